This design comes from an exercise in tuning for small area on the open sky130 flow, not from production work.
Where RTL was checked, it was by simulation tests only, not by an equivalence proof against the original.
Runs are listed by start time; runs that overlapped did not see each other's results, and the first one shown may already differ from the original design.
The series may have gaps, and a smaller design here may also do less where the tests do not look.
Only the layout flow was run in runs 1 to 3; the RTL was not checked for function there.
Power figures rest on the tool's default switching activity, not on a simulated workload.

==> design.v <==
package sys_pkg;
   localparam int num_timers  = 8;                     
   localparam int timer_w     = 20;
   localparam int timer_idx_w = $clog2(num_timers);
   localparam logic [7:0] reg_cpu_speed    = 8'h00;
   localparam logic [7:0] reg_timer_index  = 8'h01;
   localparam logic [7:0] reg_ticks_lo     = 8'h02;
   localparam logic [7:0] reg_ticks_mid    = 8'h03;
   localparam logic [7:0] reg_ticks_hi     = 8'h04;
   localparam logic [7:0] reg_timer_load   = 8'h05;
   localparam logic [7:0] reg_timer_enable = 8'h06;
   localparam logic [7:0] reg_irq          = 8'h07;   
   localparam logic [7:0] reg_uart_status  = 8'h08;
   localparam logic [7:0] reg_uart_data    = 8'h09;
   localparam int speed_w    = 3;
   localparam int throttle_w = 5;
   localparam int uart_clks_per_bit = 16;              
   localparam int uart_cnt_w        = $clog2(uart_clks_per_bit);
endpackage
`timescale 1ns/100ps
module sys_regs (
   input  logic                               sys_clk,
   input  logic                               reset_n,
   input  logic                               bus_sel,
   input  logic                               bus_wr_en,
   input  logic                               bus_rd_req,
   input  logic [7:0]                         bus_addr,
   input  logic [7:0]                         bus_wr_data,
   output logic [7:0]                         bus_rd_data,
   output logic                               bus_ready,
   output logic                               rst,
   output logic [7:0]                         wd,
   output logic [sys_pkg::speed_w-1:0]        cpu_speed,
   output logic [sys_pkg::num_timers-1:0]     we_lo,
   output logic [sys_pkg::num_timers-1:0]     we_mid,
   output logic [sys_pkg::num_timers-1:0]     we_hi,
   output logic [sys_pkg::num_timers-1:0]     we_en,
   output logic [sys_pkg::num_timers-1:0]     timer_load,
   output logic [sys_pkg::num_timers-1:0]     timer_ack,
   input  logic [sys_pkg::num_timers-1:0][sys_pkg::timer_w-1:0] timer_value,
   input  logic [sys_pkg::num_timers-1:0]     timer_enable,
   input  logic [sys_pkg::num_timers-1:0]     timer_irq,
   output logic                               tx_start,
   input  logic                               tx_busy,
   output logic                               rx_pop,
   input  logic [7:0]                         rx_data,
   input  logic                               rx_avail,
   input  logic                               rx_wait
);
   localparam int nt = sys_pkg::num_timers;
   localparam int tw = sys_pkg::timer_w;
   logic                            wr;
   logic                            hi0;
   logic [9:0]                      a;
   logic [sys_pkg::timer_idx_w-1:0] timer_index;
   logic [nt-1:0]                   idx;
   logic [tw-1:0]                   cnt;
   logic                            en_sel;
   logic [7:0]                      rd;
   logic                            rd_req_q;
   logic                            rd_rise;
   logic                            rd_active;
   logic                            rd_settle;
   assign rst = !reset_n;
   assign wd  = bus_wr_data & {8{reset_n}};
   assign wr  = bus_sel & bus_wr_en;
   assign hi0 = bus_addr[7:4] == 4'h0;
   for (genvar k = 0; k < 10; k++) begin : gen_addr
      assign a[k] = hi0 && bus_addr[3:0] == 4'(k);
   end
   for (genvar i = 0; i < nt; i++) begin : gen_idx
      assign idx[i]        = timer_index == 3'(i);
      assign we_lo[i]      = rst | (wr & a[2] & idx[i]);
      assign we_mid[i]     = rst | (wr & a[3] & idx[i]);
      assign we_hi[i]      = rst | (wr & a[4] & idx[i]);
      assign we_en[i]      = rst | (wr & a[6] & idx[i]);
      assign timer_load[i] = wr & a[5] & idx[i];
      assign timer_ack[i]  = wr & a[7] & idx[i];
   end
   always_ff @(posedge sys_clk) begin
      if (rst | (wr & a[0])) cpu_speed   <= wd[sys_pkg::speed_w-1:0];
      if (rst | (wr & a[1])) timer_index <= wd[sys_pkg::timer_idx_w-1:0];
   end
   assign tx_start = wr & a[9] & !tx_busy;   
   always_comb begin
      cnt    = '0;
      en_sel = 1'b0;
      for (int i = 0; i < nt; i++) begin
         cnt    = cnt | (timer_value[i] & {tw{idx[i]}});
         en_sel = en_sel | (timer_enable[i] & idx[i]);
      end
   end
   always_comb begin
      rd = 8'h00;
      for (int i = 0; i < nt; i++) begin
         rd[i] = a[7] & timer_irq[nt-1-i];    
      end
      rd = rd | ({8{a[0]}} & 8'(cpu_speed))
              | ({8{a[1]}} & 8'(timer_index))
              | ({8{a[2]}} & cnt[7:0])
              | ({8{a[3]}} & cnt[15:8])
              | ({8{a[4]}} & 8'(cnt[tw-1:16]))
              | ({8{a[6]}} & 8'(en_sel))
              | ({8{a[8]}} & {6'b0, tx_busy, rx_avail})
              | ({8{a[9]}} & rx_data);
   end
   always_ff @(posedge sys_clk) begin
      bus_rd_data <= rd;
   end
   assign rd_rise = bus_sel & bus_rd_req & ~rd_req_q;
   always_ff @(posedge sys_clk) begin
      if (rst) begin
         rd_req_q  <= 1'b0;
         rd_active <= 1'b0;
         rd_settle <= 1'b0;
         rx_pop    <= 1'b0;
      end else begin
         rd_req_q <= bus_rd_req;
         rx_pop   <= rd_rise && a[9];
         if (rd_rise) begin
            rd_active <= 1'b1;
            rd_settle <= 1'b1;
         end else if (rd_active) begin
            rd_settle <= 1'b0;
            if (!rd_settle && !rx_pop && !rx_wait) begin
               rd_active <= 1'b0;    
            end
         end
      end
   end
   assign bus_ready = ~rd_active;
endmodule
`timescale 1ns/100ps
module sys_timer (
   input  logic                        sys_clk,
   input  logic                        rst,
   input  logic                        we_lo,
   input  logic                        we_mid,
   input  logic                        we_hi,
   input  logic                        we_en,
   input  logic                        load,
   input  logic                        ack,
   input  logic [7:0]                  wd,
   output logic [sys_pkg::timer_w-1:0] value,
   output logic                        enable,
   output logic                        irq
);
   localparam int w = sys_pkg::timer_w;
   logic [w-1:0] limit;
   logic [w:0]   carry;
   logic         terminal;
   logic         clr;
   always_ff @(posedge sys_clk) begin
      if (we_lo)  limit[7:0]   <= wd;
      if (we_mid) limit[15:8]  <= wd;
      if (we_hi)  limit[w-1:16] <= wd[w-17:0];
      if (we_en)  enable       <= wd[0];
   end
   assign terminal = enable && !load && value == limit;
   assign clr      = rst | load | terminal;
   assign carry[0] = enable;
   for (genvar i = 0; i < w; i++) begin : gen_carry
      assign carry[i+1] = carry[i] & value[i];
   end
   always_ff @(posedge sys_clk) begin
      value <= clr ? '0 : value ^ carry[w-1:0];
   end
   always_ff @(posedge sys_clk) begin
      irq <= !rst && (terminal || (irq && !ack));
   end
endmodule
`timescale 1ns/100ps
module cpu_throttle (
   input  logic                        sys_clk,
   input  logic                        rst,
   input  logic [sys_pkg::speed_w-1:0] speed,
   output logic                        clk_en
);
   logic [sys_pkg::throttle_w-1:0] div_cnt;
   logic [sys_pkg::throttle_w-1:0] phase;
   logic                           sel_phase;
   logic                           sel_phase_q;
   always_ff @(posedge sys_clk) begin
      if (rst) begin
         div_cnt <= '0;
      end else begin
         div_cnt <= div_cnt + 1'b1;
      end
   end
   assign phase = ~div_cnt;
   always_comb begin
      case (speed)
         3'd0:    sel_phase = 1'b1;
         3'd1:    sel_phase = phase[0];
         3'd2:    sel_phase = phase[1];
         3'd3:    sel_phase = phase[2];
         3'd4:    sel_phase = phase[3];
         default: sel_phase = phase[4];     
      endcase
   end
   always_ff @(posedge sys_clk) begin
      if (rst) begin
         sel_phase_q <= 1'b0;
         clk_en      <= 1'b1;
      end else begin
         sel_phase_q <= sel_phase;
         clk_en      <= (speed == '0) | (sel_phase & ~sel_phase_q);
      end
   end
endmodule
`timescale 1ns/100ps
module uart (
   input  logic       sys_clk,
   input  logic       rst,
   input  logic       rx,
   output logic       tx,
   input  logic [7:0] tx_data,
   input  logic       tx_start,
   output logic       tx_busy,
   output logic [7:0] rx_data,
   output logic       rx_avail,
   input  logic       rx_pop,
   output logic       rx_wait
);
   logic [10:0] tx_shift;
   logic [3:0]  tx_cnt;      
   assign tx      = tx_shift[0];
   assign tx_busy = tx_shift[1] | tx_shift[2] | tx_shift[4] | tx_shift[6] |
                    tx_shift[8] | tx_shift[10];
   always_ff @(posedge sys_clk) begin
      if (rst) begin
         tx_shift <= 11'd1;
      end else if (tx_start) begin
         tx_shift <= {2'b11, tx_data, 1'b0};
      end else if (tx_busy && tx_cnt == 4'd15) begin
         tx_shift <= {1'b0, tx_shift[10:1]};
      end
   end
   always_ff @(posedge sys_clk) begin
      if (rst) begin
         tx_cnt <= '0;
      end else if (tx_busy) begin
         tx_cnt <= tx_cnt + 1'b1;
      end
   end
   logic [1:0] rx_sync;
   logic       rx_s;
   logic       rx_busy;
   logic       rx_first;     
   logic [3:0] rx_cnt;
   logic [8:0] rx_shift;
   logic       tick;
   logic       store;
   assign rx_s  = rx_sync[1];
   assign tick  = rx_cnt == 4'd15;
   assign store = rx_busy && tick && !rx_first && rx_shift[0] && rx_s;
   always_ff @(posedge sys_clk) begin
      if (rst) begin
         rx_sync  <= 2'b11;
         rx_busy  <= 1'b0;
         rx_avail <= 1'b0;
         rx_wait  <= 1'b0;
      end else begin
         rx_sync <= {rx_sync[0], rx};
         rx_wait <= rx_pop;
         if (!rx_busy) begin
            rx_busy <= !rx_s;
         end else if (tick && (rx_first ? rx_s : rx_shift[0])) begin
            rx_busy <= 1'b0;
         end
         rx_avail <= store || (rx_avail && !rx_pop);
      end
   end
   always_ff @(posedge sys_clk) begin
      if (!rx_busy) begin
         rx_cnt   <= 4'd8;
         rx_first <= 1'b1;
         rx_shift <= 9'h100;
      end else begin
         rx_cnt <= rx_cnt + 1'b1;
         if (tick) begin
            rx_first <= 1'b0;
            if (!rx_first) rx_shift <= {rx_s, rx_shift[8:1]};
         end
      end
   end
   always_ff @(posedge sys_clk) begin
      if (store) rx_data <= rx_shift[8:1];
   end
endmodule
`timescale 1ns/100ps
module sys_periph (
   input  logic       sys_clk,
   input  logic       reset_n,
   input  logic       bus_sel,
   input  logic       bus_wr_en,
   input  logic       bus_rd_req,
   input  logic [7:0] bus_addr,
   input  logic [7:0] bus_wr_data,
   output logic [7:0] bus_rd_data,
   output logic       bus_ready,
   input  logic       uart_rx,
   output logic       uart_tx,
   output logic       cpu_clk_en,
   output logic       irq_n
);
   localparam int nt = sys_pkg::num_timers;
   logic                           rst;
   logic [7:0]                     wd;
   logic [sys_pkg::speed_w-1:0]    cpu_speed;
   logic [nt-1:0]                  we_lo;
   logic [nt-1:0]                  we_mid;
   logic [nt-1:0]                  we_hi;
   logic [nt-1:0]                  we_en;
   logic [nt-1:0]                  timer_enable;
   logic [nt-1:0]                  timer_load;
   logic [nt-1:0]                  timer_ack;
   logic [nt-1:0]                  timer_irq;
   logic [nt-1:0][sys_pkg::timer_w-1:0] timer_value;
   logic                           tx_start;
   logic                           tx_busy;
   logic                           rx_pop;
   logic [7:0]                     rx_data;
   logic                           rx_avail;
   logic                           rx_wait;
   sys_regs regs0 (
      .sys_clk      (sys_clk),
      .reset_n      (reset_n),
      .bus_sel      (bus_sel),
      .bus_wr_en    (bus_wr_en),
      .bus_rd_req   (bus_rd_req),
      .bus_addr     (bus_addr),
      .bus_wr_data  (bus_wr_data),
      .bus_rd_data  (bus_rd_data),
      .bus_ready    (bus_ready),
      .rst          (rst),
      .wd           (wd),
      .cpu_speed    (cpu_speed),
      .we_lo        (we_lo),
      .we_mid       (we_mid),
      .we_hi        (we_hi),
      .we_en        (we_en),
      .timer_load   (timer_load),
      .timer_ack    (timer_ack),
      .timer_value  (timer_value),
      .timer_enable (timer_enable),
      .timer_irq    (timer_irq),
      .tx_start     (tx_start),
      .tx_busy      (tx_busy),
      .rx_pop       (rx_pop),
      .rx_data      (rx_data),
      .rx_avail     (rx_avail),
      .rx_wait      (rx_wait)
   );
   for (genvar i = 0; i < nt; i++) begin : gen_timers
      sys_timer timer0 (
         .sys_clk (sys_clk),
         .rst     (rst),
         .we_lo   (we_lo[i]),
         .we_mid  (we_mid[i]),
         .we_hi   (we_hi[i]),
         .we_en   (we_en[i]),
         .load    (timer_load[i]),
         .ack     (timer_ack[i]),
         .wd      (wd),
         .value   (timer_value[i]),
         .enable  (timer_enable[i]),
         .irq     (timer_irq[i])
      );
   end
   cpu_throttle throttle0 (
      .sys_clk (sys_clk),
      .rst     (rst),
      .speed   (cpu_speed),
      .clk_en  (cpu_clk_en)
   );
   uart uart0 (
      .sys_clk  (sys_clk),
      .rst      (rst),
      .rx       (uart_rx),
      .tx       (uart_tx),
      .tx_data  (bus_wr_data),
      .tx_start (tx_start),
      .tx_busy  (tx_busy),
      .rx_data  (rx_data),
      .rx_avail (rx_avail),
      .rx_pop   (rx_pop),
      .rx_wait  (rx_wait)
   );
   assign irq_n = ~|timer_irq;    
endmodule
==> run.sh <==
#!/bin/bash
# synth_recipe.tcl (not shown) runs the flow's synth.tcl, then flattens the netlist and writes it again
# the make line also repeats each setting of config.mk as NAME=value (left out here)
make -C /OpenROAD-flow-scripts/flow DESIGN_CONFIG=/design/flow/config.mk WORK_HOME=/design/flow/orfs CLKGATE_MAP_FILE= SYNTH_SCRIPT=/design/flow/synth_recipe.tcl finish
==> config.mk <==
export PLATFORM = sky130hd
export DESIGN_NAME = sys_periph
export DESIGN_NICKNAME = sys_periph
export VERILOG_FILES = /design/flow/design.v
export SDC_FILE = /design/flow/constraint.sdc
export NUM_CORES = 4
export LEC_CHECK = 0
export CAP_MARGIN = 20
export CORE_MARGIN = 2
export CORE_UTILIZATION = 40
export SLEW_MARGIN = 20
==> constraint.sdc <==
create_clock -name core_clock -period 10.0 [get_ports {sys_clk}]
set_input_delay 2.0000 -clock core_clock [delete_from_list [all_inputs] [get_ports {sys_clk}]]
set_output_delay 2.0000 -clock core_clock [all_outputs]
set_load 0.01 [all_outputs]
==> run summary, run 1 <==
status no timing/DRC/antenna violations; RSZ-0062 raised after global routing no; CP Capture Type flop; first-pass GRT wire length 74,800 um; final worst setup slack 4760 ps; H-tree Lvls 2; initial antenna violation count 2; post-cts sizing count 0; DRT Pass-1 Iters 5; register area share after synthesis 0.545; Via density 5.62; Hold Vio Cnt, Final 0; Fillers 4,158; register share of total power 0.508; Least-Margin Pin Slew 1160 ps; DRT iter0 DRCs 1,211; clock latency on the worst-skew pair 570 ps; Pwr Density 177 nW/um2; register bit total from synthesis 403; top cell type by total area after synthesis edfxtp_1; max cap viols 0; EDFF count, synth 182; fraction of registers with async set/reset 0; cts-stage hold buffer count 0; vias in the first global route 11,414; Post-Layout Cell Count 2,111; share of the clock period used by the worst path 0.524; pin count of the biggest net entering global routing 66; IR Drop Worst-Case VDD 0.132 mV; Setup Skew 19.1 ps; WL/cell 24.2 um; Clock transition at path regs 60 ps; CP top delay family simple AND/OR/NAND/NOR gates; crit path cell chain clkdlybuf4s50_1 -> nor4_2 -> nand4_1 -> o21ai_0; fin util 0.453; post-synth cell types 65; simple-gate portion of the synthesized area 0.135; number of cells after detailed placement 2,027; clock sinks 403; startpoint types input pin; hpwl dp 36,700 um; Net Sw Frac 0.228; TritonCTS clock tree done; row count 78; full die area 47,100 um2; CP peak stage delay 1210 ps; # Post-CTS Setup Buffers 0; Adder-Cell Fraction of Synth Area 0.107; GR Overflow Total 0; fraction of layout cells with a size suffix above 1 0.0887; highest net fanout along the worst path 11; Leak 8.03 nW; Clock power frac 0.435; critical path arrival 5410 ps; Core Area 45,100 um2; Post-Synthesis Cells 1,455; Initial Utilization 0.403; Synth Area per Inst 12.5 um2; final wirelength 51,000 um; CP Buf/Inv Count 1; CTS max path bufs 3; Slew Limit Fails 0; pre-CTS setup slack 4350 ps; Layout area overhead 12.6%; Int Pwr 0.00280 W; Fmax 0.191 GHz; XOR/XNOR Fraction of Synth Area 0.0849; Routed Antenna Nets 0; post-synthesis instance area 18,200 um2; root buf cell clkbuf_16; share of the synthesized area in the top cell type 0.301; kind of critical path in2reg; GRT Total Usage 0.219; Syn Nets 1,632; Most used DFF post-synth dfxtp_1; final net count 1,652; combinational group share of total power 0.057; post-synthesis mux area share 0.0435; count of input and output buffers 33; Routability Congestion 0.941; min Tclk post-route 5240 ps; worst hold slack 447 ps; Critical Path RT 10,170 ps; Die Y 217 um; TritonCTS buffer count 43; Vias 11,863; die width 217 um; Crit-path slowest cell o21ai_0; slew margin rel. 0.230; Hold Crit Class reg2reg; commonest non-fill, non-tap cell in the layout dfxtp_1; synth warn 4; Compound-Gate Fraction of Synth Area 0.0620; largest family of logic cells by synthesized area simple AND/OR/NAND/NOR gates; final setup fails 0; top cells by area, synth edfxtp_1, dfxtp_1, ha_1, nor3b_1, xnor2_1; Fin Setup TNS 0 ps; I/O pins 34; Psw 0.000826 W; highest-count cells in the layout ignoring fill and taps dfxtp_1, edfxtp_1, ha_1; Remaining DRCs 0
==> metrics by stage <==
stage	cell area, um2	power [W]
after floorplan	18200	0.00201
after global placement	19000	0.00208
after detailed placement	19000	0.00208
after CTS	20400	0.00366
after global routing	20400	0.00375
final	20400	0.00363
==> worst reg2reg max path, delay by kind of cell, from the launching register on <==
family	cells	cell delay, ps
AND/OR/NAND/NOR	1	130
adder cells (fa/ha/maj)	19	3730
flip-flops	1	470
==> per-layer routing <==
layer | vias up | track usage | share of wire
li1 | 5443 | - | -
met1 | 5831 | 0.300 | 0.43
met2 | 472 | 0.334 | 0.44
met3 | 117 | 0.0463 | 0.082
met4 | 0 | 0.0947 | 0.044
met5 | - | 0 | 0
==> synth_stat cells, drive strengths merged, types with 3 or more instances <==
master / instances
nor2: 32
nor3b: 135
a31oi: 5
o21a: 8
clkbuf: 38
and4: 3
a211oi: 3
or4: 4
inv: 27
and2: 14
a21boi: 8
nor4: 24
a22o: 6
and3: 16
mux2: 23
nand2: 56
xor2: 70
nor2b: 8
edfxtp: 182
a32oi: 4
nor3: 33
nand3: 18
mux2i: 14
a21oi: 21
ha: 155
mux4: 17
nand4: 40
o221a: 5
o31ai: 3
a221oi: 10
buf: 34
a22oi: 21
o211ai: 6
o21ai: 49
xnor2: 106
dfxtp: 221
nand2b: 7
==> state kept, by name, indices dropped and copies added (netlist names), 2 cells and up <==
| name | cells |
|---|---|
| uart0.rx_sync | 2 |
| uart0.rx_shift | 9 |
| uart0.tx_shift | 11 |
| uart0.rx_cnt | 4 |
| gen_timers.timer0.limit | 160 |
| gen_timers.timer0.irq | 8 |
| uart0.rx_data | 8 |
| regs0.bus_rd_data | 8 |
| gen_timers.timer0.value | 160 |
| regs0.timer_index | 3 |
| gen_timers.timer0.enable | 8 |
| throttle0.div_cnt | 5 |
| regs0.cpu_speed | 3 |
| uart0.tx_cnt | 4 |
==> logic make-up after synthesis <==
kind of cell    Yosys count
xor+xnor                176
simple gates            401
fa+ha+maj               155
mux                      54
buf+inv                 100
compound gates          166
flops                   403
==> power groups by stage <==
stage               registers (W)  clock network (W)  logic (W)
global route              0.00185            0.00168   0.000224
floorplan                 0.00186                  0   0.000145
CTS                       0.00184            0.00161   0.000205
finish                    0.00184            0.00158   0.000207
detailed placement        0.00188                  0   0.000204
global placement          0.00188                  0   0.000202
==> path summary, 6_finish.rpt <==
check | startpoint | to | slack [ps] | depth (start not counted)
max | bus_addr[5] | gen_timers[0].timer0.limit[14] | 4760 | 4
min | uart0.rx_sync[0] | uart0.rx_sync[1] | 450 | 1
max reg2reg | gen_timers[5].timer0.enable | gen_timers[5].timer0.value[18] | 5540 | 20
min reg2reg | uart0.rx_sync[0] | uart0.rx_sync[1] | 450 | 1
==> area by class of cell <==
| type | instances | area (um2) | area share |
|---|---|---|---|
| flip-flops and latches | 403 | 9890 | 0.484 |
| multi-input cells | 952 | 7860 | 0.384 |
| clock buffers | 60 | 1280 | 0.0627 |
| well taps | 600 | 751 | 0.0367 |
| repair buffers | 47 | 423 | 0.0207 |
| clock inverters | 20 | 136 | 0.00667 |
| inverters | 28 | 105 | 0.00514 |
| diodes | 1 | 2.50 | 0.000122 |
==> run 2: changes to the inputs <==
--- a/design.v
+++ b/design.v
@@ -53,7 +53,8 @@
    logic                            hi0;
    logic [9:0]                      a;
    logic [sys_pkg::timer_idx_w-1:0] timer_index;
-   logic [nt-1:0]                   idx;
+   logic [nt-1:0]                   idx;        
+   logic [nt-1:0]                   idx_d;
    logic [tw-1:0]                   cnt;
    logic                            en_sel;
    logic [7:0]                      rd;
@@ -69,7 +70,7 @@
       assign a[k] = hi0 && bus_addr[3:0] == 4'(k);
    end
    for (genvar i = 0; i < nt; i++) begin : gen_idx
-      assign idx[i]        = timer_index == 3'(i);
+      assign idx_d[i]      = rst ? (i == 0) : bus_wr_data[sys_pkg::timer_idx_w-1:0] == 3'(i);
       assign we_lo[i]      = rst | (wr & a[2] & idx[i]);
       assign we_mid[i]     = rst | (wr & a[3] & idx[i]);
       assign we_hi[i]      = rst | (wr & a[4] & idx[i]);
@@ -79,10 +80,16 @@
    end
    always_ff @(posedge sys_clk) begin
       if (rst | (wr & a[0])) cpu_speed   <= wd[sys_pkg::speed_w-1:0];
-      if (rst | (wr & a[1])) timer_index <= wd[sys_pkg::timer_idx_w-1:0];
+      if (rst | (wr & a[1])) idx         <= idx_d;
    end
    assign tx_start = wr & a[9] & !tx_busy;   
    always_comb begin
+      timer_index = '0;
+      for (int i = 0; i < nt; i++) begin
+         timer_index = timer_index | ({sys_pkg::timer_idx_w{idx[i]}} & sys_pkg::timer_idx_w'(i));
+      end
+   end
+   always_comb begin
       cnt    = '0;
       en_sel = 1'b0;
       for (int i = 0; i < nt; i++) begin
@@ -253,7 +260,7 @@
    logic       store;
    assign rx_s  = rx_sync[1];
    assign tick  = rx_cnt == 4'd15;
-   assign store = rx_busy && tick && !rx_first && rx_shift[0] && rx_s;
+   assign store = !rst && rx_busy && tick && !rx_first && rx_shift[0] && rx_s;
    always_ff @(posedge sys_clk) begin
       if (rst) begin
          rx_sync  <= 2'b11;
--- a/config.mk
+++ b/config.mk
@@ -8,4 +8,7 @@
 export CAP_MARGIN = 20
 export CORE_MARGIN = 2
 export CORE_UTILIZATION = 40
+export CTS_BUF_LIST = sky130_fd_sc_hd__clkbuf_16
+export CTS_CLUSTER_DIAMETER = 80
+export CTS_CLUSTER_SIZE = 25
 export SLEW_MARGIN = 20
==> run 2 against run 1 <==
  * Critical endpoint is now gen_timers[1].timer0.limit[7]
  * Die area shrank 1.7%
  * Register-to-register slack barely moved
  * Sequential power about the same
  * Wire length down 5.7%
  * Critical path type unchanged
  * Cell count fell by 0.99%
  * Synthesized area down 1.8%
  * Fmax is 12% higher
  * Final area is 4.1% lower
==> run summary, run 2 <==
TritonCTS clock tree done; cell with the most instances after synthesis dfxtp_1; Psw 0.000754 W (-8.8%); Setup Skew 27.3 ps (+8.19 ps); fin util 0.445 (-0.00893); EDFF count, synth 187 (+2.7%); post-synthesis instance area 17,800 um2 (-1.8%); register share of total power 0.591 (+0.083); pin count of the biggest net entering global routing 57 (-14%); critical path arrival 4920 ps (-490 ps); CTS max path bufs 3 (unchanged); Slew Limit Fails 0 (unchanged); top cells by area, synth edfxtp_1, dfxtp_1, ha_1, xnor2_1, and2_1; clock latency on the worst-skew pair 560 ps (about the same); highest net fanout along the worst path 9 (-2); IR Drop Worst-Case VDD 0.129 mV (-1.9%); biggest regs gen_timers.timer0.limit x160, gen_timers.timer0.value x160, uart0.tx_shift x11; Least-Margin Pin Slew 1220 ps (+60.1 ps); Die Y 215 um (-0.87%); combinational group share of total power 0.060 (+0.003); Pwr Density 161 nW/um2 (-9.4%); Hold Crit Start regs0.rd_req_q; register bit total from synthesis 408 (+1.2%); post-cts sizing count 0 (unchanged); FF-to-FF Start gen_timers[0].timer0.enable; vias in the first global route 11,101 (-2.7%); fraction of layout cells with a size suffix above 1 0.0808 (-0.00797); cts-stage hold buffer count 0 (unchanged); die width 215 um (-0.87%); Fin Setup TNS 0 ps (unchanged); status no timing/DRC/antenna violations; slew margin rel. 0.190 (-0.0401); Worst R2R Path Depth 21 (+5.0%); post-synth cell types 56 (-14%); Clock power frac 0.348 (-0.087); Fillers 4,170 (+0.29%); GRT Total Usage 0.207 (-0.0112); # Post-CTS Setup Buffers 0 (unchanged); clock sinks 408 (+1.2%); Routed Antenna Nets 0 (unchanged); H-tree Lvls 1 (-1); min Tclk post-route 4700 ps (-544 ps); final net count 1,657 (+0.30%); DRT Pass-1 Iters 6 (+1); full die area 46,300 um2 (-1.7%); Via density 5.45 (-3.1%); TritonCTS buffer count 24 (-44%); crit path cell chain clkdlybuf4s50_1 -> nor4_1 -> nand3_1 -> nor2_1 -> buf_4 -> nand2_1 -> nand2_1; kind of critical path in2reg; count of input and output buffers 33 (unchanged); share of the clock period used by the worst path 0.470 (-0.0544); max cap viols 0 (unchanged); highest-count cells in the layout ignoring fill and taps dfxtp_1, edfxtp_1, ha_1; DRT iter0 DRCs 1,204 (-0.58%); first-pass GRT wire length 71,200 um (-4.8%); root buf cell clkbuf_16; startpoint types input pin; Core Area 44,100 um2 (-2.1%); hpwl dp 35,200 um (-4.0%); final setup fails 0 (unchanged); Hold Path Depth 1 (unchanged); diodes inserted 0 (-1); Hold Vio Cnt, Final 0 (unchanged); Hold Crit Class reg2reg; CP peak stage delay 700 ps (-510 ps); Initial Utilization 0.404 (+0.00156); Remaining DRCs 0 (unchanged); Clock transition at path regs 80 ps (+20 ps); Syn Nets 1,640 (+0.49%); Synth Area per Inst 12.2 um2 (-2.3%); share of the synthesized area in the top cell type 0.315 (+0.0138); Hold EP regs0.rx_pop; Crit-path slowest cell nor2_1; synth warn 4 (unchanged); Critical Path RT 10,220 ps (+50 ps); Vias 11,383 (-4.0%); Routability Congestion 0.957 (+1.8%); RSZ-0062 raised after global routing no; CP dominant cell by count nand2_1; CP Capture Type flop; Int Pwr 0.00240 W (-14%); top cell type by total area after synthesis edfxtp_1; I/O pins 34 (unchanged); row count 77 (-1.3%); Layout area overhead 9.95%; register area share after synthesis 0.563 (+0.0182); Net Sw Frac 0.239 (+0.0113); Leak 7.80 nW (-2.9%); initial antenna violation count 0 (-2); Fmax 0.213 GHz (+12%); Most used DFF post-synth dfxtp_1; WL/cell 23.0 um (-4.8%); commonest non-fill, non-tap cell in the layout dfxtp_1; Post-Synthesis Cells 1,463 (+0.55%); most frequent cells after synthesis dfxtp_1, edfxtp_1, ha_1; fraction of registers with async set/reset 0 (unchanged); flop2flop setup slack 5540 ps (about the same); reg-to-reg endpoint gen_timers[0].timer0.value[19]; GR Overflow Total 0 (unchanged); final wirelength 48,100 um (-5.7%)
==> run 2: cell count changes in the layout (fill, tap and decap cells not counted), sizes merged, moves of 36 or more <==
cell	delta
clkbuf	-36
nor3b	-112
o21ai	-43
nand2	+74
a22oi	+44
and2	+121
==> run 2: metrics by stage <==
step	setup WS (ps)	cells	hold WS [ps]	power, W	instance area [um2]
floorplan	5930	1463	386	0.00201	17800
global route	5220	2090	427	0.00326	19600
global placement	4870	2046	396	0.00209	18800
finish	5300	2090	415	0.00315	19600
detailed placement	4870	2046	403	0.00209	18800
CTS	5450	2090	417	0.00318	19600
==> run 2: worst max-delay path by stage <==
stage | from | end | slack, ps | cells past startpoint
6_report | bus_addr[5] | gen_timers[1].timer0.limit[7] | 5300 | 7
5_1_grt | bus_addr[5] | gen_timers[6].timer0.limit[3] | 5220 | 7
4_1_cts | bus_addr[5] | gen_timers[6].timer0.limit[3] | 5450 | 7
3_5_place_dp | bus_addr[5] | gen_timers[6].timer0.limit[1] | 4870 | 7
3_3_place_gp | bus_addr[5] | gen_timers[6].timer0.limit[7] | 4870 | 7
2_1_floorplan | gen_timers[2].timer0.enable | gen_timers[2].timer0.value[19] | 5930 | 21
==> run 2: area by class of cell <==
type | count | area [um2] | share of cell area
clock buffers | 25 | 626 | 0.0319
clock inverters | 19 | 185 | 0.00944
inverters | 9 | 33.8 | 0.00172
multi-input cells | 982 | 7500 | 0.382
flip-flops and latches | 408 | 10000 | 0.512
well taps | 592 | 741 | 0.0378
repair buffers | 55 | 490 | 0.0250
==> run 2: kinds of logic (layout without fill, tap and decap cells) <==
family | after synthesis | in the layout | synth area share
AND/OR/NAND/NOR | 473 | 473 | 0.147
AO/OA/AOI/OAI | 173 | 173 | 0.0742
multiplexers | 5 | 5 | 0.00351
flip-flops | 408 | 408 | 0.563
XOR/XNOR | 176 | 176 | 0.0864
buffers and inverters | 73 | 108 | 0.0178
adder cells (fa/ha/maj) | 155 | 155 | 0.109
==> run 2: layer usage <==
layer / vias up / GRT usage / wire (um)
met5: - / 0 / 0
met4: 0 / 0.0805 / 2020
met3: 85 / 0.0443 / 4210
met2: 445 / 0.337 / 22100
met1: 5528 / 0.271 / 19700
li1: 5325 / - / -
==> run 2: power groups by stage <==
stage                     Sequential (W)  Clock [W]  Combinational (W)
after detailed placement         0.00190          0           0.000189
after CTS                        0.00187    0.00113           0.000190
after global placement           0.00190          0           0.000186
final                            0.00186    0.00110           0.000190
after global routing             0.00187    0.00118           0.000206
after floorplan                  0.00189          0           0.000128
==> run 2: worst max-delay path: cells and delay by family <==
family / cells / cell delay (ps)
simple gates: 5 / 2210
buf+inv: 2 / 700
==> run 3: changes to the inputs <==
--- a/config.mk
+++ b/config.mk
@@ -8,7 +8,7 @@
 export CAP_MARGIN = 20
 export CORE_MARGIN = 2
 export CORE_UTILIZATION = 40
-export CTS_BUF_LIST = sky130_fd_sc_hd__clkbuf_16
-export CTS_CLUSTER_DIAMETER = 80
-export CTS_CLUSTER_SIZE = 25
+export CTS_BUF_LIST = sky130_fd_sc_hd__clkbuf_8
+export CTS_CLUSTER_DIAMETER = 50
+export CTS_CLUSTER_SIZE = 16
 export SLEW_MARGIN = 20
==> run 3 against run 2 <==
  * Setup slack improved by 18 ps
  * Cell count up 1.5%
  * Wire length grew 0.97%
  * Synthesized cell count unchanged
  * Sequential power hardly changed
  * Final area rose by 0.82%
  * Sequential share of layout area fell by 0.41 points
  * Hold slack got worse by 13 ps
  * Register-to-register slack about the same
  * Global-route usage grew 0.42 points
  * Critical endpoint is now gen_timers[1].timer0.limit[4]
==> run summary, run 3 <==
status no timing/DRC/antenna violations; startpoint types input pin; synth warn 4 (unchanged); TritonCTS clock tree done; Leak 7.89 nW (+1.1%); Net Sw Frac 0.240 (+0.00119); register share of total power 0.572 (-0.019); I/O pins 34 (unchanged); CTS max path bufs 3 (unchanged); multi-input logic area 7500 um2 (unchanged); Remaining DRCs 0 (unchanged); H-tree Lvls 2 (+1); Die Y 215 um (unchanged); kind of critical path in2reg; EDFF count, synth 187 (unchanged); slew margin rel. 0.212 (+0.0219); GR met3 Demand/Resource 0.0504 (+0.00609); Post-Synthesis Cells 1,463 (unchanged); final net count 1,674 (+1.0%); share of the synthesized area in the top cell type 0.315 (unchanged); hpwl dp 35,200 um (unchanged); die width 215 um (unchanged); final setup fails 0 (unchanged); highest net fanout along the worst path 9 (unchanged); final wirelength 48,600 um (+0.97%); vias in the first global route 11,285 (+1.7%); Fin Setup TNS 0 ps (unchanged); biggest regs gen_timers.timer0.limit x160, gen_timers.timer0.value x160, uart0.tx_shift x11; most frequent cells after synthesis dfxtp_1, edfxtp_1, ha_1; met2 usage 0.338 (+0.00140); cell with the most instances after synthesis dfxtp_1; pin count of the biggest net entering global routing 57 (unchanged); Initial Utilization 0.404 (unchanged); number of cells after detailed placement 2,046 (unchanged); CP Capture Type flop; Layout area overhead 10.8%; Via density 5.40 (-0.82%); RSZ-0062 raised after global routing no; IR Drop Worst-Case VDD 0.113 mV (-13%); post-synth cell types 56 (unchanged); Int Pwr 0.00248 W (+3.3%); full die area 46,300 um2 (unchanged); root buf cell clkbuf_8; Setup Skew 49.6 ps (+22.2 ps); post-synthesis instance area 17,800 um2 (unchanged); clock latency on the worst-skew pair 650 ps (+90 ps); Pwr Density 165 nW/um2 (+2.6%); WL/cell 22.9 um (-0.55%); top cell type by total area after synthesis edfxtp_1; Least-Margin Pin Slew 1180 ps (-32.9 ps); met1 Use GR 0.270 (-0.00174); # Post-CTS Setup Buffers 0 (unchanged); Fmax 0.214 GHz (+0.38%); Clock transition at path regs 90 ps (about the same); final total power 0.00326 W (+3.4%); initial antenna violation count 1 (+1); GRT Total Usage 0.212 (+0.00418); most used routing layer met2; Critical Path RT 10,280 ps (+60 ps); Routed Antenna Nets 0 (unchanged); count of input and output buffers 33 (unchanged); max cap viols 0 (unchanged); share of the clock period used by the worst path 0.468 (-0.00177); first-pass GRT wire length 71,900 um (+0.98%); register area 10,000 um2 (unchanged); fraction of layout cells with a size suffix above 1 0.0981 (+0.0173); Routability Congestion 0.957 (unchanged); DRT Pass-1 Iters 5 (-1); row count 77 (unchanged); Post-Layout Cell Count 2,122 (+1.5%); Synth Area per Inst 12.2 um2 (unchanged); register area share after synthesis 0.563 (unchanged); Most used DFF post-synth dfxtp_1; min Tclk post-route 4680 ps (-17.7 ps); register bit total from synthesis 408 (unchanged); Vias 11,462 (+0.69%); top cells by area, synth edfxtp_1, dfxtp_1, ha_1, xnor2_1, and2_1; DRT iter0 DRCs 1,047 (-13%); Psw 0.000784 W (+3.9%); highest-count cells in the layout ignoring fill and taps dfxtp_1, edfxtp_1, ha_1; Core Area 44,100 um2 (unchanged); Hold Crit Class reg2reg; fin util 0.448 (+0.00363); fraction of registers with async set/reset 0 (unchanged); Syn Nets 1,640 (unchanged); Hold Vio Cnt, Final 0 (unchanged); Clock power frac 0.370 (+0.022); TritonCTS buffer count 41 (+71%); Slew Limit Fails 0 (unchanged); clock sinks 408 (unchanged); combinational group share of total power 0.058 (-0.002); Fillers 4,188 (+0.43%); critical path arrival 4960 ps (+40 ps); GR Overflow Total 0 (unchanged); post-cts sizing count 0 (unchanged); cts-stage hold buffer count 0 (unchanged); commonest non-fill, non-tap cell in the layout dfxtp_1
run 3: changes by cell type in the layout (fill, tap and decap cells not counted), sizes merged:
| cell | previous run | this run |
|---|---|---|
| clkinvlp | 0 | 3 |
| clkbuf | 25 | 51 |
| bufinv | 1 | 4 |
| diode | 0 | 1 |
| inv | 22 | 23 |
| clkinv | 5 | 3 |
run 3: area by class of cell:
type	instances	area share
antenna	1	0.000127
clock buffer	51	0.0355
clock inverter	24	0.0135
inverter	9	0.00171
multi-input combinational	982	0.379
sequential	408	0.508
tap	592	0.0375
timing repair buffer	55	0.0248
run 3: worst max-delay path, stage by stage:
cell and delay [ps]:
clkdlybuf4s50_1 420, nor4_1 630, nand3_1 560, nor2_1 690, buf_4 280, nand2_1 60, nand2_1 300
run 3: power groups by stage:
stage          logic [W]  clock network [W]  registers (W)
4_1_cts         0.000190            0.00124        0.00187
5_1_grt         0.000206            0.00129        0.00187
6_report        0.000190            0.00121        0.00186
3_3_place_gp    0.000186                  0        0.00190
3_5_place_dp    0.000189                  0        0.00190
2_1_floorplan   0.000128                  0        0.00189
run 3: path summary, 6_finish.rpt:
| path | depth (start not counted) | slack (ps) | endpoint | from |
|---|---|---|---|---|
| setup / recovery | 7 | 5320 | gen_timers[1].timer0.limit[4] | bus_addr[5] |
| hold / removal | 1 | 400 | regs0.rx_pop | regs0.rd_req_q |
| setup reg to reg | 21 | 5540 | gen_timers[7].timer0.value[19] | gen_timers[7].timer0.enable |
| hold reg to reg | 1 | 400 | regs0.rx_pop | regs0.rd_req_q |
run 3: metrics by stage:
step                worst slack (ps)  area, um2  hold WS, ps
floorplan                       5930      17800          386
global placement                4870      18800          396
detailed placement              4870      18800          403
CTS                             5500      19800          409
global route                    5290      19800          416
finish                          5320      19800          402
run 3: cells by family (layout without fill, tap and decap cells):
family          Yosys count  count (layout)  share of synthesized area
mux                       5               5                    0.00351
buf+inv                  73             139                     0.0178
flops                   408             408                      0.563
xor+xnor                176             176                     0.0864
simple gates            473             473                      0.147
compound gates          173             173                     0.0742
fa+ha+maj               155             155                      0.109
other cells               0               1                          0
run 3: metal layers:
metal / part of all wire / up-vias
li1: - / 5359
met1: 0.41 / 5581
met2: 0.46 / 420
met3: 0.086 / 100
met4: 0.049 / 2
met5: 0.00027 / -
==> run 4: changes to the inputs <==
--- a/design.v
+++ b/design.v
@@ -237,18 +237,12 @@
    always_ff @(posedge sys_clk) begin
       if (rst) begin
          tx_shift <= 11'd1;
-      end else if (tx_start) begin
-         tx_shift <= {2'b11, tx_data, 1'b0};
-      end else if (tx_busy && tx_cnt == 4'd15) begin
-         tx_shift <= {1'b0, tx_shift[10:1]};
+      end else if (tx_start || (tx_busy && tx_cnt == 4'd15)) begin
+         tx_shift <= {1'b0, tx_shift[10:1]} | ({11{tx_start}} & {2'b11, tx_data, 1'b0});
       end
    end
    always_ff @(posedge sys_clk) begin
-      if (rst) begin
-         tx_cnt <= '0;
-      end else if (tx_busy) begin
-         tx_cnt <= tx_cnt + 1'b1;
-      end
+      tx_cnt <= {4{tx_busy}} & (tx_cnt + 1'b1);
    end
    logic [1:0] rx_sync;
    logic       rx_s;
--- a/config.mk
+++ b/config.mk
@@ -8,7 +8,7 @@
 export CAP_MARGIN = 20
 export CORE_MARGIN = 2
 export CORE_UTILIZATION = 40
-export CTS_BUF_LIST = sky130_fd_sc_hd__clkbuf_8
-export CTS_CLUSTER_DIAMETER = 50
-export CTS_CLUSTER_SIZE = 16
+export CTS_BUF_LIST = sky130_fd_sc_hd__clkbuf_16
+export CTS_CLUSTER_DIAMETER = 80
+export CTS_CLUSTER_SIZE = 25
 export SLEW_MARGIN = 20
==> run 4 against run 3 <==
  * Sequential cell count stayed put
  * Sequential power about the same
  * Wire length increased by 0.84%
  * Register-to-register slack worse by 40 ps
  * Final area is 0.87% lower
  * Clock-buffer cell count decreased by 24
  * Utilization down 0.29 points
  * Die area decreased by 0.36%
  * Clock power decreased by 7%
  * Critical path depth shrank 1
==> run summary, run 4 <==
TritonCTS buffer count 24 (-41%); post-synth cell types 57 (+1.8%); max cap viols 0 (unchanged); share of the synthesized area in the top cell type 0.316 (+0.00115); clock latency on the worst-skew pair 580 ps (-70 ps); share of the clock period used by the worst path 0.476 (+0.00855); Fillers 4,043 (-3.5%); Post-Synthesis Cells 1,462 (-0.068%); biggest regs gen_timers.timer0.limit x160, gen_timers.timer0.value x160, uart0.tx_shift x11; startpoint types input pin; Vias 11,611 (+1.3%); TritonCTS clock tree done; Fmax 0.210 GHz (-1.8%); fraction of registers with async set/reset 0 (unchanged); RSZ-0062 raised after global routing no; initial antenna violation count 1 (unchanged); post-cts sizing count 0 (unchanged); EDFF count, synth 187 (unchanged); final setup fails 0 (unchanged); Compound-Gate Fraction of Synth Area 0.0715 (-0.00268); Hold Vio Cnt, Final 0 (unchanged); first-pass GRT wire length 72,900 um (+1.4%); FF-to-FF Start gen_timers[2].timer0.enable; GR Overflow Total 0 (unchanged); most frequent cells after synthesis dfxtp_1, edfxtp_1, and2_1; reg-to-reg endpoint gen_timers[2].timer0.value[19]; # Post-CTS Setup Buffers 0 (unchanged); Least-Margin Pin Slew 1240 ps (+53.0 ps); kind of critical path in2reg; Layout area overhead 10.3%; hpwl dp 35,600 um (+1.0%); row count 77 (unchanged); Hold Path Depth 1 (unchanged); count of input and output buffers 33 (unchanged); register bit total from synthesis 408 (unchanged); critical path launch point bus_addr[5]; flop2flop setup slack 5500 ps (-40 ps); simple-gate portion of the synthesized area 0.150 (+0.00321); register area share after synthesis 0.565 (+0.00206); slew margin rel. 0.176 (-0.0353); Critical Path RT 10,230 ps (-50 ps); fraction of layout cells with a size suffix above 1 0.0514 (-0.0467); largest family of logic cells by synthesized area simple AND/OR/NAND/NOR gates; top cells by area, synth edfxtp_1, dfxtp_1, ha_1, xnor2_1, and2_1; highest net fanout along the worst path 18 (+9); top cell type by total area after synthesis edfxtp_1; Die Y 215 um (-0.18%); die width 215 um (-0.18%); Hold Crit Class reg2reg; final wirelength 49,000 um (+0.84%); Via density 5.55 (+2.8%); Leak 7.86 nW (-0.40%); Fin Setup TNS 0 ps (unchanged); XOR/XNOR Fraction of Synth Area 0.0862 (-0.000176); critical path arrival 5000 ps (+40 ps); vias in the first global route 11,364 (+0.70%); WL/cell 23.4 um (+2.3%); CTS max path bufs 3 (unchanged); commonest non-fill, non-tap cell in the layout dfxtp_1; Syn Nets 1,639 (-0.061%); Initial Utilization 0.404 (-0.000593); CP Capture Type flop; Remaining DRCs 0 (unchanged); pin count of the biggest net entering global routing 65 (+14%); multi-input logic area 7440 um2 (-0.73%); status no timing/DRC/antenna violations; diodes inserted 0 (-1); DRT iter0 DRCs 1,148 (+9.6%); Hold EP uart0.rx_sync[1]; Synth Area per Inst 12.2 um2 (-0.30%); min Tclk post-route 4760 ps (+85.5 ps); Setup Skew 36.2 ps (-13.4 ps); cell with the most instances after synthesis dfxtp_1; Hold Crit Start uart0.rx_sync[0]; final net count 1,658 (-0.96%); DRT Pass-1 Iters 8 (+3); highest-count cells in the layout ignoring fill and taps dfxtp_1, edfxtp_1, and2_1; root buf cell clkbuf_16; Slew Limit Fails 0 (unchanged); H-tree Lvls 1 (-1); clock sinks 408 (unchanged); post-synthesis mux area share 0.00120 (-0.00231); synth warn 4 (unchanged); Clock transition at path regs 100 ps (about the same); Worst R2R Path Depth 21 (unchanged); I/O pins 34 (unchanged); post-synthesis instance area 17,800 um2 (-0.36%); cts-stage hold buffer count 0 (unchanged); Adder-Cell Fraction of Synth Area 0.109 (+0.000398); full die area 46,100 um2 (-0.36%); register area 10,000 um2 (unchanged); Most used DFF post-synth dfxtp_1; Routed Antenna Nets 0 (unchanged); IR Drop Worst-Case VDD 0.112 mV (-0.59%); Routability Congestion 0.936 (-2.2%); Core Area 44,000 um2 (-0.22%); number of cells after detailed placement 2,046 (unchanged); Post-Layout Cell Count 2,091 (-1.5%); GRT Total Usage 0.211 (-0.000988); worst hold slack 416 ps (+13.9 ps); Pwr Density 163 nW/um2 (-1.4%)
-- run 4: cell type report --
class                   instances  share of cell area
multi-input cells             978               0.380
clock inverters                17             0.00811
clock buffers                  27              0.0345
repair buffers                 53              0.0246
well taps                     592              0.0378
flip-flops and latches        408               0.512
inverters                      16             0.00306
-- run 4: worst max path at each step --
stage / end / slack, ps / cells after the start
after global routing: gen_timers[7].timer0.limit[5] / 5060 / 6
final: gen_timers[5].timer0.limit[12] / 5240 / 6
after global placement: gen_timers[5].timer0.limit[1] / 4800 / 6
after floorplan: gen_timers[4].timer0.value[19] / 5910 / 21
after detailed placement: gen_timers[7].timer0.limit[5] / 4720 / 6
after CTS: gen_timers[5].timer0.limit[9] / 5300 / 6
-- run 4: cell families (layout without fill, tap and decap cells) --
kind of cell	count (synthesis)	count (layout)
xor+xnor	175	175
buf+inv	76	113
mux	2	2
fa+ha+maj	155	155
flops	408	408
compound gates	180	180
simple gates	466	466
-- run 4: critical path, cell delays in order --
cell and delay [ps]:
clkdlybuf4s50_1 440, nor4_4 900, nand3_2 240, nor4_4 930, nand2_1 140, nand2_1 340
-- run 4: where the power goes --
part	internal, W	switching (W)
clock	0.000514	0.000604
combinational	0.0000748	0.000121
sequential	0.00182	0.0000546
-- run 4: through the flow --
step / utilization / instance area [um2] / setup WS (ps) / total power, W
6_report: 0.445 / 19600 / 5240 / 0.00319
2_1_floorplan: - / 17800 / 5910 / 0.00202
4_1_cts: 0.445 / 19600 / 5300 / 0.00321
3_5_place_dp: 0.426 / 18800 / 4720 / 0.00211
3_3_place_gp: 0.426 / 18700 / 4800 / 0.00210
5_1_grt: 0.445 / 19600 / 5060 / 0.00329
-- run 4: routing by layer --
layer / share of wire / global-route usage / vias to the layer above
li1: - / - / 5328
met1: 0.42 / 0.284 / 5670
met2: 0.45 / 0.335 / 499
met3: 0.087 / 0.0360 / 114
met4: 0.043 / 0.0884 / 0
met5: 0 / 0 / -
==> run 5: changes to the inputs <==
==> flow/run.sh (new file) <==
#!/bin/bash
# Standard ORFS layout with three changes: ports are buffered with the
# smallest buffer, clock tree synthesis inserts no dummy loads, and
# gates off the critical paths are sized down after global routing.
set -euo pipefail
export BUFFER_PORTS_ARGS="-buffer_cell sky130_fd_sc_hd__buf_1"
export RECOVER_POWER=100
export CTS_ARGS="-sink_clustering_enable -repair_clock_nets -dont_use_dummy_load -buf_list sky130_fd_sc_hd__clkbuf_16 -sink_clustering_size 25 -sink_clustering_max_diameter 80"
bash standard.sh synth > synth.log 2>&1
bash standard.sh floorplan > floorplan.log 2>&1
bash standard.sh place > place.log 2>&1
bash standard.sh cts > cts.log 2>&1
bash standard.sh finish > finish.log 2>&1
==> standard.sh (new file) <==
#!/bin/bash
# synth_recipe.tcl (not shown) runs the flow's synth.tcl, then flattens the netlist and writes it again
# the make line also repeats each setting of config.mk as NAME=value (left out here)
make -C /OpenROAD-flow-scripts/flow DESIGN_CONFIG=/design/flow/config.mk WORK_HOME=/design/flow/orfs CLKGATE_MAP_FILE= SYNTH_SCRIPT=/design/flow/synth_recipe.tcl "${@:-finish}"
removed: run.sh
==> run 5 against run 4 <==
  * Now fails the layout checks on max-capacitance violations, max-slew violations
  * Utilization down 1.3 points
  * Via count down 1.4%
  * Final area down 2.8%
  * Register-to-register slack about the same
  * Hold slack better by 7.8 ps
  * Clock power down 16%
  * Clock-buffer cell count down 3
  * Critical path type unchanged
  * Highest routed layer is now met5
==> run summary, run 5 <==
CP Capture Type flop; die width 215 um (unchanged); Initial Utilization 0.404 (unchanged); synth warn 4 (unchanged); clock sinks 408 (unchanged); WL/cell 23.5 um (+0.40%); Core Area 44,000 um2 (unchanged); EDFF count, synth 187 (unchanged); Post-Synthesis Cells 1,462 (unchanged); most frequent cells after synthesis dfxtp_1, edfxtp_1, and2_1; register area share after synthesis 0.565 (unchanged); row count 77 (unchanged); Hold Vio Cnt, Final 0 (unchanged); post-route cell area 19,000 um2 (-2.8%); Via density 5.54 (-0.20%); Routability Congestion 0.931 (-0.52%); TritonCTS buffer count 24 (unchanged); max cap viols 10 (+10); biggest regs gen_timers.timer0.limit x160, gen_timers.timer0.value x160, uart0.tx_shift x11; highest net fanout along the worst path 76 (+58); Failing Checks max-capacitance violations, max-slew violations; Clock power frac 0.314 (-0.037); simple-gate portion of the synthesized area 0.150 (unchanged); vias in the first global route 11,246 (-1.0%); clock latency on the worst-skew pair 580 ps (about the same); critical path arrival 6890 ps (+1890 ps); final net count 1,653 (-0.30%); post-synth cell types 57 (unchanged); crit path cell chain clkbuf_2 -> clkbuf_1 -> inv_1 -> nor2_1; CTS max path bufs 3 (unchanged); slew margin rel. -1.49 (-1.67); Net Sw Frac 0.230 (-0.0145); highest-count cells in the layout ignoring fill and taps dfxtp_1, edfxtp_1, ha_1; Crit-path slowest cell clkbuf_1; min Tclk post-route 6670 ps (+1910 ps); Remaining DRCs 0 (unchanged); DRT Pass-1 Iters 6 (-2); RSZ-0062 raised after global routing no; Synth Area per Inst 12.2 um2 (unchanged); Critical Path RT 10,210 ps (-20 ps); Worst R2R Path Depth 21 (unchanged); full die area 46,100 um2 (unchanged); TritonCTS clock tree done; top cells by area, synth edfxtp_1, dfxtp_1, ha_1, xnor2_1, and2_1; IR Drop Worst-Case VDD 0.100 mV (-11%); Adder-Cell Fraction of Synth Area 0.109 (unchanged); Least-Margin Pin Slew 3740 ps (+2510 ps); cell with the most instances after synthesis dfxtp_1; Setup Skew 59.4 ps (+23.2 ps); Int Pwr 0.00231 W (-3.9%); Vias 11,449 (-1.4%); top cell type by total area after synthesis edfxtp_1; Hold Path Depth 1 (unchanged); reg-to-reg endpoint gen_timers[5].timer0.value[19]; share of the clock period used by the worst path 0.667 (+0.191); GRT Total Usage 0.210 (-0.000247); Pwr Density 158 nW/um2 (-3.0%); post-synthesis instance area 17,800 um2 (unchanged); Fmax 0.150 GHz (-29%); GR Overflow Total 0 (unchanged); Syn Nets 1,639 (unchanged); combinational group share of total power 0.063 (+0.002); Leak 7.47 nW (-4.9%); diodes inserted 0 (unchanged); kind of critical path in2reg; Die Y 215 um (unchanged); flop2flop setup slack 5500 ps (about the same); DRT iter0 DRCs 1,171 (+2.0%); Layout area overhead 7.17%; cts-stage hold buffer count 0 (unchanged); Psw 0.000691 W (-11%); Most used DFF post-synth dfxtp_1; Compound-Gate Fraction of Synth Area 0.0715 (unchanged); pin count of the biggest net entering global routing 77 (+18%); Clock transition at path regs 90 ps (about the same); CP peak stage delay 2610 ps (+1680 ps); commonest non-fill, non-tap cell in the layout dfxtp_1; XOR/XNOR Fraction of Synth Area 0.0862 (unchanged); final setup fails 0 (unchanged); startpoint types input pin; FF-to-FF Start gen_timers[5].timer0.enable; Routed Antenna Nets 0 (unchanged); largest family of logic cells by synthesized area simple AND/OR/NAND/NOR gates; placed instance area 18,500 um2 (-1.2%); post-synthesis mux area share 0.00120 (unchanged); share of the synthesized area in the top cell type 0.316 (unchanged); Hold Crit Start uart0.rx_sync[0]; H-tree Lvls 1 (unchanged); Hold EP uart0.rx_sync[1]; register share of total power 0.622 (+0.034); post-cts sizing count 0 (unchanged); initial antenna violation count 1 (unchanged); root buf cell clkbuf_16; Fin Setup TNS 0 ps (unchanged); # Post-CTS Setup Buffers 0 (unchanged); hpwl dp 35,500 um (-0.22%); final wirelength 48,600 um (-0.80%); status finished with violations; I/O pins 34 (unchanged); register bit total from synthesis 408 (unchanged); count of input and output buffers 33 (unchanged); fraction of layout cells with a size suffix above 1 0.0292 (-0.0222); first-pass GRT wire length 72,600 um (-0.31%); Hold Crit Class reg2reg; fraction of registers with async set/reset 0 (unchanged); Slew Limit Fails 277 (+277)
run 5: cell count changes in the layout (fill, tap and decap cells not counted), sizes merged:
cell,delta
inv,-12
clkbuf,+6
clkdlybuf4s50,-32
clkinv,-5
buf,+18
run 5: critical path, delay by kind of cell:
| family | cells | cell delay [ps] |
|---|---|---|
| buf+inv | 3 | 3990 |
| simple gates | 1 | 850 |
run 5: kinds of logic (layout without fill, tap and decap cells):
logic type / count (synthesis) / count (layout)
fa+ha+maj: 155 / 155
compound gates: 180 / 180
mux: 2 / 2
simple gates: 466 / 466
flops: 408 / 408
buf+inv: 76 / 88
xor+xnor: 175 / 175
run 5: stage by stage:
stage                     hold WS, ps  power (W)  setup slack, ps  utilization  cells
after detailed placement          407    0.00210             4980        0.421   2041
final                             424    0.00301             3330        0.433   2066
after floorplan                   386    0.00202             5910            -   1462
after CTS                         430    0.00303             5500        0.434   2065
after global placement            394    0.00209             5060        0.420   2041
after global routing              450    0.00311             2960        0.433   2066
run 5: power by group through the flow:
stage,sequential (W),combinational [W],clock (W)
after global routing,0.00188,0.000206,0.00102
after CTS,0.00187,0.000188,0.000967
final,0.00187,0.000190,0.000945
after detailed placement,0.00191,0.000187,0
after floorplan,0.00189,0.000131,0
after global placement,0.00191,0.000183,0
run 5: worst max path at each step:
stage	from	end	depth (start not counted)
6_report	reset_n	uart0.rx_data[1]	4
5_1_grt	reset_n	uart0.rx_data[5]	4
4_1_cts	gen_timers[5].timer0.enable	gen_timers[5].timer0.value[19]	21
3_5_place_dp	bus_addr[5]	gen_timers[5].timer0.limit[1]	6
3_3_place_gp	bus_addr[5]	gen_timers[5].timer0.limit[1]	6
2_1_floorplan	gen_timers[4].timer0.enable	gen_timers[4].timer0.value[19]	21
run 5: metal layers:
layer | wire length [um] | vias up | track usage
li1 | - | 5298 | -
met1 | 21000 | 5618 | 0.285
met2 | 22000 | 441 | 0.338
met3 | 3670 | 90 | 0.0405
met4 | 1870 | 2 | 0.0711
met5 | 11 | - | 0
run 5: final cells by class:
| type | count | area (um2) |
|---|---|---|
| Sequential cell | 408 | 10000 |
| Tap cell | 592 | 741 |
| Fill cell | 4092 | 25000 |
| Multi-Input combinational cell | 978 | 7390 |
| Clock buffer | 24 | 601 |
| Timing Repair Buffer | 48 | 215 |
| Inverter | 16 | 60.1 |
==> run 6: changes to the inputs <==
==> run.sh (new file) <==
#!/bin/bash
# synth_recipe.tcl (not shown) runs the flow's synth.tcl, then flattens the netlist and writes it again
# the make line also repeats each setting of config.mk as NAME=value (left out here)
make -C /OpenROAD-flow-scripts/flow DESIGN_CONFIG=/design/flow/config.mk WORK_HOME=/design/flow/orfs CLKGATE_MAP_FILE= SYNTH_SCRIPT=/design/flow/synth_recipe.tcl finish
==> config.mk (replaced) <==
export PLATFORM = sky130hd
export DESIGN_NAME = sys_periph
export DESIGN_NICKNAME = sys_periph
export VERILOG_FILES = /design/flow/design.v
export SDC_FILE = /design/flow/constraint.sdc
export NUM_CORES = 4
export LEC_CHECK = 0
export CAP_MARGIN = 5
export CORE_MARGIN = 2
export CORE_UTILIZATION = 40
export CTS_BUF_LIST = sky130_fd_sc_hd__clkbuf_4
export CTS_CLUSTER_DIAMETER = 40
export CTS_CLUSTER_SIZE = 8
export SLEW_MARGIN = 5
removed: flow/run.sh
removed: standard.sh
==> run 6 against run 5 <==
  * The run now finishes clean
  * Critical path depth increased by 2
  * First-iteration DRC count decreased by 7.4%
  * Largest cell class unchanged
  * Non-clock buffer count increased by 4
  * Fmax increased by 45%
  * Register-to-register slack about the same
==> run summary, run 6 <==
status no timing/DRC/antenna violations; hpwl dp 35,500 um (about the same); Post-Synthesis Cells 1,462 (unchanged); Layout area overhead 10.9%; TritonCTS clock tree done; met1 Use GR 0.281 (-0.00492); # Post-CTS Setup Buffers 0 (unchanged); share of the synthesized area in the top cell type 0.316 (unchanged); Hold Crit Class reg2reg; placed instance area 18,700 um2 (+1.2%); commonest non-fill, non-tap cell in the layout dfxtp_1; post-cts sizing count 0 (unchanged); Clock transition at path regs 80 ps (about the same); cts-stage hold buffer count 0 (unchanged); final setup fails 0 (unchanged); I/O pins 34 (unchanged); kind of critical path in2reg; pin count of the biggest net entering global routing 65 (-16%); most frequent cells after synthesis dfxtp_1, edfxtp_1, and2_1; post-synth cell types 57 (unchanged); register area share after synthesis 0.565 (unchanged); vias in the first global route 11,808 (+5.0%); synth warn 4 (unchanged); Vias 11,857 (+3.6%); top cells by area, synth edfxtp_1, dfxtp_1, ha_1, xnor2_1, and2_1; root buf cell clkbuf_4; clock latency on the worst-skew pair 760 ps (+180 ps); Hold Vio Cnt, Final 0 (unchanged); Synth Area per Inst 12.2 um2 (unchanged); clock sinks 408 (unchanged); number of cells after detailed placement 2,046 (+0.24%); final net count 1,702 (+3.0%); min Tclk post-route 4610 ps (-2060 ps); final wirelength 49,800 um (+2.4%); Fmax 0.217 GHz (+45%); row count 77 (unchanged); register bit total from synthesis 408 (unchanged); Worst R2R Path Depth 21 (unchanged); fraction of layout cells with a size suffix above 1 0.0964 (+0.0673); Routability Congestion 0.936 (+0.53%); CTS max path bufs 3 (unchanged); H-tree Lvls 3 (+2); Clock power frac 0.365 (+0.051); Int Pwr 0.00247 W (+6.8%); RSZ-0062 raised after global routing no; most used routing layer met2; Setup Skew 51.1 ps (-8.33 ps); Net Sw Frac 0.242 (+0.0120); CP Capture Type flop; Slew Limit Fails 0 (-100%); Via density 5.47 (-1.4%); Psw 0.000788 W (+14%); DRT iter0 DRCs 1,084 (-7.4%); slew margin rel. 0.147 (+1.64); biggest regs gen_timers.timer0.limit x160, gen_timers.timer0.value x160, uart0.tx_shift x11; die width 215 um (unchanged); max cap viols 0 (-10); count of input and output buffers 33 (unchanged); Post-Layout Cell Count 2,169 (+5.0%); post-route cell area 19,700 um2 (+3.5%); GR met3 Demand/Resource 0.0568 (+0.0163); GRT Total Usage 0.217 (+0.00649); initial antenna violation count 1 (unchanged); cell with the most instances after synthesis dfxtp_1; TritonCTS buffer count 69 (+190%); Fin Setup TNS 0 ps (unchanged); critical path arrival 4990 ps (-1900 ps); flop2flop setup slack 5500 ps (about the same); Routed Antenna Nets 0 (unchanged); IR Drop Worst-Case VDD 0.0852 mV (-15%); GR Overflow Total 0 (unchanged); Leak 7.99 nW (+6.9%); top cell type by total area after synthesis edfxtp_1; Pwr Density 165 nW/um2 (+4.8%); combinational group share of total power 0.060 (-0.003); Syn Nets 1,639 (unchanged); fraction of registers with async set/reset 0 (unchanged); Initial Utilization 0.404 (unchanged); CP peak stage delay 940 ps (-1670 ps); share of the clock period used by the worst path 0.461 (-0.206); Core Area 44,000 um2 (unchanged); post-synthesis instance area 17,800 um2 (unchanged); WL/cell 22.9 um (-2.5%); final total power 0.00326 W (+8.4%); met2 usage 0.333 (-0.00485); startpoint types input pin; Least-Margin Pin Slew 1280 ps (-2460 ps); highest net fanout along the worst path 18 (-76%); highest-count cells in the layout ignoring fill and taps dfxtp_1, edfxtp_1, and2_1; Die Y 215 um (unchanged); Remaining DRCs 0 (unchanged); Hold Path Depth 1 (unchanged); first-pass GRT wire length 74,300 um (+2.3%); full die area 46,100 um2 (unchanged); Critical Path RT 10,370 ps (+160 ps); EDFF count, synth 187 (unchanged); Crit-path slowest cell nor4_4; crit path cell chain clkdlybuf4s50_1 -> nor4_4 -> nand3_2 -> nor4_4 -> nand2_1 -> nand2_1; Most used DFF post-synth dfxtp_1; DRT Pass-1 Iters 6 (unchanged); register share of total power 0.575 (-0.047)
-- run 6: cell counts after synthesis --
No cell type changed its count.
-- run 6: layout make-up --
type | count | area (um2)
clock buffers | 102 | 766
well taps | 592 | 741
repair buffers | 52 | 468
diodes | 1 | 2.50
clock inverters | 20 | 199
fillers | 4076 | 24300
inverters | 16 | 60.1
flip-flops and latches | 408 | 10000
multi-input cells | 978 | 7430
-- run 6: worst max-delay path: cells and delay by family --
family | cells | cell delay [ps]
AND/OR/NAND/NOR | 5 | 2530
buffers and inverters | 1 | 440
-- run 6: final timing paths --
check,startpoint,to
setup / recovery,bus_addr[5],gen_timers[1].timer0.limit[15]
hold / removal,uart0.rx_sync[0],uart0.rx_sync[1]
setup reg to reg,gen_timers[2].timer0.enable,gen_timers[2].timer0.value[19]
hold reg to reg,uart0.rx_sync[0],uart0.rx_sync[1]
-- run 6: metrics by stage --
step           utilization  hold WS [ps]  setup WS, ps
3_5_place_dp         0.426           397          4710
4_1_cts              0.447           426          5460
5_1_grt              0.448           467          5240
2_1_floorplan            -           386          5910
6_report             0.448           418          5390
3_3_place_gp         0.426           392          4800
-- run 6: cell families after synthesis --
logic type                 after synthesis  synth area share
adders and majority gates              155             0.109
buffers and inverters                   76            0.0173
muxes                                    2           0.00120
xor gates and xnor gates               175            0.0862
AOI/OAI and AO/OA                      180            0.0715
and+or+nand+nor                        466             0.150
DFF                                    408             0.565
-- run 6: power groups by stage --
stage	Combinational [W]	Clock [W]	Sequential (W)
floorplan	0.000131	0	0.00189
global placement	0.000188	0	0.00191
detailed placement	0.000192	0	0.00191
CTS	0.000194	0.00122	0.00187
global route	0.000213	0.00130	0.00188
finish	0.000195	0.00119	0.00188
-- run 6: metal layers --
metal  wire length [um]  part of all wire
met1              20700              0.42
met2              21900              0.44
met3               4590             0.092
met4               2620             0.053
met5                  0                 0
==> run 7: changes to the inputs <==
==> flow/run.sh (new file) <==
#!/bin/bash
# Standard ORFS layout with two changes: ports are buffered with the
# smallest buffer, and clock tree synthesis inserts no dummy loads.
set -euo pipefail
export BUFFER_PORTS_ARGS="-buffer_cell sky130_fd_sc_hd__buf_1"
export CTS_ARGS="-sink_clustering_enable -repair_clock_nets -dont_use_dummy_load -buf_list sky130_fd_sc_hd__clkbuf_16 -sink_clustering_size 25 -sink_clustering_max_diameter 80"
bash standard.sh synth > synth.log 2>&1
bash standard.sh floorplan > floorplan.log 2>&1
bash standard.sh place > place.log 2>&1
bash standard.sh cts > cts.log 2>&1
bash standard.sh finish > finish.log 2>&1
==> standard.sh (new file) <==
#!/bin/bash
# synth_recipe.tcl (not shown) runs the flow's synth.tcl, then flattens the netlist and writes it again
# the make line also repeats each setting of config.mk as NAME=value (left out here)
make -C /OpenROAD-flow-scripts/flow DESIGN_CONFIG=/design/flow/config.mk WORK_HOME=/design/flow/orfs CLKGATE_MAP_FILE= SYNTH_SCRIPT=/design/flow/synth_recipe.tcl "${@:-finish}"
==> config.mk (replaced) <==
export PLATFORM = sky130hd
export DESIGN_NAME = sys_periph
export DESIGN_NICKNAME = sys_periph
export VERILOG_FILES = /design/flow/design.v
export SDC_FILE = /design/flow/constraint.sdc
export NUM_CORES = 4
export LEC_CHECK = 0
export CAP_MARGIN = 20
export CORE_MARGIN = 2
export CORE_UTILIZATION = 40
export CTS_BUF_LIST = sky130_fd_sc_hd__clkbuf_16
export CTS_CLUSTER_DIAMETER = 80
export CTS_CLUSTER_SIZE = 25
export SLEW_MARGIN = 20
removed: run.sh
==> run 7 against run 6 <==
  * Still clean
  * Fmax up 2.4%
  * Clock skew grew 7.2 ps
  * Hold slack gained 2.8 ps
  * Critical path type unchanged
  * Largest power group unchanged
  * Highest routed layer is now met5
==> run summary, run 7 <==
status no timing/DRC/antenna violations; Routability Congestion 0.931 (-0.52%); Fmax 0.222 GHz (+2.4%); Core Area 44,000 um2 (unchanged); WL/cell 23.5 um (+2.4%); critical path arrival 4720 ps (-270 ps); Psw 0.000692 W (-12%); Post-Synthesis Cells 1,462 (unchanged); full die area 46,100 um2 (unchanged); Setup Skew 58.3 ps (+7.22 ps); RSZ-0062 raised after global routing no; TritonCTS buffer count 24 (-65%); met1 Use GR 0.285 (+0.00492); Pwr Density 157 nW/um2 (-5.0%); CTS max path bufs 3 (unchanged); clock sinks 408 (unchanged); share of the synthesized area in the top cell type 0.316 (unchanged); flop2flop setup slack 5500 ps (about the same); GRT Total Usage 0.210 (-0.00649); Die Y 215 um (unchanged); hpwl dp 35,500 um (about the same); post-synthesis instance area 17,800 um2 (unchanged); H-tree Lvls 1 (-2); max cap viols 0 (unchanged); kind of critical path in2reg; Fin Setup TNS 0 ps (unchanged); biggest regs gen_timers.timer0.limit x160, gen_timers.timer0.value x160, uart0.tx_shift x11; DRT iter0 DRCs 1,122 (+3.5%); Least-Margin Pin Slew 1150 ps (-133 ps); Clock power frac 0.315 (-0.050); # Post-CTS Setup Buffers 0 (unchanged); Hold Path Depth 1 (unchanged); final net count 1,653 (-2.9%); Hold Crit Class reg2reg; commonest non-fill, non-tap cell in the layout dfxtp_1; root buf cell clkbuf_16; Post-Layout Cell Count 2,066 (-4.7%); clock latency on the worst-skew pair 580 ps (-180 ps); count of input and output buffers 33 (unchanged); Clock transition at path regs 90 ps (about the same); Worst R2R Path Depth 21 (unchanged); Syn Nets 1,639 (unchanged); met2 usage 0.338 (+0.00485); TritonCTS clock tree done; diodes inserted 0 (-1); highest net fanout along the worst path 18 (unchanged); Remaining DRCs 0 (unchanged); final setup fails 0 (unchanged); Vias 11,434 (-3.6%); slew margin rel. 0.236 (+0.0889); Via density 5.53 (+1.2%); most used routing layer met2; fraction of registers with async set/reset 0 (unchanged); register bit total from synthesis 408 (unchanged); GR Overflow Total 0 (unchanged); Crit-path slowest cell nor4_4; vias in the first global route 11,246 (-4.8%); highest-count cells in the layout ignoring fill and taps dfxtp_1, edfxtp_1, and2_1; Layout area overhead 7.67%; DRT Pass-1 Iters 10 (+4); cts-stage hold buffer count 0 (unchanged); share of the clock period used by the worst path 0.450 (-0.0110); final wirelength 48,500 um (-2.5%); top cells by area, synth edfxtp_1, dfxtp_1, ha_1, xnor2_1, and2_1; worst hold slack 421 ps (+2.79 ps); row count 77 (unchanged); Routed Antenna Nets 0 (unchanged); initial antenna violation count 1 (unchanged); EDFF count, synth 187 (unchanged); number of cells after detailed placement 2,041 (-0.24%); startpoint types input pin; synth warn 4 (unchanged); combinational group share of total power 0.064 (+0.004); post-route cell area 19,100 um2 (-2.9%); placed instance area 18,500 um2 (-1.1%); Int Pwr 0.00231 W (-6.3%); I/O pins 34 (unchanged); crit path cell chain buf_1 -> nor4_4 -> nand3b_2 -> nor4_4 -> nand2_1 -> nand2_1; most frequent cells after synthesis dfxtp_1, edfxtp_1, and2_1; cell with the most instances after synthesis dfxtp_1; Slew Limit Fails 0 (unchanged); post-cts sizing count 0 (unchanged); min Tclk post-route 4500 ps (-110 ps); Most used DFF post-synth dfxtp_1; first-pass GRT wire length 72,600 um (-2.3%); CP Capture Type flop; CP peak stage delay 970 ps (+30 ps); die width 215 um (unchanged); Initial Utilization 0.404 (unchanged); fraction of layout cells with a size suffix above 1 0.0421 (-0.0544); pin count of the biggest net entering global routing 77 (+18%); GR met3 Demand/Resource 0.0405 (-0.0163); Critical Path RT 10,220 ps (-150 ps); Leak 7.62 nW (-4.7%); register area share after synthesis 0.565 (unchanged); post-synth cell types 57 (unchanged); Synth Area per Inst 12.2 um2 (unchanged); top cell type by total area after synthesis edfxtp_1; final total power 0.00301 W (-7.8%); register share of total power 0.622 (+0.047); IR Drop Worst-Case VDD 0.100 mV (+17%); Net Sw Frac 0.230 (-0.0118); Hold Vio Cnt, Final 0 (unchanged)
-- run 7: changes by cell type in the layout (fill, tap and decap cells not counted), moves of 6 or more --
| cell | before | now |
|---|---|---|
| buf_1 | 0 | 32 |
| clkbuf_16 | 0 | 24 |
| clkbuf_4 | 102 | 0 |
| clkdlybuf4s50_1 | 32 | 0 |
| clkinv_1 | 6 | 0 |
| clkinv_2 | 7 | 0 |
-- run 7: power groups by stage --
stage | clock network (W) | logic, W | registers (W)
after global placement | 0 | 0.000183 | 0.00191
after detailed placement | 0 | 0.000187 | 0.00191
final | 0.000946 | 0.000192 | 0.00187
after CTS | 0.000967 | 0.000188 | 0.00187
after global routing | 0.00102 | 0.000208 | 0.00188
after floorplan | 0 | 0.000131 | 0.00189
-- run 7: area by class of cell --
cell class	count	area (um2)
fill	4075	24900
sequential	408	10000
multi-input combinational	978	7450
tap	592	741
clock buffer	24	601
timing repair buffer	48	245
inverter	16	60.1
-- run 7: final timing paths --
check                              start                             end
max                          bus_addr[5]   gen_timers[5].timer0.limit[0]
min                     uart0.rx_sync[0]                uart0.rx_sync[1]
max reg2reg  gen_timers[5].timer0.enable  gen_timers[5].timer0.value[19]
min reg2reg             uart0.rx_sync[0]                uart0.rx_sync[1]
-- run 7: critical path, delay by kind of cell --
family	cells	cell delay (ps)
and+or+nand+nor	5	2620
buffers and inverters	1	90
-- run 7: layer usage --
metal	wire length, um	share of wire
met1	21100	0.44
met2	22000	0.45
met3	3550	0.073
met4	1810	0.037
met5	11	0.00023
-- run 7: cell families after synthesis --
logic type	Yosys count	share of synthesized area
AOI/OAI and AO/OA	180	0.0715
and+or+nand+nor	466	0.150
muxes	2	0.00120
buffers and inverters	76	0.0173
xor gates and xnor gates	175	0.0862
adders and majority gates	155	0.109
DFF	408	0.565
-- run 7: stage by stage --
stage,util,setup slack [ps]
floorplan,-,5910
global placement,0.420,5060
detailed placement,0.421,4980
CTS,0.434,5500
global route,0.435,5340
finish,0.435,5500
==> run 8: changes to the inputs <==
==> flow/run.sh (replaced) <==
#!/bin/bash
# Standard ORFS layout with two changes: ports are buffered with the
# smallest buffer, and clock tree synthesis inserts no dummy loads.
set -euo pipefail
export BUFFER_PORTS_ARGS="-buffer_cell sky130_fd_sc_hd__buf_1"
export CTS_ARGS="-sink_clustering_enable -repair_clock_nets -dont_use_dummy_load -buf_list sky130_fd_sc_hd__clkbuf_8 -sink_clustering_size 14 -sink_clustering_max_diameter 50"
bash standard.sh synth > synth.log 2>&1
bash standard.sh floorplan > floorplan.log 2>&1
bash standard.sh place > place.log 2>&1
bash standard.sh cts > cts.log 2>&1
bash standard.sh finish > finish.log 2>&1
--- a/config.mk
+++ b/config.mk
@@ -8,7 +8,7 @@
 export CAP_MARGIN = 20
 export CORE_MARGIN = 2
 export CORE_UTILIZATION = 40
-export CTS_BUF_LIST = sky130_fd_sc_hd__clkbuf_16
-export CTS_CLUSTER_DIAMETER = 80
-export CTS_CLUSTER_SIZE = 25
+export CTS_BUF_LIST = sky130_fd_sc_hd__clkbuf_8
+export CTS_CLUSTER_DIAMETER = 50
+export CTS_CLUSTER_SIZE = 14
 export SLEW_MARGIN = 20
==> run 8 against run 7 <==
  * Still clean
  * Hold slack lost 8.3 ps
  * Sequential share of layout area grew 0.14 points
  * Via count grew 1.0%
  * Die area is the same
  * Global-route usage grew 0.31 points
  * Final area shrank 0.27%
  * Critical endpoint is now gen_timers[5].timer0.value[19]
==> run summary, run 8 <==
Die Y 215 um (unchanged); Int Pwr 0.00225 W (-2.6%); Hold EP uart0.rx_sync[1]; critical path launch point gen_timers[5].timer0.enable; hpwl dp 35,500 um (unchanged); Initial Utilization 0.404 (unchanged); critical path arrival 4990 ps (+270 ps); share of the synthesized area in the top cell type 0.316 (unchanged); kind of critical path reg2reg; max cap viols 0 (unchanged); biggest regs gen_timers.timer0.limit x160, gen_timers.timer0.value x160, uart0.tx_shift x11; root buf cell clkbuf_8; IR Drop Worst-Case VDD 0.0945 mV (-5.4%); Slew Limit Fails 0 (unchanged); post-synthesis instance area 17,800 um2 (unchanged); top cells by area, synth edfxtp_1, dfxtp_1, ha_1, xnor2_1, and2_1; GR Overflow Total 0 (unchanged); diodes inserted 0 (unchanged); status no timing/DRC/antenna violations; fraction of layout cells with a size suffix above 1 0.0523 (+0.0103); Hold Crit Start uart0.rx_sync[0]; Vias 11,548 (+1.0%); die width 215 um (unchanged); highest net fanout along the worst path 3 (-15); Routability Congestion 0.931 (unchanged); cts-stage hold buffer count 0 (unchanged); clock sinks 408 (unchanged); synth warn 4 (unchanged); Layout area overhead 7.38%; Remaining DRCs 0 (unchanged); post-cts sizing count 0 (unchanged); Net Sw Frac 0.238 (+0.00826); Post-Layout Cell Count 2,082 (+0.77%); first-pass GRT wire length 73,100 um (+0.62%); clock latency on the worst-skew pair 640 ps (+60 ps); count of input and output buffers 33 (unchanged); WL/cell 23.5 um (about the same); EDFF count, synth 187 (unchanged); startpoint types flop; TritonCTS clock tree done; Leak 7.61 nW (-0.11%); Setup Skew 60.8 ps (+2.52 ps); Hold Vio Cnt, Final 0 (unchanged); row count 77 (unchanged); CP Capture Type flop; register bit total from synthesis 408 (unchanged); Most used DFF post-synth dfxtp_1; register share of total power 0.632 (+0.010); number of cells after detailed placement 2,041 (unchanged); Worst R2R Path Depth 21 (unchanged); # Post-CTS Setup Buffers 0 (unchanged); highest-count cells in the layout ignoring fill and taps dfxtp_1, edfxtp_1, and2_1; combinational group share of total power 0.064 (about the same); Hold Path Depth 1 (unchanged); share of the clock period used by the worst path 0.447 (-0.00297); DRT iter0 DRCs 1,243 (+11%); vias in the first global route 11,409 (+1.4%); CTS max path bufs 3 (unchanged); fraction of registers with async set/reset 0 (unchanged); TritonCTS buffer count 41 (+71%); post-synth cell types 57 (unchanged); Synth Area per Inst 12.2 um2 (unchanged); RSZ-0062 raised after global routing no; commonest non-fill, non-tap cell in the layout dfxtp_1; initial antenna violation count 1 (unchanged); Clock power frac 0.303 (-0.012); reg-to-reg endpoint gen_timers[5].timer0.value[19]; DRT Pass-1 Iters 6 (-4); Routed Antenna Nets 0 (unchanged); Syn Nets 1,639 (unchanged); final net count 1,669 (+0.97%); flop2flop setup slack 5530 ps (+30 ps); Core Area 44,000 um2 (unchanged); final wirelength 48,900 um (+0.80%); Pwr Density 155 nW/um2 (-1.3%); slew margin rel. 0.200 (-0.0368); min Tclk post-route 4470 ps (-29.7 ps); H-tree Lvls 2 (+1); cell with the most instances after synthesis dfxtp_1; most frequent cells after synthesis dfxtp_1, edfxtp_1, and2_1; Fin Setup TNS 0 ps (unchanged); Via density 5.55 (+0.22%); Post-Synthesis Cells 1,462 (unchanged); I/O pins 34 (unchanged); top cell type by total area after synthesis edfxtp_1; full die area 46,100 um2 (unchanged); FF-to-FF Start gen_timers[5].timer0.enable; Fmax 0.224 GHz (+0.66%); Critical Path RT 10,510 ps (+290 ps); Hold Crit Class reg2reg; Clock transition at path regs 60 ps (-30 ps); register area share after synthesis 0.565 (unchanged); final setup fails 0 (unchanged); GRT Total Usage 0.214 (+0.00309); Least-Margin Pin Slew 1200 ps (+55.2 ps); Psw 0.000705 W (+2.0%); pin count of the biggest net entering global routing 77 (unchanged)
[run 8: changes by cell type in the layout (fill, tap and decap cells not counted)]
cell       delta
clkbuf_8     +41
clkbuf_16    -24
buf_8         -1
[run 8: per-stage QoR]
step	total power, W	setup WS, ps	hold slack (ps)	area [um2]	util
after floorplan	0.00202	5910	386	17800	-
after global placement	0.00209	5060	394	18500	0.420
after detailed placement	0.00210	4980	407	18500	0.421
after CTS	0.00299	5500	422	19100	0.433
after global routing	0.00307	5330	441	19100	0.433
final	0.00296	5530	413	19100	0.433
[run 8: critical path, cell delays in order (launching register included)]
cell      delay, ps
edfxtp_1        450
ha_1            280
ha_1            200
ha_1            180
ha_1            190
ha_1            190
ha_1            180
ha_1            180
ha_1            200
ha_1            180
ha_1            180
ha_1            180
ha_1            200
ha_1            190
ha_1            190
ha_1            180
ha_1            180
ha_1            180
ha_1            180
ha_1            190
xor2_1          140
and2_1          150
[run 8: cell families (layout without fill, tap and decap cells)]
logic type / count (synthesis) / count (layout) / share of synthesized area
buffers and inverters: 76 / 104 / 0.0173
DFF: 408 / 408 / 0.565
AOI/OAI and AO/OA: 180 / 180 / 0.0715
and+or+nand+nor: 466 / 466 / 0.150
muxes: 2 / 2 / 0.00120
adders and majority gates: 155 / 155 / 0.109
xor gates and xnor gates: 175 / 175 / 0.0862
[run 8: layout make-up]
class	instances	area, um2
clock buffers	41	564
well taps	592	741
inverters	16	60.1
fillers	4094	24900
repair buffers	47	230
multi-input cells	978	7450
flip-flops and latches	408	10000
[run 8: layer usage]
layer  GRT usage  wire length, um
met1       0.285            20900
met2       0.340            22100
met3      0.0442             4000
met4      0.0836             1870
met5           0               11
[run 8: worst max-delay path by stage]
stage                                           to  slack [ps]  cells past startpoint
finish              gen_timers[5].timer0.value[19]        5530                     21
global route        gen_timers[7].timer0.value[19]        5330                     21
CTS                 gen_timers[5].timer0.value[19]        5500                     21
detailed placement   gen_timers[5].timer0.limit[1]        4980                      6
global placement     gen_timers[5].timer0.limit[1]        5060                      6
floorplan           gen_timers[4].timer0.value[19]        5910                     21
[run 8: power groups by stage]
stage | clock network [W] | registers, W | logic [W]
floorplan | 0 | 0.00189 | 0.000131
global placement | 0 | 0.00191 | 0.000183
detailed placement | 0 | 0.00191 | 0.000187
CTS | 0.000930 | 0.00187 | 0.000188
global route | 0.000981 | 0.00188 | 0.000206
finish | 0.000898 | 0.00187 | 0.000190
==> run 9: changes to the inputs <==
==> flow/run.sh (replaced) <==
#!/bin/bash
# Standard ORFS layout with two changes: ports are buffered with the
# smallest buffer, and clock tree synthesis inserts no dummy loads.
set -euo pipefail
export BUFFER_PORTS_ARGS="-buffer_cell sky130_fd_sc_hd__buf_1"
export CTS_ARGS="-sink_clustering_enable -repair_clock_nets -dont_use_dummy_load -buf_list sky130_fd_sc_hd__clkbuf_8 -sink_clustering_size 20 -sink_clustering_max_diameter 70"
bash standard.sh synth > synth.log 2>&1
bash standard.sh floorplan > floorplan.log 2>&1
bash standard.sh place > place.log 2>&1
bash standard.sh cts > cts.log 2>&1
bash standard.sh finish > finish.log 2>&1
--- a/config.mk
+++ b/config.mk
@@ -9,6 +9,6 @@
 export CORE_MARGIN = 2
 export CORE_UTILIZATION = 40
 export CTS_BUF_LIST = sky130_fd_sc_hd__clkbuf_8
-export CTS_CLUSTER_DIAMETER = 50
-export CTS_CLUSTER_SIZE = 14
+export CTS_CLUSTER_DIAMETER = 70
+export CTS_CLUSTER_SIZE = 20
 export SLEW_MARGIN = 20
==> run 9 against run 8 <==
  * Sequential power about the same
  * Hold slack improved by 12 ps
  * Synthesized cell count unchanged
  * Setup slack improved by 27 ps
  * Global-route usage decreased by 0.33 points
  * Highest routed layer is now met4
==> run summary, run 9 <==
Hold Vio Cnt, Final 0 (unchanged); TritonCTS buffer count 28 (-32%); # Post-CTS Setup Buffers 0 (unchanged); Layout area overhead 6.37%; DRT iter0 DRCs 1,126 (-9.4%); hpwl dp 35,500 um (unchanged); clock sinks 408 (unchanged); fraction of registers with async set/reset 0 (unchanged); cell with the most instances after synthesis dfxtp_1; Clock transition at path regs 110 ps (+50 ps); clock latency on the worst-skew pair 670 ps (+30 ps); post-synth cell types 57 (unchanged); Initial Utilization 0.404 (unchanged); Routed Antenna Nets 0 (unchanged); Setup Skew 82.1 ps (+21.3 ps); pin count of the biggest net entering global routing 77 (unchanged); diodes inserted 0 (unchanged); final net count 1,656 (-0.78%); most frequent cells after synthesis dfxtp_1, edfxtp_1, and2_1; Adder-Cell Fraction of Synth Area 0.109 (unchanged); share of the clock period used by the worst path 0.445 (-0.00269); count of input and output buffers 33 (unchanged); register bit total from synthesis 408 (unchanged); die width 215 um (unchanged); row count 77 (unchanged); TritonCTS clock tree done; share of the synthesized area in the top cell type 0.316 (unchanged); Most used DFF post-synth dfxtp_1; I/O pins 34 (unchanged); IR Drop Worst-Case VDD 0.0894 mV (-5.4%); Die Y 215 um (unchanged); Worst R2R Path Depth 21 (unchanged); min Tclk post-route 4450 ps (-26.9 ps); EDFF count, synth 187 (unchanged); vias in the first global route 11,227 (-1.6%); Post-Synthesis Cells 1,462 (unchanged); fraction of layout cells with a size suffix above 1 0.0440 (-0.00834); top cells by area, synth edfxtp_1, dfxtp_1, ha_1, xnor2_1, and2_1; final wirelength 48,600 um (-0.66%); status no timing/DRC/antenna violations; kind of critical path reg2reg; slew margin rel. 0.224 (+0.0247); Fillers 4,105 (+0.27%); register area share after synthesis 0.565 (unchanged); post-cts sizing count 0 (unchanged); Leak 7.51 nW (-1.2%); first-pass GRT wire length 72,400 um (-0.95%); fin util 0.429 (-0.00406); Critical Path RT 10,490 ps (-20 ps); flop2flop setup slack 5550 ps (+30 ps); WL/cell 23.5 um (about the same); post-synthesis instance area 17,800 um2 (unchanged); CP Capture Type flop; highest net fanout along the worst path 3 (unchanged); Core Area 44,000 um2 (unchanged); Synth Area per Inst 12.2 um2 (unchanged); largest family of logic cells by synthesized area simple AND/OR/NAND/NOR gates; cts-stage hold buffer count 0 (unchanged); simple-gate portion of the synthesized area 0.150 (unchanged); Compound-Gate Fraction of Synth Area 0.0715 (unchanged); Routability Congestion 0.931 (unchanged); biggest regs gen_timers.timer0.limit x160, gen_timers.timer0.value x160, uart0.tx_shift x11; critical path arrival 4930 ps (-60 ps); GR Overflow Total 0 (unchanged); commonest non-fill, non-tap cell in the layout dfxtp_1; full die area 46,100 um2 (unchanged); Fin Setup TNS 0 ps (unchanged); initial antenna violation count 1 (unchanged); GRT Total Usage 0.210 (-0.00334); synth warn 4 (unchanged); RSZ-0062 raised after global routing no; max cap viols 0 (unchanged); H-tree Lvls 1 (-1); DRT Pass-1 Iters 7 (+1); Pwr Density 149 nW/um2 (-4.0%); Remaining DRCs 0 (unchanged); Hold Path Depth 1 (unchanged); post-synthesis mux area share 0.00120 (unchanged); Vias 11,514 (-0.29%); XOR/XNOR Fraction of Synth Area 0.0862 (unchanged); final setup fails 0 (unchanged); Least-Margin Pin Slew 1160 ps (-37.0 ps); Syn Nets 1,639 (unchanged); final total power 0.00281 W (-4.9%); root buf cell clkbuf_8; CTS max path bufs 3 (unchanged); highest-count cells in the layout ignoring fill and taps dfxtp_1, edfxtp_1, and2_1; Hold Crit Class reg2reg; startpoint types flop; top cell type by total area after synthesis edfxtp_1; Slew Limit Fails 0 (unchanged); Fmax 0.225 GHz (+0.61%); Via density 5.57 (+0.33%)
-- run 9: cell counts after synthesis --
Identical to the previous run, type by type.
-- run 9: worst max-delay path: stages, from the launching register on --
cell and delay (ps):
edfxtp_1 520, ha_1 250, ha_1 180, ha_1 170, ha_1 180, ha_1 180
ha_1 180, ha_1 180, ha_1 180, ha_1 190, ha_1 180, ha_1 180
ha_1 180, ha_1 180, ha_1 180, ha_1 180, ha_1 180, ha_1 180
ha_1 180, ha_1 180, xor2_1 130, and2_1 150
-- run 9: final timing paths --
check,startpoint,end
max,gen_timers[3].timer0.enable,gen_timers[3].timer0.value[19]
min reg2reg,uart0.rx_sync[0],uart0.rx_sync[1]
min,uart0.rx_sync[0],uart0.rx_sync[1]
max reg2reg,gen_timers[3].timer0.enable,gen_timers[3].timer0.value[19]
-- run 9: cell families after synthesis --
logic type	after synthesis
AND/OR/NAND/NOR	466
flip-flops	408
AO/OA/AOI/OAI	180
XOR/XNOR	175
adder cells (fa/ha/maj)	155
buffers and inverters	76
multiplexers	2
-- run 9: metal layers --
metal	track usage	share of wire
met1	0.287	0.43
met2	0.338	0.45
met3	0.0409	0.080
met4	0.0648	0.035
met5	0	0
-- run 9: layout make-up --
type | instances | area (um2) | share of cell area
Clock buffer | 28 | 385 | 0.0204
Inverter | 16 | 60.1 | 0.00318
Multi-Input combinational cell | 978 | 7450 | 0.394
Sequential cell | 408 | 10000 | 0.531
Tap cell | 592 | 741 | 0.0392
Timing Repair Buffer | 47 | 230 | 0.0122
-- run 9: report_power, final --
part / total, W / internal [W] / switching [W]
Sequential: 0.00187 / 0.00182 / 0.0000509
Combinational: 0.000189 / 0.0000673 / 0.000122
Clock: 0.000753 / 0.000251 / 0.000502
Total: 0.00281 / 0.00214 / 0.000675
-- run 9: metrics by stage --
step / hold WS (ps) / setup WS [ps] / cell area [um2] / std cells
final: 425 / 5550 / 18900 / 2069
after global routing: 454 / 5300 / 18900 / 2069
after CTS: 434 / 5500 / 18900 / 2069
after detailed placement: 407 / 4980 / 18500 / 2041
after global placement: 394 / 5060 / 18500 / 2041
after floorplan: 386 / 5910 / 17800 / 1462
==> run 10: changes to the inputs <==
==> flow/run.sh (replaced) <==
#!/bin/bash
# Standard ORFS layout with two changes: ports are buffered with the
# smallest buffer, and clock tree synthesis inserts no dummy loads.
set -euo pipefail
export BUFFER_PORTS_ARGS="-buffer_cell sky130_fd_sc_hd__buf_1"
export CTS_ARGS="-sink_clustering_enable -repair_clock_nets -dont_use_dummy_load -buf_list sky130_fd_sc_hd__clkbuf_8 -sink_clustering_size 20 -sink_clustering_max_diameter 45"
bash standard.sh synth > synth.log 2>&1
bash standard.sh floorplan > floorplan.log 2>&1
bash standard.sh place > place.log 2>&1
bash standard.sh cts > cts.log 2>&1
bash standard.sh finish > finish.log 2>&1
--- a/config.mk
+++ b/config.mk
@@ -9,6 +9,6 @@
 export CORE_MARGIN = 2
 export CORE_UTILIZATION = 40
 export CTS_BUF_LIST = sky130_fd_sc_hd__clkbuf_8
-export CTS_CLUSTER_DIAMETER = 70
+export CTS_CLUSTER_DIAMETER = 45
 export CTS_CLUSTER_SIZE = 20
 export SLEW_MARGIN = 20
==> run 10 against run 9 <==
  * Via count grew 0.53%
  * Hold slack lost 12 ps
  * First-iteration DRC count grew 10%
  * Highest routed layer is now met5
==> run summary, run 10 <==
status no timing/DRC/antenna violations; pin count of the biggest net entering global routing 77 (unchanged); Layout area overhead 7.61%; initial antenna violation count 1 (unchanged); Routed Antenna Nets 0 (unchanged); Setup Skew 87.2 ps (+5.10 ps); IR Drop Worst-Case VDD 0.102 mV (+14%); max cap viols 0 (unchanged); slew margin rel. 0.209 (-0.0153); hpwl dp 35,500 um (unchanged); Die Y 215 um (unchanged); DRT Pass-1 Iters 5 (-2); share of the synthesized area in the top cell type 0.316 (unchanged); first-pass GRT wire length 73,200 um (+1.1%); diodes inserted 0 (unchanged); min Tclk post-route 4480 ps (+37.6 ps); Synth Area per Inst 12.2 um2 (unchanged); DRT iter0 DRCs 1,243 (+10%); root buf cell clkbuf_8; Clock transition at path regs 60 ps (-50 ps); H-tree Lvls 2 (+1); Most used DFF post-synth dfxtp_1; I/O pins 34 (unchanged); flop2flop setup slack 5520 ps (-40 ps); most frequent cells after synthesis dfxtp_1, edfxtp_1, and2_1; highest-count cells in the layout ignoring fill and taps dfxtp_1, edfxtp_1, and2_1; Fmax 0.223 GHz (-0.84%); GRT Total Usage 0.214 (+0.00371); Hold EP uart0.rx_sync[1]; die width 215 um (unchanged); share of the clock period used by the worst path 0.448 (+0.00376); final setup fails 0 (unchanged); Hold Crit Class reg2reg; CP Capture Type flop; TritonCTS buffer count 44 (+57%); crit path cell chain ha_1 -> ha_1 -> ha_1 -> ha_1 -> ha_1 -> ha_1 -> ha_1 -> ha_1 -> ha_1 -> ha_1 -> ha_1 -> ha_1 -> ha_1 -> ha_1 -> ha_1 -> ha_1 -> ha_1 -> ha_1 -> ha_1 -> xor2_1 -> and2_1; final net count 1,672 (+0.97%); clock latency on the worst-skew pair 660 ps (about the same); FF-to-FF Start gen_timers[5].timer0.enable; cell with the most instances after synthesis dfxtp_1; Initial Utilization 0.404 (unchanged); Hold Crit Start uart0.rx_sync[0]; synth warn 4 (unchanged); biggest regs gen_timers.timer0.limit x160, gen_timers.timer0.value x160, uart0.tx_shift x11; startpoint types flop; Post-Synthesis Cells 1,462 (unchanged); post-cts sizing count 0 (unchanged); # Post-CTS Setup Buffers 0 (unchanged); count of input and output buffers 33 (unchanged); CP Buf/Inv Count 0 (unchanged); Remaining DRCs 0 (unchanged); register area share after synthesis 0.565 (unchanged); Routability Congestion 0.931 (unchanged); Critical Path RT 10,520 ps (+30 ps); final total power 0.00299 W (+6.4%); post-synth cell types 57 (unchanged); cts-stage hold buffer count 0 (unchanged); EDFF count, synth 187 (unchanged); worst hold slack 413 ps (-11.6 ps); CTS max path bufs 3 (unchanged); RSZ-0062 raised after global routing no; kind of critical path reg2reg; Vias 11,575 (+0.53%); CP peak stage delay 460 ps (-60 ps); clock sinks 408 (unchanged); full die area 46,100 um2 (unchanged); Hold Vio Cnt, Final 0 (unchanged); Via density 5.55 (-0.24%); reg-to-reg endpoint gen_timers[5].timer0.value[19]; Least-Margin Pin Slew 1190 ps (+23.0 ps); highest net fanout along the worst path 3 (unchanged); fraction of layout cells with a size suffix above 1 0.0543 (+0.0102); CP dominant cell by count ha_1; critical path arrival 5000 ps (+70 ps); register bit total from synthesis 408 (unchanged); top cells by area, synth edfxtp_1, dfxtp_1, ha_1, xnor2_1, and2_1; Hold Path Depth 1 (unchanged); Crit-path slowest cell edfxtp_1; WL/cell 23.5 um (about the same); row count 77 (unchanged); CP top delay family adder cells; Fin Setup TNS 0 ps (unchanged); commonest non-fill, non-tap cell in the layout dfxtp_1; Leak 7.63 nW (+1.5%); Core Area 44,000 um2 (unchanged); TritonCTS clock tree done; final wirelength 48,900 um (+0.68%); Worst R2R Path Depth 21 (unchanged); Pwr Density 157 nW/um2 (+5.2%); vias in the first global route 11,441 (+1.9%); fraction of registers with async set/reset 0 (unchanged); Syn Nets 1,639 (unchanged); top cell type by total area after synthesis edfxtp_1; Slew Limit Fails 0 (unchanged); post-synthesis instance area 17,800 um2 (unchanged); GR Overflow Total 0 (unchanged)
==> run 10: cell counts after synthesis <==
Identical to the previous run, type by type.
==> run 10: through the flow <==
step | util | cells | worst slack, ps | instance area, um2
after global routing | 0.434 | 2085 | 5300 | 19100
after floorplan | - | 1462 | 5910 | 17800
after CTS | 0.434 | 2085 | 5500 | 19100
after detailed placement | 0.421 | 2041 | 4980 | 18500
after global placement | 0.420 | 2041 | 5060 | 18500
final | 0.434 | 2085 | 5520 | 19100
==> run 10: cells by family (layout without fill, tap and decap cells) <==
kind of cell    Yosys count  after routing  synth area share
compound gates          180            180            0.0715
buf+inv                  76            107            0.0173
mux                       2              2           0.00120
flops                   408            408             0.565
xor+xnor                175            175            0.0862
simple gates            466            466             0.150
fa+ha+maj               155            155             0.109
==> run 10: routing by layer <==
layer | share of wire | wire length (um) | GRT usage
met5 | 0.00025 | 12 | 0
met4 | 0.044 | 2140 | 0.0965
met3 | 0.073 | 3560 | 0.0420
met1 | 0.43 | 21200 | 0.288
met2 | 0.45 | 22000 | 0.334
==> run 10: where the power goes <==
group	internal [W]	switching [W]
Sequential	0.00182	0.0000510
Clock	0.000391	0.000542
Combinational	0.0000673	0.000122
==> run 10: layout make-up <==
class	count	area, um2
clock buffer	44	606
sequential	408	10000
tap	592	741
inverter	16	60.1
multi-input combinational	978	7450
timing repair buffer	47	230
fill	4095	24900
==> run 10: how the worst max path moves through the flow <==
| stage | from | to | cells past startpoint |
|---|---|---|---|
| after CTS | gen_timers[5].timer0.enable | gen_timers[5].timer0.value[19] | 21 |
| after detailed placement | bus_addr[5] | gen_timers[5].timer0.limit[1] | 6 |
| final | gen_timers[5].timer0.enable | gen_timers[5].timer0.value[19] | 21 |
| after global placement | bus_addr[5] | gen_timers[5].timer0.limit[1] | 6 |
| after floorplan | gen_timers[4].timer0.enable | gen_timers[4].timer0.value[19] | 21 |
| after global routing | gen_timers[1].timer0.enable | gen_timers[1].timer0.value[19] | 21 |
==> run 10: worst register-to-register path: cells and delay by family, from the launching register on <==
kind	cells	cell delay, ps
simple gates	1	150
flops	1	460
fa+ha+maj	19	3640
xor+xnor	1	140
==> run 11: changes to the inputs <==
==> flow/run.sh (replaced) <==
#!/bin/bash
# Standard ORFS layout with two changes: ports are buffered with the
# smallest buffer, and clock tree synthesis inserts no dummy loads.
set -euo pipefail
export BUFFER_PORTS_ARGS="-buffer_cell sky130_fd_sc_hd__buf_1"
export CTS_ARGS="-sink_clustering_enable -repair_clock_nets -dont_use_dummy_load -buf_list sky130_fd_sc_hd__clkbuf_8 -sink_clustering_size 17 -sink_clustering_max_diameter 60"
bash standard.sh synth > synth.log 2>&1
bash standard.sh floorplan > floorplan.log 2>&1
bash standard.sh place > place.log 2>&1
bash standard.sh cts > cts.log 2>&1
bash standard.sh finish > finish.log 2>&1
--- a/config.mk
+++ b/config.mk
@@ -9,6 +9,6 @@
 export CORE_MARGIN = 2
 export CORE_UTILIZATION = 40
 export CTS_BUF_LIST = sky130_fd_sc_hd__clkbuf_8
-export CTS_CLUSTER_DIAMETER = 45
-export CTS_CLUSTER_SIZE = 20
+export CTS_CLUSTER_DIAMETER = 60
+export CTS_CLUSTER_SIZE = 17
 export SLEW_MARGIN = 20
==> run 11 against run 10 <==
  * First-iteration DRC count shrank 9.5%
  * Sequential power about the same
  * Largest cell class unchanged
  * Cell count fell by 0.43%
  * Synthesized cell count unchanged
  * Via count is 0.73% lower
  * Combinational power barely moved
  * Total power decreased by 3.3%
==> run summary, run 11 <==
status no timing/DRC/antenna violations; register area share after synthesis 0.565 (unchanged); biggest regs gen_timers.timer0.limit x160, gen_timers.timer0.value x160, uart0.tx_shift x11; GRT Total Usage 0.213 (-0.000491); I/O pins 34 (unchanged); highest-count cells in the layout ignoring fill and taps dfxtp_1, edfxtp_1, and2_1; commonest non-fill, non-tap cell in the layout dfxtp_1; CP dominant cell by count ha_1; count of input and output buffers 33 (unchanged); # Post-CTS Setup Buffers 0 (unchanged); RSZ-0062 raised after global routing no; Synth Area per Inst 12.2 um2 (unchanged); Routability Congestion 0.931 (unchanged); slew margin rel. 0.211 (+0.00177); final wirelength 48,800 um (-0.23%); Leak 7.56 nW (-0.85%); CP Buf/Inv Count 0 (unchanged); Remaining DRCs 0 (unchanged); Least-Margin Pin Slew 1180 ps (-2.65 ps); max cap viols 0 (unchanged); Syn Nets 1,639 (unchanged); Hold Vio Cnt, Final 0 (unchanged); DRT iter0 DRCs 1,125 (-9.5%); CP Capture Type flop; post-route cell area 19,000 um2 (-0.65%); Most used DFF post-synth dfxtp_1; first-pass GRT wire length 72,800 um (-0.51%); placed instance area 18,500 um2 (unchanged); clock sinks 408 (unchanged); WL/cell 23.5 um (+0.21%); Via density 5.54 (-0.30%); Fin Setup TNS 0 ps (unchanged); hpwl dp 35,500 um (unchanged); Layout area overhead 6.91%; initial antenna violation count 1 (unchanged); critical path arrival 4990 ps (about the same); TritonCTS buffer count 35 (-20%); final net count 1,663 (-0.54%); crit path cell chain ha_1 -> ha_1 -> ha_1 -> ha_1 -> ha_1 -> ha_1 -> ha_1 -> ha_1 -> ha_1 -> ha_1 -> ha_1 -> ha_1 -> ha_1 -> ha_1 -> ha_1 -> ha_1 -> ha_1 -> ha_1 -> ha_1 -> xor2_1 -> and2_1; Routed Antenna Nets 0 (unchanged); Int Pwr 0.00220 W (-3.4%); Hold Crit Class reg2reg; Clock transition at path regs 100 ps (+40 ps); cell with the most instances after synthesis dfxtp_1; CP top delay family adder cells; register bit total from synthesis 408 (unchanged); die width 215 um (unchanged); row count 77 (unchanged); Pwr Density 152 nW/um2 (-2.7%); highest net fanout along the worst path 3 (unchanged); Psw 0.000693 W (-3.0%); root buf cell clkbuf_8; Core Area 44,000 um2 (unchanged); Setup Skew 52.1 ps (-35.1 ps); most frequent cells after synthesis dfxtp_1, edfxtp_1, and2_1; full die area 46,100 um2 (unchanged); Crit-path slowest cell edfxtp_1; synth warn 4 (unchanged); post-synth cell types 57 (unchanged); H-tree Lvls 2 (unchanged); kind of critical path reg2reg; startpoint types flop; Initial Utilization 0.404 (unchanged); share of the synthesized area in the top cell type 0.316 (unchanged); Post-Synthesis Cells 1,462 (unchanged); Die Y 215 um (unchanged); fraction of registers with async set/reset 0 (unchanged); post-synthesis instance area 17,800 um2 (unchanged); Slew Limit Fails 0 (unchanged); diodes inserted 0 (unchanged); pin count of the biggest net entering global routing 77 (unchanged); Clock power frac 0.288 (-0.024); top cell type by total area after synthesis edfxtp_1; Critical Path RT 10,510 ps (about the same); min Tclk post-route 4480 ps (-2.98 ps); cts-stage hold buffer count 0 (unchanged); EDFF count, synth 187 (unchanged); vias in the first global route 11,249 (-1.7%); CTS max path bufs 3 (unchanged); share of the clock period used by the worst path 0.448 (about the same); Net Sw Frac 0.239 (+0.000612); CP peak stage delay 480 ps (+20 ps); register share of total power 0.646 (+0.021); IR Drop Worst-Case VDD 0.121 mV (+18%); final setup fails 0 (unchanged); TritonCTS clock tree done; fraction of layout cells with a size suffix above 1 0.0485 (-0.00574); DRT Pass-1 Iters 6 (+1); Fmax 0.223 GHz (about the same); top cells by area, synth edfxtp_1, dfxtp_1, ha_1, xnor2_1, and2_1; post-cts sizing count 0 (unchanged); Vias 11,491 (-0.73%); clock latency on the worst-skew pair 610 ps (-50 ps); combinational group share of total power 0.065 (+0.002); GR Overflow Total 0 (unchanged)
-- run 11: cell counts after synthesis --
No cell type changed its count.
-- run 11: logic make-up (layout without fill, tap and decap cells) --
kind of cell	after synthesis	count (layout)	synth area share
mux	2	2	0.00120
fa+ha+maj	155	155	0.109
xor+xnor	175	175	0.0862
flops	408	408	0.565
buf+inv	76	98	0.0173
compound gates	180	180	0.0715
simple gates	466	466	0.150
-- run 11: layout make-up --
class                      instances  area, um2
fill                            4099      25000
timing repair buffer              47        230
clock buffer                      35        482
tap                              592        741
sequential                       408      10000
multi-input combinational        978       7450
inverter                          16       60.1
-- run 11: power by group through the flow --
stage               logic [W]  clock network (W)  registers [W]
global placement     0.000183                  0        0.00191
CTS                  0.000188           0.000862        0.00187
finish               0.000189           0.000835        0.00187
global route         0.000206           0.000923        0.00188
detailed placement   0.000187                  0        0.00191
floorplan            0.000131                  0        0.00189
-- run 11: worst paths after layout --
kind                            cells past startpoint                         from                              to  slack (ps)
worst min-delay path                                1             uart0.rx_sync[0]                uart0.rx_sync[1]         420
worst max-delay path                               21  gen_timers[5].timer0.enable  gen_timers[5].timer0.value[19]        5520
worst max register to register                     21  gen_timers[5].timer0.enable  gen_timers[5].timer0.value[19]        5520
worst min register to register                      1             uart0.rx_sync[0]                uart0.rx_sync[1]         420
-- run 11: per-stage QoR --
step	cells	total power (W)	hold slack [ps]	setup WS (ps)	util
global route	2076	0.00301	446	5340	0.432
global placement	2041	0.00209	394	5060	0.420
finish	2076	0.00290	420	5520	0.432
CTS	2076	0.00292	426	5490	0.432
detailed placement	2041	0.00210	407	4980	0.421
floorplan	1462	0.00202	386	5910	-
-- run 11: layer usage --
layer,track usage,share of wire,up-vias,wire (um)
li1,-,-,5302,-
met1,0.286,0.43,5621,21000
met2,0.341,0.45,475,22100
met3,0.0490,0.081,91,3980
met4,0.0729,0.035,2,1730
met5,0,0.00023,-,11
==> run 12: changes to the inputs <==
==> flow/run.sh (replaced) <==
#!/bin/bash
# Standard ORFS layout with two changes: ports are buffered with the
# smallest buffer, and clock tree synthesis inserts no dummy loads.
set -euo pipefail
export BUFFER_PORTS_ARGS="-buffer_cell sky130_fd_sc_hd__buf_1"
export CTS_ARGS="-sink_clustering_enable -repair_clock_nets -dont_use_dummy_load -buf_list sky130_fd_sc_hd__clkbuf_8 -sink_clustering_size 18 -sink_clustering_max_diameter 70"
bash standard.sh synth > synth.log 2>&1
bash standard.sh floorplan > floorplan.log 2>&1
bash standard.sh place > place.log 2>&1
bash standard.sh cts > cts.log 2>&1
bash standard.sh finish > finish.log 2>&1
--- a/config.mk
+++ b/config.mk
@@ -9,6 +9,6 @@
 export CORE_MARGIN = 2
 export CORE_UTILIZATION = 40
 export CTS_BUF_LIST = sky130_fd_sc_hd__clkbuf_8
-export CTS_CLUSTER_DIAMETER = 60
-export CTS_CLUSTER_SIZE = 17
+export CTS_CLUSTER_DIAMETER = 70
+export CTS_CLUSTER_SIZE = 18
 export SLEW_MARGIN = 20
==> run 12 against run 11 <==
  * Hold slack better by 9.1 ps
  * Sequential cell count is the same
  * Global-route usage decreased by 0.27 points
  * Highest routed layer is now met4
  * Via count down 0.44%
  * Setup slack lost 8.9 ps
  * Largest cell class unchanged
  * Largest power group unchanged
  * Non-clock buffer count stayed put
  * Cell count down 0.29%
==> run summary, run 12 <==
RSZ-0062 raised after global routing no; CP peak stage delay 460 ps (-20 ps); largest family of logic cells by synthesized area simple AND/OR/NAND/NOR gates; Hold Vio Cnt, Final 0 (unchanged); cts-stage hold buffer count 0 (unchanged); full die area 46,100 um2 (unchanged); count of input and output buffers 33 (unchanged); Layout area overhead 6.45%; cell with the most instances after synthesis dfxtp_1; Synth Area per Inst 12.2 um2 (unchanged); Remaining DRCs 0 (unchanged); fraction of layout cells with a size suffix above 1 0.0447 (-0.00386); post-cts sizing count 0 (unchanged); first-pass GRT wire length 72,600 um (-0.31%); Most used DFF post-synth dfxtp_1; die width 215 um (unchanged); top cells by area, synth edfxtp_1, dfxtp_1, ha_1, xnor2_1, and2_1; EDFF count, synth 187 (unchanged); Fmax 0.223 GHz (-0.20%); GRT Total Usage 0.211 (-0.00267); Slew Limit Fails 0 (unchanged); kind of critical path reg2reg; final setup fails 0 (unchanged); Routed Antenna Nets 0 (unchanged); Syn Nets 1,639 (unchanged); commonest non-fill, non-tap cell in the layout dfxtp_1; Fillers 4,105 (+0.15%); hpwl dp 35,500 um (unchanged); DRT Pass-1 Iters 6 (unchanged); initial antenna violation count 0 (-1); row count 77 (unchanged); CP dominant cell by count ha_1; most used routing layer met2; Die Y 215 um (unchanged); CP Capture Type flop; crit path cell chain ha_1 -> ha_1 -> ha_1 -> ha_1 -> ha_1 -> ha_1 -> ha_1 -> ha_1 -> ha_1 -> ha_1 -> ha_1 -> ha_1 -> ha_1 -> ha_1 -> ha_1 -> ha_1 -> ha_1 -> ha_1 -> ha_1 -> xor2_1 -> and2_1; vias in the first global route 11,233 (-0.14%); share of the clock period used by the worst path 0.449 (+0.000895); highest net fanout along the worst path 3 (unchanged); I/O pins 34 (unchanged); highest-count cells in the layout ignoring fill and taps dfxtp_1, edfxtp_1, and2_1; XOR/XNOR Fraction of Synth Area 0.0862 (unchanged); synth warn 4 (unchanged); Setup Skew 84.0 ps (+31.9 ps); Leak 7.52 nW (-0.57%); root buf cell clkbuf_8; startpoint types flop; simple-gate portion of the synthesized area 0.150 (unchanged); register area 10,000 um2 (unchanged); Core Area 44,000 um2 (unchanged); diodes inserted 0 (unchanged); DRT iter0 DRCs 1,218 (+8.3%); Compound-Gate Fraction of Synth Area 0.0715 (unchanged); post-synthesis mux area share 0.00120 (unchanged); biggest regs gen_timers.timer0.limit x160, gen_timers.timer0.value x160, uart0.tx_shift x11; Pwr Density 149 nW/um2 (-2.0%); Critical Path RT 10,530 ps (+20 ps); min Tclk post-route 4490 ps (+8.95 ps); TritonCTS clock tree done; post-synth cell types 57 (unchanged); multi-input logic area 7450 um2 (unchanged); Adder-Cell Fraction of Synth Area 0.109 (unchanged); H-tree Lvls 1 (-1); max cap viols 0 (unchanged); met2 usage 0.338 (-0.00248); # Post-CTS Setup Buffers 0 (unchanged); WL/cell 23.5 um (-0.12%); CP top delay family adder cells; clock sinks 408 (unchanged); Crit-path slowest cell edfxtp_1; Fin Setup TNS 0 ps (unchanged); GR met3 Demand/Resource 0.0382 (-0.0108); TritonCTS buffer count 29 (-17%); Via density 5.53 (-0.15%); clock latency on the worst-skew pair 670 ps (+60 ps); Routability Congestion 0.931 (unchanged); fraction of registers with async set/reset 0 (unchanged); IR Drop Worst-Case VDD 0.124 mV (+2.6%); Least-Margin Pin Slew 1170 ps (-11.7 ps); final net count 1,657 (-0.36%); status no timing/DRC/antenna violations; CP Buf/Inv Count 0 (unchanged); GR Overflow Total 0 (unchanged); Clock transition at path regs 110 ps (about the same); slew margin rel. 0.218 (+0.00782); most frequent cells after synthesis dfxtp_1, edfxtp_1, and2_1; share of the synthesized area in the top cell type 0.316 (unchanged); register bit total from synthesis 408 (unchanged); final wirelength 48,600 um (-0.41%); critical path arrival 5020 ps (+30 ps); pre-CTS setup slack 4980 ps (unchanged); pin count of the biggest net entering global routing 77 (unchanged); Initial Utilization 0.404 (unchanged); met1 Use GR 0.289 (+0.00300); Hold Crit Class reg2reg; register area share after synthesis 0.565 (unchanged); CTS max path bufs 3 (unchanged); number of cells after detailed placement 2,041 (unchanged); final worst setup slack 5510 ps (-8.95 ps); Post-Layout Cell Count 2,070 (-0.29%); Post-Synthesis Cells 1,462 (unchanged); top cell type by total area after synthesis edfxtp_1; Vias 11,441 (-0.44%); post-synthesis instance area 17,800 um2 (unchanged)
-- run 12: path summary, 6_finish.rpt --
path                               startpoint                              to  slack (ps)  cells past startpoint
setup / recovery  gen_timers[5].timer0.enable  gen_timers[5].timer0.value[19]        5510                     21
hold / removal               uart0.rx_sync[0]                uart0.rx_sync[1]         430                      1
setup reg to reg  gen_timers[5].timer0.enable  gen_timers[5].timer0.value[19]        5510                     21
hold reg to reg              uart0.rx_sync[0]                uart0.rx_sync[1]         430                      1
-- run 12: worst reg2reg max path, cell delays in order, from the launching register on --
cell and delay (ps):
edfxtp_1 460, ha_1 280, ha_1 200, ha_1 180, ha_1 190, ha_1 190, ha_1 180, ha_1 180
ha_1 200, ha_1 180, ha_1 180, ha_1 180, ha_1 200, ha_1 200, ha_1 190, ha_1 180
ha_1 180, ha_1 180, ha_1 180, ha_1 190, xor2_1 140, and2_1 150
-- run 12: layer usage --
layer,part of all wire,vias to the layer above,wire (um)
li1,-,5302,-
met1,0.43,5594,21100
met2,0.45,461,22000
met3,0.078,84,3780
met4,0.036,0,1740
met5,0,-,0
-- run 12: cell type report --
class	instances	area share
flip-flops and latches	408	0.531
well taps	592	0.0391
multi-input cells	978	0.394
clock buffers	29	0.0211
repair buffers	47	0.0122
inverters	16	0.00317
-- run 12: metrics by stage --
| stage | cell area, um2 | power [W] | util | hold WS, ps |
|---|---|---|---|---|
| 6_report | 18900 | 0.00282 | 0.430 | 429 |
| 5_1_grt | 18900 | 0.00293 | 0.430 | 458 |
| 4_1_cts | 18900 | 0.00285 | 0.430 | 435 |
| 3_5_place_dp | 18500 | 0.00210 | 0.421 | 407 |
| 3_3_place_gp | 18500 | 0.00209 | 0.420 | 394 |
| 2_1_floorplan | 17800 | 0.00202 | - | 386 |
-- run 12: kinds of logic (layout without fill, tap and decap cells) --
logic type | count (synthesis) | after routing
mux | 2 | 2
xor+xnor | 175 | 175
fa+ha+maj | 155 | 155
simple gates | 466 | 466
compound gates | 180 | 180
buf+inv | 76 | 92
flops | 408 | 408
-- run 12: report_power, final --
group          switching (W)  internal, W  total (W)
Sequential         0.0000510      0.00182    0.00187
Clock               0.000505     0.000259   0.000764
Combinational       0.000122    0.0000673   0.000189
Total               0.000678      0.00215    0.00282
==> run 13: changes to the inputs <==
--- a/config.mk
+++ b/config.mk
@@ -5,10 +5,10 @@
 export SDC_FILE = /design/flow/constraint.sdc
 export NUM_CORES = 4
 export LEC_CHECK = 0
-export CAP_MARGIN = 20
+export CAP_MARGIN = 5
 export CORE_MARGIN = 2
 export CORE_UTILIZATION = 40
 export CTS_BUF_LIST = sky130_fd_sc_hd__clkbuf_8
 export CTS_CLUSTER_DIAMETER = 70
 export CTS_CLUSTER_SIZE = 18
-export SLEW_MARGIN = 20
+export SLEW_MARGIN = 5
==> run 13 against run 12 <==
  * Still clean on timing, DRC and antenna
  * Fmax increased by 0.91%
  * Clock skew increased by 11 ps
  * Total power about the same
  * Wire length decreased by 0.12%
  * Hold slack got worse by 2.6 ps
  * Register-to-register slack improved by 60 ps
  * Clock power about the same
==> run summary, run 13 <==
RSZ-0062 raised after global routing no; count of input and output buffers 33 (unchanged); Crit-path slowest cell nor4_4; cts-stage hold buffer count 0 (unchanged); max cap viols 0 (unchanged); Net Sw Frac 0.239 (-0.000754); post-route cell area 18,900 um2 (about the same); Psw 0.000675 W (-0.41%); share of the synthesized area in the top cell type 0.316 (unchanged); GRT Total Usage 0.210 (-0.000793); Slew Limit Fails 0 (unchanged); clock sinks 408 (unchanged); Hold EP uart0.rx_sync[1]; placed instance area 18,500 um2 (-0.12%); Hold Crit Start uart0.rx_sync[0]; final net count 1,658 (+0.060%); commonest non-fill, non-tap cell in the layout dfxtp_1; share of the clock period used by the worst path 0.445 (-0.00403); Post-Layout Cell Count 2,071 (+0.048%); highest-count cells in the layout ignoring fill and taps dfxtp_1, edfxtp_1, and2_1; Synth Area per Inst 12.2 um2 (unchanged); pin count of the biggest net entering global routing 77 (unchanged); Setup Skew 94.7 ps (+10.6 ps); CP Capture Type flop; top cells by area, synth edfxtp_1, dfxtp_1, ha_1, xnor2_1, and2_1; Routed Antenna Nets 0 (unchanged); Least-Margin Pin Slew 1240 ps (+64.8 ps); WL/cell 23.4 um (-0.17%); full die area 46,100 um2 (unchanged); Most used DFF post-synth dfxtp_1; Pwr Density 149 nW/um2 (about the same); status no timing/DRC/antenna violations; Routability Congestion 0.931 (unchanged); IR Drop Worst-Case VDD 0.118 mV (-4.7%); Fmax 0.225 GHz (+0.91%); final setup fails 0 (unchanged); number of cells after detailed placement 2,041 (unchanged); register bit total from synthesis 408 (unchanged); register area share after synthesis 0.565 (unchanged); Vias 11,404 (-0.32%); DRT Pass-1 Iters 6 (unchanged); Fin Setup TNS 0 ps (unchanged); CP peak stage delay 980 ps (+520 ps); final wirelength 48,600 um (-0.12%); DRT iter0 DRCs 1,146 (-5.9%); Clock power frac 0.270 (about the same); Leak 7.52 nW (about the same); Remaining DRCs 0 (unchanged); GR Overflow Total 0 (unchanged); crit path cell chain buf_1 -> nor4_4 -> nand3b_2 -> nor4_4 -> nand2_1 -> nand2_1; Worst R2R Path Depth 21 (unchanged); Post-Synthesis Cells 1,462 (unchanged); Core Area 44,000 um2 (unchanged); worst hold slack 426 ps (-2.56 ps); root buf cell clkbuf_8; top cell type by total area after synthesis edfxtp_1; fraction of registers with async set/reset 0 (unchanged); Syn Nets 1,639 (unchanged); kind of critical path in2reg; critical path arrival 4710 ps (-310 ps); register share of total power 0.663 (about the same); initial antenna violation count 0 (unchanged); hpwl dp 35,500 um (about the same); Int Pwr 0.00215 W (about the same); row count 77 (unchanged); Clock transition at path regs 110 ps (about the same); Via density 5.51 (-0.37%); EDFF count, synth 187 (unchanged); diodes inserted 0 (unchanged); startpoint types input pin; Critical Path RT 10,260 ps (-270 ps); clock latency on the worst-skew pair 670 ps (about the same); reg-to-reg endpoint gen_timers[5].timer0.value[19]; most frequent cells after synthesis dfxtp_1, edfxtp_1, and2_1; FF-to-FF Start gen_timers[5].timer0.enable; CP Buf/Inv Count 1 (+1); CP top delay family simple AND/OR/NAND/NOR gates; H-tree Lvls 1 (unchanged); Hold Vio Cnt, Final 0 (unchanged); post-synthesis instance area 17,800 um2 (unchanged); Hold Path Depth 1 (unchanged); TritonCTS buffer count 29 (unchanged); Initial Utilization 0.404 (unchanged); flop2flop setup slack 5570 ps (+60 ps); slew margin rel. 0.175 (-0.0432); die width 215 um (unchanged); fraction of layout cells with a size suffix above 1 0.0433 (-0.00138); combinational group share of total power 0.067 (about the same); CTS max path bufs 3 (unchanged); highest net fanout along the worst path 18 (+15); vias in the first global route 11,177 (-0.50%); # Post-CTS Setup Buffers 0 (unchanged); Die Y 215 um (unchanged); synth warn 4 (unchanged); min Tclk post-route 4450 ps (-40.3 ps); post-synth cell types 57 (unchanged); cell with the most instances after synthesis dfxtp_1; Hold Crit Class reg2reg; I/O pins 34 (unchanged); Layout area overhead 6.44% (about the same); biggest regs gen_timers.timer0.limit x160, gen_timers.timer0.value x160, uart0.tx_shift x11; TritonCTS clock tree done; post-cts sizing count 0 (unchanged); first-pass GRT wire length 72,700 um (+0.11%)
==> run 13: worst max-delay path by stage <==
| stage | slack [ps] | from | end | cells after the start |
|---|---|---|---|---|
| after floorplan | 5910 | gen_timers[4].timer0.enable | gen_timers[4].timer0.value[19] | 21 |
| after global placement | 5060 | bus_addr[5] | gen_timers[5].timer0.limit[1] | 6 |
| after detailed placement | 4980 | bus_addr[5] | gen_timers[4].timer0.limit[6] | 6 |
| after CTS | 5530 | gen_timers[7].timer0.enable | gen_timers[7].timer0.value[19] | 21 |
| after global routing | 5320 | gen_timers[7].timer0.enable | gen_timers[7].timer0.value[19] | 21 |
| final | 5550 | bus_addr[5] | gen_timers[7].timer0.limit[5] | 6 |
==> run 13: area by class of cell <==
cell class                 instances  area, um2
sequential                       408      10000
fill                            4102      25100
clock buffer                      29        399
timing repair buffer              48        238
multi-input combinational        978       7440
inverter                          16       60.1
tap                              592        741
==> run 13: cells by family after synthesis <==
group                    synth area share
multiplexers                      0.00120
XOR/XNOR                           0.0862
AO/OA/AOI/OAI                      0.0715
flip-flops                          0.565
adder cells (fa/ha/maj)             0.109
buffers and inverters              0.0173
AND/OR/NAND/NOR                     0.150
==> run 13: worst reg2reg max path, delay by kind of cell (launching register included) <==
kind / cells / cell delay, ps
and+or+nand+nor: 1 / 150
xor gates and xnor gates: 1 / 140
DFF: 1 / 460
adders and majority gates: 19 / 3640
==> run 13: metal layers <==
layer / routed length (um) / track usage / up-vias
met5: 0 / 0 / -
met4: 1560 / 0.0602 / 0
met3: 3840 / 0.0314 / 94
met2: 22300 / 0.341 / 469
met1: 20900 / 0.291 / 5542
li1: - / - / 5299
==> run 13: power by group through the flow <==
stage	clock network [W]	logic (W)	registers, W
3_3_place_gp	0	0.000183	0.00191
5_1_grt	0.000836	0.000206	0.00188
4_1_cts	0.000785	0.000188	0.00187
2_1_floorplan	0	0.000131	0.00189
3_5_place_dp	0	0.000187	0.00191
6_report	0.000761	0.000189	0.00187
==> run 13: through the flow <==
step            util  total power (W)  setup WS [ps]
2_1_floorplan      -          0.00202           5910
3_3_place_gp   0.420          0.00209           5060
4_1_cts        0.429          0.00284           5530
5_1_grt        0.430          0.00292           5320
3_5_place_dp   0.420          0.00210           4980
6_report       0.430          0.00282           5550

==> port drivers added, routing unchanged <==
The results above use ideal ports. As a check the final layouts listed here were re-extracted and re-timed, cells and wires unchanged.
Step 1 sets driving cells, clkbuf_16 on the clock port and buf_2 on the other inputs (assumed; they add their load-dependent delay and slew).
Step 2 also shifts input and output timing later by t, the mid clock arrival at the registers, as if the neighbouring blocks saw the same clock.
Slacks: ideal ports / drivers / drivers and shift; pairs: ideal ports / drivers.
| run | t (ns) | setup WS [ns] | worst hold slack (ns) | worst data-port slew with drivers (ns) |
|---|---|---|---|---|
| run 1 | 0.618 | 4.759 / 4.791 / 4.173 | 0.447 / 0.447 / 0.447 | 0.05 |
| run 2 | 0.607 | 5.303 / 5.336 / 4.730 | 0.415 / 0.415 / 0.415 | 0.04 |
| run 3 | 0.681 | 5.321 / 5.351 / 4.670 | 0.402 / 0.402 / 0.402 | 0.04 |
| run 4 | 0.616 | 5.235 / 5.266 / 4.650 | 0.416 / 0.416 / 0.416 | 0.05 |
| run 5 | 0.605 | 3.327 / 3.359 / 2.753 | 0.424 / 0.424 / 0.424 | 0.05 |
| run 6 | 0.783 | 5.388 / 5.419 / 4.635 | 0.418 / 0.418 / 0.418 | 0.05 |
| run 7 | 0.603 | 5.498 / 5.500 / 4.929 | 0.421 / 0.421 / 0.421 | 0.05 |
| run 8 | 0.649 | 5.528 / 5.528 / 4.964 | 0.413 / 0.413 / 0.413 | 0.05 |
| run 9 | 0.676 | 5.555 / 5.555 / 4.966 | 0.425 / 0.425 / 0.425 | 0.05 |
| run 10 | 0.661 | 5.517 / 5.517 / 4.920 | 0.413 / 0.413 / 0.413 | 0.05 |
| run 11 | 0.632 | 5.520 / 5.520 / 4.934 | 0.420 / 0.420 / 0.420 | 0.05 |
| run 12 | 0.680 | 5.511 / 5.511 / 4.974 | 0.429 / 0.429 / 0.429 | 0.05 |
| run 13 | 0.680 | 5.551 / 5.572 / 4.903 | 0.426 / 0.426 / 0.426 | 0.06 |
The setup slack of run 6, which loses most, moves by +0.031 ns with the drivers and by -0.753 ns with both steps.
